Source: an optimization exercise on an open RTL-to-GDS flow (aim: a short achievable clock period and few clock cycles per item). Production flows keep margins and buffers that such runs may drop.
The RTL was checked by simulation tests, not by an equivalence proof against the original design.
Order is by start time. A run may have started before the one above it ended, and the first run may already hold edits.
The series may have gaps, and a smaller design here may also do less where the tests do not look.

File: config.mk
export PLATFORM = sky130hd
export DESIGN_NAME = match3_core
export DESIGN_NICKNAME = match3_core
export VERILOG_FILES = /design/flow/design.v
export SDC_FILE = /design/flow/constraint.sdc
export NUM_CORES = 4
export LEC_CHECK = 0
export CAP_MARGIN = 20
export CORE_MARGIN = 2
export CORE_UTILIZATION = 30
export SLEW_MARGIN = 20
File: constraint.sdc
create_clock -name core_clock -period 10.0 [get_ports {clk}]
set_input_delay 2.0000 -clock core_clock [delete_from_list [all_inputs] [get_ports {clk}]]
set_output_delay 2.0000 -clock core_clock [all_outputs]
set_load 0.01 [all_outputs]
File: design.v
`timescale 1ns/10ps
package board_pkg;
    localparam int grid_rows = 8;
    localparam int grid_cols = 8;
    typedef logic [2:0] row_t;
    typedef logic [2:0] col_t;
    typedef logic [2:0] cell_t;
    localparam int gem_kinds = 5;
    localparam cell_t cell_empty = 3'd7;
    localparam int run_length = 3;
    typedef logic [grid_rows*grid_cols*3-1:0] board_t;
    typedef logic [grid_rows*grid_cols-1:0] mask_t;
endpackage
`timescale 1ns/10ps
package control_pkg;
    typedef enum logic [1:0] {
        st_idle    = 2'd0,
        st_fill    = 2'd1,
        st_gravity = 2'd2,
        st_clear   = 2'd3
    } engine_state_t;
    typedef enum logic [2:0] {
        dir_none  = 3'd0,
        dir_left  = 3'd1,
        dir_right = 3'd2,
        dir_up    = 3'd3,
        dir_down  = 3'd4
    } dir_t;
endpackage
`timescale 1ns/10ps
module cell_lfsr (
    input  logic             clk,
    input  logic             reset,
    input  logic             draw,
    output board_pkg::cell_t gem,
    output logic             draw_ok
);
    logic [15:0] lfsr;
    always_ff @(posedge clk or posedge reset) begin
        if (reset) begin
            lfsr <= 16'hace1;
        end else if (draw) begin
            lfsr <= {lfsr[14:0], lfsr[15] ^ lfsr[14] ^ lfsr[12] ^ lfsr[3]};
        end
    end
    assign gem = lfsr[2:0] - 3'd1;
    assign draw_ok = (gem < board_pkg::gem_kinds);
endmodule
`timescale 1ns/10ps
module scan_counter (
    input  logic            clk,
    input  logic            reset,
    input  logic            start,
    input  logic            step,
    output board_pkg::row_t scan_row,
    output board_pkg::col_t scan_col,
    output logic            scan_last
);
    localparam board_pkg::row_t last_row = board_pkg::row_t'(board_pkg::grid_rows - 1);
    localparam board_pkg::col_t last_col = board_pkg::col_t'(board_pkg::grid_cols - 1);
    always_ff @(posedge clk or posedge reset) begin
        if (reset) begin
            scan_row <= '0;
            scan_col <= '0;
        end else if (start) begin
            scan_row <= '0;
            scan_col <= '0;
        end else if (step) begin
            if (scan_col == last_col) begin
                scan_col <= '0;
                if (scan_row == last_row) begin
                    scan_row <= '0;
                end else begin
                    scan_row <= scan_row + 1'b1;
                end
            end else begin
                scan_col <= scan_col + 1'b1;
            end
        end
    end
    assign scan_last = (scan_row == last_row) && (scan_col == last_col);
endmodule
`timescale 1ns/10ps
module match_finder (
    input  board_pkg::board_t cells,
    output board_pkg::mask_t  mask
);
    localparam int rows = board_pkg::grid_rows;
    localparam int cols = board_pkg::grid_cols;
    localparam int runl = board_pkg::run_length;
    always_comb begin
        logic hit;
        mask = '0;
        hit  = 1'b0;
        for (int r = 0; r < rows; r++) begin
            for (int c = 0; c <= cols - runl; c++) begin
                hit = (cells[(r*cols+c)*3 +: 3] != board_pkg::cell_empty);
                for (int j = 1; j < runl; j++) begin
                    hit = hit && (cells[(r*cols+c+j)*3 +: 3] == cells[(r*cols+c)*3 +: 3]);
                end
                if (hit) begin
                    for (int j = 0; j < runl; j++) begin
                        mask[r*cols+c+j] = 1'b1;
                    end
                end
            end
        end
        for (int c = 0; c < cols; c++) begin
            for (int r = 0; r <= rows - runl; r++) begin
                hit = (cells[(r*cols+c)*3 +: 3] != board_pkg::cell_empty);
                for (int j = 1; j < runl; j++) begin
                    hit = hit && (cells[((r+j)*cols+c)*3 +: 3] == cells[(r*cols+c)*3 +: 3]);
                end
                if (hit) begin
                    for (int j = 0; j < runl; j++) begin
                        mask[(r+j)*cols+c] = 1'b1;
                    end
                end
            end
        end
    end
endmodule
`timescale 1ns/10ps
module board_store (
    input  logic               clk,
    input  logic               reset,
    input  logic               fill_en,
    input  logic               grav_en,
    input  logic               clear_en,
    input  logic               swap_commit,
    input  board_pkg::row_t    scan_row,
    input  board_pkg::col_t    scan_col,
    input  board_pkg::cell_t   gem,
    input  board_pkg::row_t    cursor_row,
    input  board_pkg::col_t    cursor_col,
    input  control_pkg::dir_t  swap_dir,
    input  board_pkg::mask_t   clear_mask,
    input  board_pkg::row_t    rd_row,
    input  board_pkg::col_t    rd_col,
    output board_pkg::board_t  board,
    output board_pkg::board_t  trial,
    output board_pkg::cell_t   rd_cell,
    output logic               grav_moved
);
    board_pkg::row_t  below_row;
    logic [5:0]       cur_idx;
    logic [5:0]       nb_idx;
    logic [5:0]       scan_idx;
    logic [5:0]       below_idx;
    board_pkg::cell_t cur_cell;
    board_pkg::cell_t nb_cell;
    board_pkg::cell_t scan_cell;
    board_pkg::cell_t below_cell;
    always_comb begin
        board_pkg::row_t nb_row;
        board_pkg::col_t nb_col;
        nb_row = cursor_row;
        nb_col = cursor_col;
        case (swap_dir)
            control_pkg::dir_left:  nb_col = cursor_col - 1'b1;
            control_pkg::dir_right: nb_col = cursor_col + 1'b1;
            control_pkg::dir_up:    nb_row = cursor_row - 1'b1;
            control_pkg::dir_down:  nb_row = cursor_row + 1'b1;
            default:   ;
        endcase
        cur_idx = {cursor_row, cursor_col};
        nb_idx  = {nb_row, nb_col};
    end
    assign cur_cell = board[cur_idx*3 +: 3];
    assign nb_cell  = board[nb_idx*3 +: 3];
    always_comb begin
        trial = board;
        for (int i = 0; i < board_pkg::grid_rows*board_pkg::grid_cols; i++) begin
            if (6'(i) == cur_idx) begin
                trial[i*3 +: 3] = nb_cell;
            end
            if (6'(i) == nb_idx) begin
                trial[i*3 +: 3] = cur_cell;
            end
        end
    end
    assign below_row  = scan_row + 1'b1;
    assign scan_idx   = {scan_row, scan_col};
    assign below_idx  = {below_row, scan_col};
    assign scan_cell  = board[scan_idx*3 +: 3];
    assign below_cell = board[below_idx*3 +: 3];
    assign grav_moved = grav_en
                     && (scan_row != board_pkg::row_t'(board_pkg::grid_rows - 1))
                     && (scan_cell != board_pkg::cell_empty)
                     && (below_cell == board_pkg::cell_empty);
    always_ff @(posedge clk or posedge reset) begin
        if (reset) begin
            board <= {board_pkg::grid_rows*board_pkg::grid_cols{board_pkg::cell_empty}};
        end else if (swap_commit) begin
            board <= trial;
        end else if (fill_en) begin
            for (int i = 0; i < board_pkg::grid_rows*board_pkg::grid_cols; i++) begin
                if (6'(i) == scan_idx) begin
                    board[i*3 +: 3] <= gem;
                end
            end
        end else if (grav_moved) begin
            for (int i = 0; i < board_pkg::grid_rows*board_pkg::grid_cols; i++) begin
                if (6'(i) == scan_idx) begin
                    board[i*3 +: 3] <= board_pkg::cell_empty;
                end
                if (6'(i) == below_idx) begin
                    board[i*3 +: 3] <= scan_cell;
                end
            end
        end else if (clear_en) begin
            for (int i = 0; i < board_pkg::grid_rows*board_pkg::grid_cols; i++) begin
                if (clear_mask[i]) begin
                    board[i*3 +: 3] <= board_pkg::cell_empty;
                end
            end
        end
    end
    assign rd_cell = board[{rd_row, rd_col}*3 +: 3];
endmodule
`timescale 1ns/10ps
module cursor_ctrl (
    input  logic              clk,
    input  logic              reset,
    input  logic              enable,
    input  logic              left,
    input  logic              right,
    input  logic              up,
    input  logic              down,
    input  logic              enter,
    output board_pkg::row_t   cursor_row,
    output board_pkg::col_t   cursor_col,
    output logic              selected,
    output logic              swap_try,
    output control_pkg::dir_t swap_dir
);
    control_pkg::dir_t req_dir;
    logic has_neighbour;
    always_comb begin
        req_dir = control_pkg::dir_none;
        if (left) begin
            req_dir = control_pkg::dir_left;
        end else if (right) begin
            req_dir = control_pkg::dir_right;
        end else if (up) begin
            req_dir = control_pkg::dir_up;
        end else if (down) begin
            req_dir = control_pkg::dir_down;
        end
    end
    always_comb begin
        case (req_dir)
            control_pkg::dir_left:  has_neighbour = (cursor_col != '0);
            control_pkg::dir_right: has_neighbour = (cursor_col != board_pkg::col_t'(board_pkg::grid_cols - 1));
            control_pkg::dir_up:    has_neighbour = (cursor_row != '0);
            control_pkg::dir_down:  has_neighbour = (cursor_row != board_pkg::row_t'(board_pkg::grid_rows - 1));
            default:   has_neighbour = 1'b0;
        endcase
    end
    assign swap_try = enable && !enter && selected && has_neighbour;
    assign swap_dir = swap_try ? req_dir : control_pkg::dir_none;
    always_ff @(posedge clk or posedge reset) begin
        if (reset) begin
            cursor_row <= '0;
            cursor_col <= '0;
            selected   <= 1'b0;
        end else if (enable) begin
            if (enter) begin
                selected <= ~selected;
            end else if (req_dir != control_pkg::dir_none) begin
                if (selected) begin
                    selected <= 1'b0;
                end else if (has_neighbour) begin
                    case (req_dir)
                        control_pkg::dir_left:  cursor_col <= cursor_col - 1'b1;
                        control_pkg::dir_right: cursor_col <= cursor_col + 1'b1;
                        control_pkg::dir_up:    cursor_row <= cursor_row - 1'b1;
                        control_pkg::dir_down:  cursor_row <= cursor_row + 1'b1;
                        default:   ;
                    endcase
                end
            end
        end
    end
endmodule
`timescale 1ns/10ps
module game_fsm (
    input  logic clk,
    input  logic reset,
    input  logic game_reset,
    input  logic swap_try,
    input  logic trial_match,
    input  logic board_match,
    input  logic draw_ok,
    input  logic scan_last,
    input  logic grav_moved,
    output logic fill_en,
    output logic grav_en,
    output logic clear_en,
    output logic swap_commit,
    output logic scan_start,
    output logic scan_step,
    output logic fill_draw,
    output logic busy
);
    control_pkg::engine_state_t state;
    control_pkg::engine_state_t state_next;
    logic          moved_any;
    logic          sweep_again;
    assign fill_en  = (state == control_pkg::st_fill) && draw_ok;
    assign grav_en  = (state == control_pkg::st_gravity);
    assign clear_en = (state == control_pkg::st_clear);
    assign fill_draw = (state == control_pkg::st_fill);
    assign swap_commit = (state == control_pkg::st_idle) && swap_try && trial_match && !game_reset;
    assign sweep_again = moved_any || grav_moved;
    assign scan_step  = fill_en || grav_en;
    assign scan_start = ((state == control_pkg::st_idle) && (game_reset || swap_commit))
                     || ((state == control_pkg::st_gravity) && scan_last && sweep_again)
                     || (clear_en && board_match);
    assign busy = (state != control_pkg::st_idle);
    always_comb begin
        state_next = state;
        case (state)
            control_pkg::st_idle: begin
                if (game_reset) begin
                    state_next = control_pkg::st_fill;
                end else if (swap_commit) begin
                    state_next = control_pkg::st_gravity;
                end
            end
            control_pkg::st_fill: begin
                if (fill_en && scan_last) begin
                    state_next = control_pkg::st_gravity;
                end
            end
            control_pkg::st_gravity: begin
                if (scan_last && !sweep_again) begin
                    state_next = control_pkg::st_clear;
                end
            end
            control_pkg::st_clear: begin
                state_next = board_match ? control_pkg::st_gravity : control_pkg::st_idle;
            end
            default: state_next = control_pkg::st_idle;
        endcase
    end
    always_ff @(posedge clk or posedge reset) begin
        if (reset) begin
            state     <= control_pkg::st_idle;
            moved_any <= 1'b0;
        end else begin
            state <= state_next;
            if (scan_start) begin
                moved_any <= 1'b0;
            end else if (grav_moved) begin
                moved_any <= 1'b1;
            end
        end
    end
endmodule
`timescale 1ns/10ps
module match3_core (
    input  logic             clk,
    input  logic             reset,
    input  logic             left,
    input  logic             right,
    input  logic             up,
    input  logic             down,
    input  logic             enter,
    input  logic             game_reset,
    input  board_pkg::row_t  rd_row,
    input  board_pkg::col_t  rd_col,
    output board_pkg::cell_t rd_cell,
    output board_pkg::row_t  cursor_row,
    output board_pkg::col_t  cursor_col,
    output logic             selected,
    output logic             busy
);
    board_pkg::cell_t  gem;
    logic   draw_ok;
    board_pkg::row_t   scan_row;
    board_pkg::col_t   scan_col;
    logic   scan_last;
    logic   scan_start;
    logic   scan_step;
    board_pkg::board_t board;
    board_pkg::board_t trial;
    board_pkg::mask_t  clear_mask;
    board_pkg::mask_t  trial_mask;
    logic   grav_moved;
    logic   swap_try;
    control_pkg::dir_t   swap_dir;
    logic   fill_en;
    logic   grav_en;
    logic   clear_en;
    logic   swap_commit;
    logic   fill_draw;
    cell_lfsr u_cell_lfsr (
        .clk     (clk),
        .reset   (reset),
        .draw    (fill_draw),
        .gem     (gem),
        .draw_ok (draw_ok)
    );
    scan_counter u_scan_counter (
        .clk       (clk),
        .reset     (reset),
        .start     (scan_start),
        .step      (scan_step),
        .scan_row  (scan_row),
        .scan_col  (scan_col),
        .scan_last (scan_last)
    );
    board_store u_board_store (
        .clk         (clk),
        .reset       (reset),
        .fill_en     (fill_en),
        .grav_en     (grav_en),
        .clear_en    (clear_en),
        .swap_commit (swap_commit),
        .scan_row    (scan_row),
        .scan_col    (scan_col),
        .gem         (gem),
        .cursor_row  (cursor_row),
        .cursor_col  (cursor_col),
        .swap_dir    (swap_dir),
        .clear_mask  (clear_mask),
        .rd_row      (rd_row),
        .rd_col      (rd_col),
        .board       (board),
        .trial       (trial),
        .rd_cell     (rd_cell),
        .grav_moved  (grav_moved)
    );
    match_finder u_board_matches (
        .cells (board),
        .mask  (clear_mask)
    );
    match_finder u_trial_matches (
        .cells (trial),
        .mask  (trial_mask)
    );
    cursor_ctrl u_cursor_ctrl (
        .clk        (clk),
        .reset      (reset),
        .enable     (~busy),
        .left       (left),
        .right      (right),
        .up         (up),
        .down       (down),
        .enter      (enter),
        .cursor_row (cursor_row),
        .cursor_col (cursor_col),
        .selected   (selected),
        .swap_try   (swap_try),
        .swap_dir   (swap_dir)
    );
    game_fsm u_game_fsm (
        .clk         (clk),
        .reset       (reset),
        .game_reset  (game_reset),
        .swap_try    (swap_try),
        .trial_match (|trial_mask),
        .board_match (|clear_mask),
        .draw_ok     (draw_ok),
        .scan_last   (scan_last),
        .grav_moved  (grav_moved),
        .fill_en     (fill_en),
        .grav_en     (grav_en),
        .clear_en    (clear_en),
        .swap_commit (swap_commit),
        .scan_start  (scan_start),
        .scan_step   (scan_step),
        .fill_draw   (fill_draw),
        .busy        (busy)
    );
endmodule
File: run.sh
#!/bin/bash
# synth_recipe.tcl (not shown) runs the flow's synth.tcl, then flattens the netlist and writes it again
# the make line also repeats each setting of config.mk as NAME=value (left out here)
make -C /OpenROAD-flow-scripts/flow DESIGN_CONFIG=/design/flow/config.mk WORK_HOME=/design/flow/orfs CLKGATE_MAP_FILE= SYNTH_SCRIPT=/design/flow/synth_recipe.tcl finish
==> results of run 1 <==
==> Yosys cell counts (41+ instances only) <==
cell / number
o31ai_1: 42
or3_1: 232
a222oi_1: 41
dfstp_2: 200
a31oi_1: 199
mux4_2: 172
o2111ai_1: 42
o21ai_0: 374
a21o_1: 89
clkbuf_1: 551
nand4_1: 87
a221oi_1: 50
or2_2: 61
a21oi_1: 288
o22ai_1: 59
nor3_1: 304
nand3_1: 401
nand2_1: 679
o221ai_1: 57
nand2b_1: 95
buf_1: 48
and3_1: 117
a31o_2: 53
mux2i_1: 526
nor2_1: 346
buf_2: 57
==> cell type report <==
cell class              instances  area share
well taps                    1876      0.0491
diodes                         19    0.000995
repair buffers                565      0.0983
inverters                      27     0.00228
clock buffers                  49      0.0203
multi-input cells            4906       0.704
flip-flops and latches        224       0.123
clock inverters                 9     0.00259
==> worst max-delay path: cells and delay by family <==
kind | cells | cell delay, ns
buffers and inverters | 8 | 2.46
AOI/OAI and AO/OA | 5 | 1.71
and+or+nand+nor | 11 | 3.77
muxes | 1 | 0.24
==> through the flow <==
step                      setup TNS, ns  instance area (µm²)
after floorplan                       0                42300
after global placement            -7.77                46500
after detailed placement              0                46600
after CTS                             0                47700
after global routing                  0                47700
final                                 0                47800
==> logic make-up after synthesis <==
family	after synthesis	share of synthesized area
AND/OR/NAND/NOR	2502	0.293
AO/OA/AOI/OAI	1633	0.261
multiplexers	731	0.225
buffers and inverters	719	0.0722
flip-flops	224	0.139
XOR/XNOR	24	0.00497
adder cells (fa/ha/maj)	16	0.00474
==> layer usage <==
layer | vias to the layer above | share of wire
met5 | - | 0.0013
met1 | 27884 | 0.36
met4 | 22 | 0.097
met3 | 1507 | 0.15
met2 | 5498 | 0.39
li1 | 22284 | -
==> final timing paths <==
| check | from | end | slack (ns) | cells after the start |
|---|---|---|---|---|
| max | left | u_board_store.board[1] | 0.31 | 25 |
| min | u_cell_lfsr.lfsr[1] | u_cell_lfsr.lfsr[1] | 0.50 | 2 |
| max reg2reg | u_cursor_ctrl.cursor_col[0] | u_board_store.board[1] | 0.46 | 27 |
| min reg2reg | u_cell_lfsr.lfsr[1] | u_cell_lfsr.lfsr[1] | 0.50 | 2 |
| max in group asynchronous | reset | u_cell_lfsr.lfsr[12] | 6.61 | 3 |
| min in group asynchronous | reset | u_board_store.board[181] | 2.24 | 2 |
==> registers in the layout, indices dropped and copies added, names as in the netlist <==
name	cells
u_scan_counter.scan_col	3
u_board_store.board	192
u_cursor_ctrl.cursor_row	3
u_cursor_ctrl.cursor_col	3
u_game_fsm.state	2
u_cursor_ctrl.selected	1
u_game_fsm.moved_any	1
u_cell_lfsr.lfsr	16
u_scan_counter.scan_row	3
==> impl_metrics.toml, run 1 <==
[finish]
layout-drive-gt1-share = 0.206
final_cell_mix = "nand2_1, mux2i_1, buf_4"
area_delta_synth_final_pct = 13.0
regArea_mm2 = 0.00587
fin_cells = 7675
multi_input_area_mm2 = 0.0336
final_common_cell = "nand2_1"
fillers = 14855
final_util = 0.342
nNetsFinal = 5788

[drt]
dr.pass1.iters = 9
drt_first_iter_violations = 10984
via_per_inst = 7.45
wl_um = 341000
postRouteAntennaNets = 0
wl_per_cell_um = 44.5
num_vias = 57195
drc = 0

[grt]
grt_usage = 0.459
grt_util_met2 = 0.632
globalRouteMet1Util = 0.559
grt_pass1_vias = 50322
grt_max_degree = 142
grt_pass1_wl_um = 454000
antenna_found_initial = 40
grt_overflow_total = 0
grtUsageMet3 = 0.198
gr-max-usage-layer = "met2"

[timing]
holdWs_ns = 0.496
fmax_mhz = 103
rsz0062_at_grt = "no"
period_needed_ns = 9.69
period_share = 0.969
setup_ws_ns = 0.311
slew_headroom = 0.123
finalSetupViolations = 0
worst_pin_slew_ns = 1.31
clock_skew_ns = 0.0378
final_hold_viol_count = 0
drv_slew = 0

[floorplanning]
die_w_um = 379
start_util = 0.303
ios = 25
dieArea_mm2 = 0.144
core_area_mm2 = 0.140
fp.dieH_um = 379
rows = 137

[synth]
synth_area_mm2 = 0.0423
postSynthAreaPerCell_um2 = 7.23
syn_nets = 5879
ys_seq_elements = 224
synth-async-reset-ratio = 1.00
synth_top_area_share = 0.125
ys_seq_area_frac = 0.139
ys_dominant_reg_cell = "dfstp_2"
ys_warn_count = 6
synth_area_leaders = "mux2i_1, dfstp_2, mux4_2, nand2_1, clkbuf_1"
syn_inst = 5849
synth_cell_type_count = 109
synth_edf_count = 0
synth_area_leader_cell = "mux2i_1"

[hold_path]
hp-class = "flip-flop to flip-flop"

[cts]
clockRootBuffer = "clkbuf_16"
cts_repair_resize_count = 0
hold_buffers = 0
cts_max_level = 2
insertion_delay_ns = 0.65
clk_pin_slew_ns = 0.06
numCtsBuffers = 34
cts_num_sinks = 224
cts_setup_buffers = 0
cts_tree = "built"
clockBufferDepth = 3

[placed_design]
portBuffers = 24
post-place-ws_ns = 0.0251
gp_congestion = 1.09
placed_cells = 7594
hpwl_um = 253000

[worst_setup_path]
cpPeakStageDelay_ns = 0.66
worst_setup_path_end_kind = "flip-flop"
arrival_ns = 10.22
crit_required_ns = 10.53
path_common_cell = "buf_4"
crit_fanout = 16
critical_path.startpoint_type = "primary input"
critPathKind = "primary input to flip-flop"
crit_slowest_cell = "clkdlybuf4s50_1"

[job]
cap_viol_max_count = 0

[status]
status = "timing/DRC/antenna clean"
Testbench counts, summed over its fixed seeds: cycles 135,191, commands 492.
Power of run 1 is not shown: the default activity estimate is doubtful for this run.
==> inputs of run 2 (changes only) <==
==> design.v (replaced) <==
`timescale 1ns/10ps
package board_pkg;
    localparam int grid_rows = 8;
    localparam int grid_cols = 8;
    typedef logic [2:0] row_t;
    typedef logic [2:0] col_t;
    typedef logic [2:0] cell_t;
    localparam int gem_kinds = 5;
    localparam cell_t cell_empty = 3'd7;
    localparam int run_length = 3;
    typedef logic [grid_rows*grid_cols*3-1:0] board_t;
    typedef logic [grid_rows*grid_cols-1:0] mask_t;
endpackage
`timescale 1ns/10ps
package control_pkg;
    typedef enum logic [1:0] {
        st_idle    = 2'd0,
        st_fill    = 2'd1,
        st_gravity = 2'd2,
        st_clear   = 2'd3
    } engine_state_t;
    typedef enum logic [2:0] {
        dir_none  = 3'd0,
        dir_left  = 3'd1,
        dir_right = 3'd2,
        dir_up    = 3'd3,
        dir_down  = 3'd4
    } dir_t;
endpackage
`timescale 1ns/10ps
module gem_fill (
    input  logic              clk,
    input  logic              reset,
    input  logic              consume,
    output logic              ready,
    output board_pkg::board_t next_board
);
    localparam int K = 16;
    localparam logic [15:0] L_RESET = 16'h0852;
    localparam board_pkg::board_t F_RESET = 192'h0cc2190cc30c51450c21a0d068351421a84330c50c41a0d0;
    logic [15:0] lfsr;
    logic        full;
    logic        take;
    logic [6:0]  cnt;
    board_pkg::board_t fb;
    logic [15:0] st [K+1];
    always_comb begin
        st[0][0] = lfsr[0];
        st[0][1] = lfsr[1];
        st[0][2] = lfsr[2];
        st[0][3] = lfsr[3];
        st[0][4] = lfsr[4];
        st[0][5] = lfsr[5];
        st[0][6] = lfsr[6];
        st[0][7] = lfsr[7];
        st[0][8] = lfsr[8];
        st[0][9] = lfsr[9];
        st[0][10] = lfsr[10];
        st[0][11] = lfsr[11];
        st[0][12] = lfsr[12];
        st[0][13] = lfsr[13];
        st[0][14] = lfsr[14];
        st[0][15] = lfsr[15];
        st[1][0] = lfsr[3] ^ lfsr[12] ^ lfsr[14] ^ lfsr[15];
        st[1][1] = lfsr[0];
        st[1][2] = lfsr[1];
        st[1][3] = lfsr[2];
        st[1][4] = lfsr[3];
        st[1][5] = lfsr[4];
        st[1][6] = lfsr[5];
        st[1][7] = lfsr[6];
        st[1][8] = lfsr[7];
        st[1][9] = lfsr[8];
        st[1][10] = lfsr[9];
        st[1][11] = lfsr[10];
        st[1][12] = lfsr[11];
        st[1][13] = lfsr[12];
        st[1][14] = lfsr[13];
        st[1][15] = lfsr[14];
        st[2][0] = lfsr[2] ^ lfsr[11] ^ lfsr[13] ^ lfsr[14];
        st[2][1] = lfsr[3] ^ lfsr[12] ^ lfsr[14] ^ lfsr[15];
        st[2][2] = lfsr[0];
        st[2][3] = lfsr[1];
        st[2][4] = lfsr[2];
        st[2][5] = lfsr[3];
        st[2][6] = lfsr[4];
        st[2][7] = lfsr[5];
        st[2][8] = lfsr[6];
        st[2][9] = lfsr[7];
        st[2][10] = lfsr[8];
        st[2][11] = lfsr[9];
        st[2][12] = lfsr[10];
        st[2][13] = lfsr[11];
        st[2][14] = lfsr[12];
        st[2][15] = lfsr[13];
        st[3][0] = lfsr[1] ^ lfsr[10] ^ lfsr[12] ^ lfsr[13];
        st[3][1] = lfsr[2] ^ lfsr[11] ^ lfsr[13] ^ lfsr[14];
        st[3][2] = lfsr[3] ^ lfsr[12] ^ lfsr[14] ^ lfsr[15];
        st[3][3] = lfsr[0];
        st[3][4] = lfsr[1];
        st[3][5] = lfsr[2];
        st[3][6] = lfsr[3];
        st[3][7] = lfsr[4];
        st[3][8] = lfsr[5];
        st[3][9] = lfsr[6];
        st[3][10] = lfsr[7];
        st[3][11] = lfsr[8];
        st[3][12] = lfsr[9];
        st[3][13] = lfsr[10];
        st[3][14] = lfsr[11];
        st[3][15] = lfsr[12];
        st[4][0] = lfsr[0] ^ lfsr[9] ^ lfsr[11] ^ lfsr[12];
        st[4][1] = lfsr[1] ^ lfsr[10] ^ lfsr[12] ^ lfsr[13];
        st[4][2] = lfsr[2] ^ lfsr[11] ^ lfsr[13] ^ lfsr[14];
        st[4][3] = lfsr[3] ^ lfsr[12] ^ lfsr[14] ^ lfsr[15];
        st[4][4] = lfsr[0];
        st[4][5] = lfsr[1];
        st[4][6] = lfsr[2];
        st[4][7] = lfsr[3];
        st[4][8] = lfsr[4];
        st[4][9] = lfsr[5];
        st[4][10] = lfsr[6];
        st[4][11] = lfsr[7];
        st[4][12] = lfsr[8];
        st[4][13] = lfsr[9];
        st[4][14] = lfsr[10];
        st[4][15] = lfsr[11];
        st[5][0] = lfsr[3] ^ lfsr[8] ^ lfsr[10] ^ lfsr[11] ^ lfsr[12] ^ lfsr[14] ^ lfsr[15];
        st[5][1] = lfsr[0] ^ lfsr[9] ^ lfsr[11] ^ lfsr[12];
        st[5][2] = lfsr[1] ^ lfsr[10] ^ lfsr[12] ^ lfsr[13];
        st[5][3] = lfsr[2] ^ lfsr[11] ^ lfsr[13] ^ lfsr[14];
        st[5][4] = lfsr[3] ^ lfsr[12] ^ lfsr[14] ^ lfsr[15];
        st[5][5] = lfsr[0];
        st[5][6] = lfsr[1];
        st[5][7] = lfsr[2];
        st[5][8] = lfsr[3];
        st[5][9] = lfsr[4];
        st[5][10] = lfsr[5];
        st[5][11] = lfsr[6];
        st[5][12] = lfsr[7];
        st[5][13] = lfsr[8];
        st[5][14] = lfsr[9];
        st[5][15] = lfsr[10];
        st[6][0] = lfsr[2] ^ lfsr[7] ^ lfsr[9] ^ lfsr[10] ^ lfsr[11] ^ lfsr[13] ^ lfsr[14];
        st[6][1] = lfsr[3] ^ lfsr[8] ^ lfsr[10] ^ lfsr[11] ^ lfsr[12] ^ lfsr[14] ^ lfsr[15];
        st[6][2] = lfsr[0] ^ lfsr[9] ^ lfsr[11] ^ lfsr[12];
        st[6][3] = lfsr[1] ^ lfsr[10] ^ lfsr[12] ^ lfsr[13];
        st[6][4] = lfsr[2] ^ lfsr[11] ^ lfsr[13] ^ lfsr[14];
        st[6][5] = lfsr[3] ^ lfsr[12] ^ lfsr[14] ^ lfsr[15];
        st[6][6] = lfsr[0];
        st[6][7] = lfsr[1];
        st[6][8] = lfsr[2];
        st[6][9] = lfsr[3];
        st[6][10] = lfsr[4];
        st[6][11] = lfsr[5];
        st[6][12] = lfsr[6];
        st[6][13] = lfsr[7];
        st[6][14] = lfsr[8];
        st[6][15] = lfsr[9];
        st[7][0] = lfsr[1] ^ lfsr[6] ^ lfsr[8] ^ lfsr[9] ^ lfsr[10] ^ lfsr[12] ^ lfsr[13];
        st[7][1] = lfsr[2] ^ lfsr[7] ^ lfsr[9] ^ lfsr[10] ^ lfsr[11] ^ lfsr[13] ^ lfsr[14];
        st[7][2] = lfsr[3] ^ lfsr[8] ^ lfsr[10] ^ lfsr[11] ^ lfsr[12] ^ lfsr[14] ^ lfsr[15];
        st[7][3] = lfsr[0] ^ lfsr[9] ^ lfsr[11] ^ lfsr[12];
        st[7][4] = lfsr[1] ^ lfsr[10] ^ lfsr[12] ^ lfsr[13];
        st[7][5] = lfsr[2] ^ lfsr[11] ^ lfsr[13] ^ lfsr[14];
        st[7][6] = lfsr[3] ^ lfsr[12] ^ lfsr[14] ^ lfsr[15];
        st[7][7] = lfsr[0];
        st[7][8] = lfsr[1];
        st[7][9] = lfsr[2];
        st[7][10] = lfsr[3];
        st[7][11] = lfsr[4];
        st[7][12] = lfsr[5];
        st[7][13] = lfsr[6];
        st[7][14] = lfsr[7];
        st[7][15] = lfsr[8];
        st[8][0] = lfsr[0] ^ lfsr[5] ^ lfsr[7] ^ lfsr[8] ^ lfsr[9] ^ lfsr[11] ^ lfsr[12];
        st[8][1] = lfsr[1] ^ lfsr[6] ^ lfsr[8] ^ lfsr[9] ^ lfsr[10] ^ lfsr[12] ^ lfsr[13];
        st[8][2] = lfsr[2] ^ lfsr[7] ^ lfsr[9] ^ lfsr[10] ^ lfsr[11] ^ lfsr[13] ^ lfsr[14];
        st[8][3] = lfsr[3] ^ lfsr[8] ^ lfsr[10] ^ lfsr[11] ^ lfsr[12] ^ lfsr[14] ^ lfsr[15];
        st[8][4] = lfsr[0] ^ lfsr[9] ^ lfsr[11] ^ lfsr[12];
        st[8][5] = lfsr[1] ^ lfsr[10] ^ lfsr[12] ^ lfsr[13];
        st[8][6] = lfsr[2] ^ lfsr[11] ^ lfsr[13] ^ lfsr[14];
        st[8][7] = lfsr[3] ^ lfsr[12] ^ lfsr[14] ^ lfsr[15];
        st[8][8] = lfsr[0];
        st[8][9] = lfsr[1];
        st[8][10] = lfsr[2];
        st[8][11] = lfsr[3];
        st[8][12] = lfsr[4];
        st[8][13] = lfsr[5];
        st[8][14] = lfsr[6];
        st[8][15] = lfsr[7];
        st[9][0] = lfsr[3] ^ lfsr[4] ^ lfsr[6] ^ lfsr[7] ^ lfsr[8] ^ lfsr[10] ^ lfsr[11] ^ lfsr[12] ^ lfsr[14] ^ lfsr[15];
        st[9][1] = lfsr[0] ^ lfsr[5] ^ lfsr[7] ^ lfsr[8] ^ lfsr[9] ^ lfsr[11] ^ lfsr[12];
        st[9][2] = lfsr[1] ^ lfsr[6] ^ lfsr[8] ^ lfsr[9] ^ lfsr[10] ^ lfsr[12] ^ lfsr[13];
        st[9][3] = lfsr[2] ^ lfsr[7] ^ lfsr[9] ^ lfsr[10] ^ lfsr[11] ^ lfsr[13] ^ lfsr[14];
        st[9][4] = lfsr[3] ^ lfsr[8] ^ lfsr[10] ^ lfsr[11] ^ lfsr[12] ^ lfsr[14] ^ lfsr[15];
        st[9][5] = lfsr[0] ^ lfsr[9] ^ lfsr[11] ^ lfsr[12];
        st[9][6] = lfsr[1] ^ lfsr[10] ^ lfsr[12] ^ lfsr[13];
        st[9][7] = lfsr[2] ^ lfsr[11] ^ lfsr[13] ^ lfsr[14];
        st[9][8] = lfsr[3] ^ lfsr[12] ^ lfsr[14] ^ lfsr[15];
        st[9][9] = lfsr[0];
        st[9][10] = lfsr[1];
        st[9][11] = lfsr[2];
        st[9][12] = lfsr[3];
        st[9][13] = lfsr[4];
        st[9][14] = lfsr[5];
        st[9][15] = lfsr[6];
        st[10][0] = lfsr[2] ^ lfsr[3] ^ lfsr[5] ^ lfsr[6] ^ lfsr[7] ^ lfsr[9] ^ lfsr[10] ^ lfsr[11] ^ lfsr[13] ^ lfsr[14];
        st[10][1] = lfsr[3] ^ lfsr[4] ^ lfsr[6] ^ lfsr[7] ^ lfsr[8] ^ lfsr[10] ^ lfsr[11] ^ lfsr[12] ^ lfsr[14] ^ lfsr[15];
        st[10][2] = lfsr[0] ^ lfsr[5] ^ lfsr[7] ^ lfsr[8] ^ lfsr[9] ^ lfsr[11] ^ lfsr[12];
        st[10][3] = lfsr[1] ^ lfsr[6] ^ lfsr[8] ^ lfsr[9] ^ lfsr[10] ^ lfsr[12] ^ lfsr[13];
        st[10][4] = lfsr[2] ^ lfsr[7] ^ lfsr[9] ^ lfsr[10] ^ lfsr[11] ^ lfsr[13] ^ lfsr[14];
        st[10][5] = lfsr[3] ^ lfsr[8] ^ lfsr[10] ^ lfsr[11] ^ lfsr[12] ^ lfsr[14] ^ lfsr[15];
        st[10][6] = lfsr[0] ^ lfsr[9] ^ lfsr[11] ^ lfsr[12];
        st[10][7] = lfsr[1] ^ lfsr[10] ^ lfsr[12] ^ lfsr[13];
        st[10][8] = lfsr[2] ^ lfsr[11] ^ lfsr[13] ^ lfsr[14];
        st[10][9] = lfsr[3] ^ lfsr[12] ^ lfsr[14] ^ lfsr[15];
        st[10][10] = lfsr[0];
        st[10][11] = lfsr[1];
        st[10][12] = lfsr[2];
        st[10][13] = lfsr[3];
        st[10][14] = lfsr[4];
        st[10][15] = lfsr[5];
        st[11][0] = lfsr[1] ^ lfsr[2] ^ lfsr[4] ^ lfsr[5] ^ lfsr[6] ^ lfsr[8] ^ lfsr[9] ^ lfsr[10] ^ lfsr[12] ^ lfsr[13];
        st[11][1] = lfsr[2] ^ lfsr[3] ^ lfsr[5] ^ lfsr[6] ^ lfsr[7] ^ lfsr[9] ^ lfsr[10] ^ lfsr[11] ^ lfsr[13] ^ lfsr[14];
        st[11][2] = lfsr[3] ^ lfsr[4] ^ lfsr[6] ^ lfsr[7] ^ lfsr[8] ^ lfsr[10] ^ lfsr[11] ^ lfsr[12] ^ lfsr[14] ^ lfsr[15];
        st[11][3] = lfsr[0] ^ lfsr[5] ^ lfsr[7] ^ lfsr[8] ^ lfsr[9] ^ lfsr[11] ^ lfsr[12];
        st[11][4] = lfsr[1] ^ lfsr[6] ^ lfsr[8] ^ lfsr[9] ^ lfsr[10] ^ lfsr[12] ^ lfsr[13];
        st[11][5] = lfsr[2] ^ lfsr[7] ^ lfsr[9] ^ lfsr[10] ^ lfsr[11] ^ lfsr[13] ^ lfsr[14];
        st[11][6] = lfsr[3] ^ lfsr[8] ^ lfsr[10] ^ lfsr[11] ^ lfsr[12] ^ lfsr[14] ^ lfsr[15];
        st[11][7] = lfsr[0] ^ lfsr[9] ^ lfsr[11] ^ lfsr[12];
        st[11][8] = lfsr[1] ^ lfsr[10] ^ lfsr[12] ^ lfsr[13];
        st[11][9] = lfsr[2] ^ lfsr[11] ^ lfsr[13] ^ lfsr[14];
        st[11][10] = lfsr[3] ^ lfsr[12] ^ lfsr[14] ^ lfsr[15];
        st[11][11] = lfsr[0];
        st[11][12] = lfsr[1];
        st[11][13] = lfsr[2];
        st[11][14] = lfsr[3];
        st[11][15] = lfsr[4];
        st[12][0] = lfsr[0] ^ lfsr[1] ^ lfsr[3] ^ lfsr[4] ^ lfsr[5] ^ lfsr[7] ^ lfsr[8] ^ lfsr[9] ^ lfsr[11] ^ lfsr[12];
        st[12][1] = lfsr[1] ^ lfsr[2] ^ lfsr[4] ^ lfsr[5] ^ lfsr[6] ^ lfsr[8] ^ lfsr[9] ^ lfsr[10] ^ lfsr[12] ^ lfsr[13];
        st[12][2] = lfsr[2] ^ lfsr[3] ^ lfsr[5] ^ lfsr[6] ^ lfsr[7] ^ lfsr[9] ^ lfsr[10] ^ lfsr[11] ^ lfsr[13] ^ lfsr[14];
        st[12][3] = lfsr[3] ^ lfsr[4] ^ lfsr[6] ^ lfsr[7] ^ lfsr[8] ^ lfsr[10] ^ lfsr[11] ^ lfsr[12] ^ lfsr[14] ^ lfsr[15];
        st[12][4] = lfsr[0] ^ lfsr[5] ^ lfsr[7] ^ lfsr[8] ^ lfsr[9] ^ lfsr[11] ^ lfsr[12];
        st[12][5] = lfsr[1] ^ lfsr[6] ^ lfsr[8] ^ lfsr[9] ^ lfsr[10] ^ lfsr[12] ^ lfsr[13];
        st[12][6] = lfsr[2] ^ lfsr[7] ^ lfsr[9] ^ lfsr[10] ^ lfsr[11] ^ lfsr[13] ^ lfsr[14];
        st[12][7] = lfsr[3] ^ lfsr[8] ^ lfsr[10] ^ lfsr[11] ^ lfsr[12] ^ lfsr[14] ^ lfsr[15];
        st[12][8] = lfsr[0] ^ lfsr[9] ^ lfsr[11] ^ lfsr[12];
        st[12][9] = lfsr[1] ^ lfsr[10] ^ lfsr[12] ^ lfsr[13];
        st[12][10] = lfsr[2] ^ lfsr[11] ^ lfsr[13] ^ lfsr[14];
        st[12][11] = lfsr[3] ^ lfsr[12] ^ lfsr[14] ^ lfsr[15];
        st[12][12] = lfsr[0];
        st[12][13] = lfsr[1];
        st[12][14] = lfsr[2];
        st[12][15] = lfsr[3];
        st[13][0] = lfsr[0] ^ lfsr[2] ^ lfsr[4] ^ lfsr[6] ^ lfsr[7] ^ lfsr[8] ^ lfsr[10] ^ lfsr[11] ^ lfsr[12] ^ lfsr[14] ^ lfsr[15];
        st[13][1] = lfsr[0] ^ lfsr[1] ^ lfsr[3] ^ lfsr[4] ^ lfsr[5] ^ lfsr[7] ^ lfsr[8] ^ lfsr[9] ^ lfsr[11] ^ lfsr[12];
        st[13][2] = lfsr[1] ^ lfsr[2] ^ lfsr[4] ^ lfsr[5] ^ lfsr[6] ^ lfsr[8] ^ lfsr[9] ^ lfsr[10] ^ lfsr[12] ^ lfsr[13];
        st[13][3] = lfsr[2] ^ lfsr[3] ^ lfsr[5] ^ lfsr[6] ^ lfsr[7] ^ lfsr[9] ^ lfsr[10] ^ lfsr[11] ^ lfsr[13] ^ lfsr[14];
        st[13][4] = lfsr[3] ^ lfsr[4] ^ lfsr[6] ^ lfsr[7] ^ lfsr[8] ^ lfsr[10] ^ lfsr[11] ^ lfsr[12] ^ lfsr[14] ^ lfsr[15];
        st[13][5] = lfsr[0] ^ lfsr[5] ^ lfsr[7] ^ lfsr[8] ^ lfsr[9] ^ lfsr[11] ^ lfsr[12];
        st[13][6] = lfsr[1] ^ lfsr[6] ^ lfsr[8] ^ lfsr[9] ^ lfsr[10] ^ lfsr[12] ^ lfsr[13];
        st[13][7] = lfsr[2] ^ lfsr[7] ^ lfsr[9] ^ lfsr[10] ^ lfsr[11] ^ lfsr[13] ^ lfsr[14];
        st[13][8] = lfsr[3] ^ lfsr[8] ^ lfsr[10] ^ lfsr[11] ^ lfsr[12] ^ lfsr[14] ^ lfsr[15];
        st[13][9] = lfsr[0] ^ lfsr[9] ^ lfsr[11] ^ lfsr[12];
        st[13][10] = lfsr[1] ^ lfsr[10] ^ lfsr[12] ^ lfsr[13];
        st[13][11] = lfsr[2] ^ lfsr[11] ^ lfsr[13] ^ lfsr[14];
        st[13][12] = lfsr[3] ^ lfsr[12] ^ lfsr[14] ^ lfsr[15];
        st[13][13] = lfsr[0];
        st[13][14] = lfsr[1];
        st[13][15] = lfsr[2];
        st[14][0] = lfsr[1] ^ lfsr[5] ^ lfsr[6] ^ lfsr[7] ^ lfsr[9] ^ lfsr[10] ^ lfsr[11] ^ lfsr[12] ^ lfsr[13] ^ lfsr[15];
        st[14][1] = lfsr[0] ^ lfsr[2] ^ lfsr[4] ^ lfsr[6] ^ lfsr[7] ^ lfsr[8] ^ lfsr[10] ^ lfsr[11] ^ lfsr[12] ^ lfsr[14] ^ lfsr[15];
        st[14][2] = lfsr[0] ^ lfsr[1] ^ lfsr[3] ^ lfsr[4] ^ lfsr[5] ^ lfsr[7] ^ lfsr[8] ^ lfsr[9] ^ lfsr[11] ^ lfsr[12];
        st[14][3] = lfsr[1] ^ lfsr[2] ^ lfsr[4] ^ lfsr[5] ^ lfsr[6] ^ lfsr[8] ^ lfsr[9] ^ lfsr[10] ^ lfsr[12] ^ lfsr[13];
        st[14][4] = lfsr[2] ^ lfsr[3] ^ lfsr[5] ^ lfsr[6] ^ lfsr[7] ^ lfsr[9] ^ lfsr[10] ^ lfsr[11] ^ lfsr[13] ^ lfsr[14];
        st[14][5] = lfsr[3] ^ lfsr[4] ^ lfsr[6] ^ lfsr[7] ^ lfsr[8] ^ lfsr[10] ^ lfsr[11] ^ lfsr[12] ^ lfsr[14] ^ lfsr[15];
        st[14][6] = lfsr[0] ^ lfsr[5] ^ lfsr[7] ^ lfsr[8] ^ lfsr[9] ^ lfsr[11] ^ lfsr[12];
        st[14][7] = lfsr[1] ^ lfsr[6] ^ lfsr[8] ^ lfsr[9] ^ lfsr[10] ^ lfsr[12] ^ lfsr[13];
        st[14][8] = lfsr[2] ^ lfsr[7] ^ lfsr[9] ^ lfsr[10] ^ lfsr[11] ^ lfsr[13] ^ lfsr[14];
        st[14][9] = lfsr[3] ^ lfsr[8] ^ lfsr[10] ^ lfsr[11] ^ lfsr[12] ^ lfsr[14] ^ lfsr[15];
        st[14][10] = lfsr[0] ^ lfsr[9] ^ lfsr[11] ^ lfsr[12];
        st[14][11] = lfsr[1] ^ lfsr[10] ^ lfsr[12] ^ lfsr[13];
        st[14][12] = lfsr[2] ^ lfsr[11] ^ lfsr[13] ^ lfsr[14];
        st[14][13] = lfsr[3] ^ lfsr[12] ^ lfsr[14] ^ lfsr[15];
        st[14][14] = lfsr[0];
        st[14][15] = lfsr[1];
        st[15][0] = lfsr[0] ^ lfsr[4] ^ lfsr[5] ^ lfsr[6] ^ lfsr[8] ^ lfsr[9] ^ lfsr[10] ^ lfsr[11] ^ lfsr[12] ^ lfsr[14];
        st[15][1] = lfsr[1] ^ lfsr[5] ^ lfsr[6] ^ lfsr[7] ^ lfsr[9] ^ lfsr[10] ^ lfsr[11] ^ lfsr[12] ^ lfsr[13] ^ lfsr[15];
        st[15][2] = lfsr[0] ^ lfsr[2] ^ lfsr[4] ^ lfsr[6] ^ lfsr[7] ^ lfsr[8] ^ lfsr[10] ^ lfsr[11] ^ lfsr[12] ^ lfsr[14] ^ lfsr[15];
        st[15][3] = lfsr[0] ^ lfsr[1] ^ lfsr[3] ^ lfsr[4] ^ lfsr[5] ^ lfsr[7] ^ lfsr[8] ^ lfsr[9] ^ lfsr[11] ^ lfsr[12];
        st[15][4] = lfsr[1] ^ lfsr[2] ^ lfsr[4] ^ lfsr[5] ^ lfsr[6] ^ lfsr[8] ^ lfsr[9] ^ lfsr[10] ^ lfsr[12] ^ lfsr[13];
        st[15][5] = lfsr[2] ^ lfsr[3] ^ lfsr[5] ^ lfsr[6] ^ lfsr[7] ^ lfsr[9] ^ lfsr[10] ^ lfsr[11] ^ lfsr[13] ^ lfsr[14];
        st[15][6] = lfsr[3] ^ lfsr[4] ^ lfsr[6] ^ lfsr[7] ^ lfsr[8] ^ lfsr[10] ^ lfsr[11] ^ lfsr[12] ^ lfsr[14] ^ lfsr[15];
        st[15][7] = lfsr[0] ^ lfsr[5] ^ lfsr[7] ^ lfsr[8] ^ lfsr[9] ^ lfsr[11] ^ lfsr[12];
        st[15][8] = lfsr[1] ^ lfsr[6] ^ lfsr[8] ^ lfsr[9] ^ lfsr[10] ^ lfsr[12] ^ lfsr[13];
        st[15][9] = lfsr[2] ^ lfsr[7] ^ lfsr[9] ^ lfsr[10] ^ lfsr[11] ^ lfsr[13] ^ lfsr[14];
        st[15][10] = lfsr[3] ^ lfsr[8] ^ lfsr[10] ^ lfsr[11] ^ lfsr[12] ^ lfsr[14] ^ lfsr[15];
        st[15][11] = lfsr[0] ^ lfsr[9] ^ lfsr[11] ^ lfsr[12];
        st[15][12] = lfsr[1] ^ lfsr[10] ^ lfsr[12] ^ lfsr[13];
        st[15][13] = lfsr[2] ^ lfsr[11] ^ lfsr[13] ^ lfsr[14];
        st[15][14] = lfsr[3] ^ lfsr[12] ^ lfsr[14] ^ lfsr[15];
        st[15][15] = lfsr[0];
        st[16][0] = lfsr[4] ^ lfsr[5] ^ lfsr[7] ^ lfsr[8] ^ lfsr[9] ^ lfsr[10] ^ lfsr[11] ^ lfsr[12] ^ lfsr[13] ^ lfsr[14] ^ lfsr[15];
        st[16][1] = lfsr[0] ^ lfsr[4] ^ lfsr[5] ^ lfsr[6] ^ lfsr[8] ^ lfsr[9] ^ lfsr[10] ^ lfsr[11] ^ lfsr[12] ^ lfsr[14];
        st[16][2] = lfsr[1] ^ lfsr[5] ^ lfsr[6] ^ lfsr[7] ^ lfsr[9] ^ lfsr[10] ^ lfsr[11] ^ lfsr[12] ^ lfsr[13] ^ lfsr[15];
        st[16][3] = lfsr[0] ^ lfsr[2] ^ lfsr[4] ^ lfsr[6] ^ lfsr[7] ^ lfsr[8] ^ lfsr[10] ^ lfsr[11] ^ lfsr[12] ^ lfsr[14] ^ lfsr[15];
        st[16][4] = lfsr[0] ^ lfsr[1] ^ lfsr[3] ^ lfsr[4] ^ lfsr[5] ^ lfsr[7] ^ lfsr[8] ^ lfsr[9] ^ lfsr[11] ^ lfsr[12];
        st[16][5] = lfsr[1] ^ lfsr[2] ^ lfsr[4] ^ lfsr[5] ^ lfsr[6] ^ lfsr[8] ^ lfsr[9] ^ lfsr[10] ^ lfsr[12] ^ lfsr[13];
        st[16][6] = lfsr[2] ^ lfsr[3] ^ lfsr[5] ^ lfsr[6] ^ lfsr[7] ^ lfsr[9] ^ lfsr[10] ^ lfsr[11] ^ lfsr[13] ^ lfsr[14];
        st[16][7] = lfsr[3] ^ lfsr[4] ^ lfsr[6] ^ lfsr[7] ^ lfsr[8] ^ lfsr[10] ^ lfsr[11] ^ lfsr[12] ^ lfsr[14] ^ lfsr[15];
        st[16][8] = lfsr[0] ^ lfsr[5] ^ lfsr[7] ^ lfsr[8] ^ lfsr[9] ^ lfsr[11] ^ lfsr[12];
        st[16][9] = lfsr[1] ^ lfsr[6] ^ lfsr[8] ^ lfsr[9] ^ lfsr[10] ^ lfsr[12] ^ lfsr[13];
        st[16][10] = lfsr[2] ^ lfsr[7] ^ lfsr[9] ^ lfsr[10] ^ lfsr[11] ^ lfsr[13] ^ lfsr[14];
        st[16][11] = lfsr[3] ^ lfsr[8] ^ lfsr[10] ^ lfsr[11] ^ lfsr[12] ^ lfsr[14] ^ lfsr[15];
        st[16][12] = lfsr[0] ^ lfsr[9] ^ lfsr[11] ^ lfsr[12];
        st[16][13] = lfsr[1] ^ lfsr[10] ^ lfsr[12] ^ lfsr[13];
        st[16][14] = lfsr[2] ^ lfsr[11] ^ lfsr[13] ^ lfsr[14];
        st[16][15] = lfsr[3] ^ lfsr[12] ^ lfsr[14] ^ lfsr[15];
    end
    logic [K-1:0] v;
    logic [2:0]   g [K];
    logic [5:0]   pre [K+1];
    logic [6:0]   room;
    logic [6:0]   n;
    logic         last;
    logic [15:0]  lfsr_next;
    logic [2:0]   comp [K];
    board_pkg::board_t fb_next;
    always_comb begin
        for (int t = 0; t < K; t++) begin
            g[t] = st[t][2:0] - 3'd1;
            v[t] = (g[t] < 3'd5);
        end
        for (int t = 0; t <= K; t++) begin
            pre[t] = '0;
            for (int u = 0; u < t; u++) pre[t] = pre[t] + 6'(v[u]);
        end
        room = 7'd64 - cnt;
        last = (7'(pre[K]) >= room);
        n    = last ? room : 7'(pre[K]);
        lfsr_next = st[K];
        for (int t = 0; t < K; t++) begin
            if (last && v[t] && (7'(pre[t]) == room - 7'd1)) lfsr_next = st[t+1];
        end
        for (int j = 0; j < K; j++) begin
            comp[j] = '0;
            for (int t = j; t < K; t++) begin
                if (v[t] && (pre[t] == 6'(j))) comp[j] = comp[j] | g[t];
            end
        end
        fb_next = fb;
        for (int s = 0; s <= K; s++) begin
            if (n == 7'(s)) begin
                for (int i = 0; i < 64; i++) begin
                    if (i < 64 - s) fb_next[i*3 +: 3] = fb[(i+s)*3 +: 3];
                    else            fb_next[i*3 +: 3] = comp[i-64+s];
                end
            end
        end
    end
    always_ff @(posedge clk or posedge reset) begin
        if (reset) begin
            lfsr <= L_RESET;
            cnt  <= 7'd64;
            fb   <= F_RESET;
        end else if (take) begin
            cnt  <= 7'd0;
        end else if (cnt != 7'd64) begin
            lfsr <= lfsr_next;
            cnt  <= cnt + n;
            fb   <= fb_next;
        end
    end
    localparam board_pkg::board_t S_RESET = 192'h6628406a288330c41b4610d19ffff8ffffffffffffffffff;
    board_pkg::board_t sb;
    board_pkg::mask_t  smask;
    board_pkg::board_t sb_step;
    logic              svalid;
    match_finder u_smatch (.cells(sb), .mask(smask));
    board_pack   u_spack  (.cells(sb), .kill(smask), .cells_out(sb_step));
    assign full = (cnt == 7'd64);
    assign take = full && (!svalid || consume);
    always_ff @(posedge clk or posedge reset) begin
        if (reset) begin
            sb     <= S_RESET;
            svalid <= 1'b1;
        end else if (take) begin
            sb     <= fb;
            svalid <= 1'b1;
        end else if (consume) begin
            svalid <= 1'b0;
        end else begin
            sb     <= sb_step;
        end
    end
    assign ready      = svalid;
    assign next_board = sb_step;
endmodule
`timescale 1ns/10ps
`timescale 1ns/10ps
module match_finder (
    input  board_pkg::board_t cells,
    output board_pkg::mask_t  mask
);
    localparam int rows = board_pkg::grid_rows;
    localparam int cols = board_pkg::grid_cols;
    localparam int runl = board_pkg::run_length;
    always_comb begin
        logic hit;
        mask = '0;
        hit  = 1'b0;
        for (int r = 0; r < rows; r++) begin
            for (int c = 0; c <= cols - runl; c++) begin
                hit = (cells[(r*cols+c)*3 +: 3] != board_pkg::cell_empty);
                for (int j = 1; j < runl; j++) begin
                    hit = hit && (cells[(r*cols+c+j)*3 +: 3] == cells[(r*cols+c)*3 +: 3]);
                end
                if (hit) begin
                    for (int j = 0; j < runl; j++) begin
                        mask[r*cols+c+j] = 1'b1;
                    end
                end
            end
        end
        for (int c = 0; c < cols; c++) begin
            for (int r = 0; r <= rows - runl; r++) begin
                hit = (cells[(r*cols+c)*3 +: 3] != board_pkg::cell_empty);
                for (int j = 1; j < runl; j++) begin
                    hit = hit && (cells[((r+j)*cols+c)*3 +: 3] == cells[(r*cols+c)*3 +: 3]);
                end
                if (hit) begin
                    for (int j = 0; j < runl; j++) begin
                        mask[(r+j)*cols+c] = 1'b1;
                    end
                end
            end
        end
    end
endmodule
`timescale 1ns/10ps
module board_pack (
    input  board_pkg::board_t cells,
    input  board_pkg::mask_t  kill,
    output board_pkg::board_t cells_out
);
    localparam int rows = board_pkg::grid_rows;
    localparam int cols = board_pkg::grid_cols;
    always_comb begin
        logic [rows-1:0] keep;
        logic [2:0]      below [rows];
        logic [2:0]      v;
        logic            any;
        cells_out = '1;
        for (int c = 0; c < cols; c++) begin
            for (int r = 0; r < rows; r++) begin
                keep[r] = (cells[(r*cols+c)*3 +: 3] != board_pkg::cell_empty) && !kill[r*cols+c];
            end
            for (int r = 0; r < rows; r++) begin
                below[r] = '0;
                for (int q = r + 1; q < rows; q++) below[r] = below[r] + 3'(keep[q]);
            end
            for (int j = 0; j < rows; j++) begin
                v   = '0;
                any = 1'b0;
                for (int r = 0; r <= j; r++) begin
                    if (keep[r] && (below[r] == 3'(rows - 1 - j))) begin
                        v   = v | cells[(r*cols+c)*3 +: 3];
                        any = 1'b1;
                    end
                end
                cells_out[(j*cols+c)*3 +: 3] = any ? v : board_pkg::cell_empty;
            end
        end
    end
endmodule
`timescale 1ns/10ps
module cursor_ctrl (
    input  logic              clk,
    input  logic              reset,
    input  logic              enable,
    input  logic              left,
    input  logic              right,
    input  logic              up,
    input  logic              down,
    input  logic              enter,
    output board_pkg::row_t   cursor_row,
    output board_pkg::col_t   cursor_col,
    output logic              selected,
    output logic              swap_try,
    output logic [3:0]        swap_dir
);
    logic [3:0] req;
    logic [3:0] nb_ok;
    logic       has_neighbour;
    assign req[0] = left;
    assign req[1] = !left && right;
    assign req[2] = !left && !right && up;
    assign req[3] = !left && !right && !up && down;
    assign nb_ok[0] = (cursor_col != '0);
    assign nb_ok[1] = (cursor_col != board_pkg::col_t'(board_pkg::grid_cols - 1));
    assign nb_ok[2] = (cursor_row != '0);
    assign nb_ok[3] = (cursor_row != board_pkg::row_t'(board_pkg::grid_rows - 1));
    assign has_neighbour = |(req & nb_ok);
    assign swap_try = enable && !enter && selected && has_neighbour;
    assign swap_dir = req;
    always_ff @(posedge clk or posedge reset) begin
        if (reset) begin
            cursor_row <= '0;
            cursor_col <= '0;
            selected   <= 1'b0;
        end else if (enable) begin
            if (enter) begin
                selected <= ~selected;
            end else if (|req) begin
                if (selected) begin
                    selected <= 1'b0;
                end else if (has_neighbour) begin
                    if (req[0]) cursor_col <= cursor_col - 1'b1;
                    if (req[1]) cursor_col <= cursor_col + 1'b1;
                    if (req[2]) cursor_row <= cursor_row - 1'b1;
                    if (req[3]) cursor_row <= cursor_row + 1'b1;
                end
            end
        end
    end
endmodule
`timescale 1ns/10ps
module swap_trial (
    input  board_pkg::board_t cells,
    input  logic [5:0]        cur_idx,
    input  logic [5:0]        nb_idx,
    output logic              keep,
    output board_pkg::board_t next
);
    board_pkg::cell_t  cur_cell;
    board_pkg::cell_t  nb_cell;
    board_pkg::board_t trial;
    board_pkg::mask_t  tmask;
    board_pkg::mask_t  kill;
    assign cur_cell = cells[cur_idx*3 +: 3];
    assign nb_cell  = cells[nb_idx*3 +: 3];
    always_comb begin
        trial = cells;
        for (int i = 0; i < board_pkg::grid_rows*board_pkg::grid_cols; i++) begin
            if (6'(i) == cur_idx) begin
                trial[i*3 +: 3] = nb_cell;
            end
            if (6'(i) == nb_idx) begin
                trial[i*3 +: 3] = cur_cell;
            end
        end
    end
    match_finder u_tmatch (
        .cells (trial),
        .mask  (tmask)
    );
    assign keep = |tmask;
    assign kill = ((cur_cell == board_pkg::cell_empty) || (nb_cell == board_pkg::cell_empty)) ? '0 : tmask;
    board_pack u_tpack (
        .cells  (trial),
        .kill   (kill),
        .cells_out (next)
    );
endmodule
`timescale 1ns/10ps
module match3_core (
    input  logic             clk,
    input  logic             reset,
    input  logic             left,
    input  logic             right,
    input  logic             up,
    input  logic             down,
    input  logic             enter,
    input  logic             game_reset,
    input  board_pkg::row_t  rd_row,
    input  board_pkg::col_t  rd_col,
    output board_pkg::cell_t rd_cell,
    output board_pkg::row_t  cursor_row,
    output board_pkg::col_t  cursor_col,
    output logic             selected,
    output logic             busy
);
    board_pkg::board_t board;
    board_pkg::mask_t  bmask;
    board_pkg::board_t board_step;
    logic              wait_game;
    logic              board_match;
    logic              accept;
    logic              swap_try;
    logic [3:0]        swap_dir;
    logic [3:0]        dir_keep;
    board_pkg::board_t dir_next [4];
    logic [5:0]        cur_idx;
    logic [5:0]        nb_idx [4];
    logic              swap_keep;
    board_pkg::board_t swap_next;
    logic              game_ready;
    logic              game_take;
    board_pkg::board_t game_board;
    match_finder u_board_matches (
        .cells (board),
        .mask  (bmask)
    );
    board_pack u_board_pack (
        .cells  (board),
        .kill   (bmask),
        .cells_out (board_step)
    );
    assign board_match = |bmask;
    assign busy        = wait_game || board_match;
    assign accept      = !busy;
    cursor_ctrl u_cursor_ctrl (
        .clk        (clk),
        .reset      (reset),
        .enable     (accept),
        .left       (left),
        .right      (right),
        .up         (up),
        .down       (down),
        .enter      (enter),
        .cursor_row (cursor_row),
        .cursor_col (cursor_col),
        .selected   (selected),
        .swap_try   (swap_try),
        .swap_dir   (swap_dir)
    );
    assign cur_idx   = {cursor_row, cursor_col};
    assign nb_idx[0] = {cursor_row, cursor_col - 3'd1};
    assign nb_idx[1] = {cursor_row, cursor_col + 3'd1};
    assign nb_idx[2] = {cursor_row - 3'd1, cursor_col};
    assign nb_idx[3] = {cursor_row + 3'd1, cursor_col};
    for (genvar d = 0; d < 4; d++) begin : g_trial
        swap_trial u_trial (
            .cells   (board),
            .cur_idx (cur_idx),
            .nb_idx  (nb_idx[d]),
            .keep    (dir_keep[d]),
            .next    (dir_next[d])
        );
    end
    assign swap_keep = swap_try && |(swap_dir & dir_keep);
    always_comb begin
        swap_next = dir_next[3];
        if (swap_dir[0]) swap_next = dir_next[0];
        else if (swap_dir[1]) swap_next = dir_next[1];
        else if (swap_dir[2]) swap_next = dir_next[2];
    end
    assign game_take = game_ready && ((accept && game_reset) || wait_game);
    gem_fill u_gem_fill (
        .clk        (clk),
        .reset      (reset),
        .consume    (game_take),
        .ready      (game_ready),
        .next_board (game_board)
    );
    always_ff @(posedge clk or posedge reset) begin
        if (reset) begin
            board     <= {board_pkg::grid_rows*board_pkg::grid_cols{board_pkg::cell_empty}};
            wait_game <= 1'b0;
        end else if (game_take) begin
            board     <= game_board;
            wait_game <= 1'b0;
        end else if (accept && game_reset) begin
            wait_game <= 1'b1;
        end else if (accept && swap_keep) begin
            board     <= swap_next;
        end else begin
            board     <= board_step;
        end
    end
    assign rd_cell = board[{rd_row, rd_col}*3 +: 3];
endmodule
==> impl_metrics.toml, run 2 <==
[cts]
hold_buffers = 0
cts_max_level = 3
numCtsBuffers = 91
cts_num_sinks = 608
clockRootBuffer = "clkbuf_16"
clockBufferDepth = 4

[synth]
syn_nets = 32518
synth_edf_count = 0
synth_area_leader_cell = "nand2_1"
ys_warn_count = 14
syn_inst = 31531
synth_area_mm2 = 0.206
synth-async-reset-ratio = 1.00
postSynthAreaPerCell_um2 = 6.52
ys_seq_elements = 608
ys_dominant_reg_cell = "dfstp_2"
yosysMostFrequentCell = "nand2_1"
synth_area_leaders = "nand2_1, nand3_1, nor2_1, a21oi_1, dfstp_2"
synth_top_area_share = 0.0670
yosys-top-cells-count = "nand2_1, nor2_1, clkbuf_1"
synth_cell_type_count = 133
ys_seq_area_frac = 0.0763

[grt]
grt_max_degree = 170
grt_pass1_wl_um = 3690000
grt_usage = 0.758
grt_pass1_vias = 379058
grt_overflow_total = 1694

[floorplanning]
die_w_um = 832
rows = 304
ios = 25
fp.dieH_um = 832
start_util = 0.301

[status]
stop_error = "[ERROR GRT-0116] Global routing finished with congestion. Check the congestion regions in the DRC Viewer."
status = "aborted with a tool error"
stop_stage = "global routing"

[placed_design]
hpwl_um = 2000000
gp_congestion = 1.43
place_area_mm2 = 0.298
portBuffers = 24
run 2: cell types whose count changed after synthesis, sizes merged, moves of 674 or more:
cell	before	now
nand3	401	2217
o21ai	384	2007
a21oi	290	2170
clkbuf	554	2374
a22oi	31	705
inv	25	870
o22ai	59	886
nand2	680	3673
nor2	348	2932
nor3	305	1226
run 2: logic make-up after synthesis:
kind of cell,share of synthesized area
mux,0.0462
buf+inv,0.0732
xor+xnor,0.0112
compound gates,0.396
flops,0.0763
simple gates,0.320
fa+ha+maj,0.0766
run 2: metrics by stage:
stage | std cells | worst slack, ns | utilization | hold slack (ns)
4_1_cts | 48995 | -0.180 | 0.451 | 0.500
2_1_floorplan | 31531 | -0.877 | - | 0.440
3_3_place_gp | 48495 | -1.90 | 0.435 | 0.487
3_5_place_dp | 48503 | -1.52 | 0.435 | 0.487
run 2: what timing repair did:
item | 4_1_cts
endpoints found under the setup margin | 404
setup buffers | 319
pin swaps | 448
cloned | 28
endpoints found under the hold margin | 0
resized for setup | 1036
run 2: how the worst max path moves through the flow:
stage | startpoint | cells after the start | endpoint | slack, ns
4_1_cts | u_gem_fill.lfsr[14] | 52 | u_gem_fill.fb[31] | -0.18
3_5_place_dp | u_gem_fill.lfsr[15] | 47 | u_gem_fill.fb[51] | -1.52
3_3_place_gp | u_gem_fill.lfsr[3] | 48 | u_gem_fill.fb[51] | -1.90
2_1_floorplan | u_gem_fill.lfsr[11] | 51 | u_gem_fill.lfsr[7] | -0.88
run 2: metal layers:
metal  track usage  GRT overflow
met1         0.762            11
met4         0.784           617
met5         0.310             0
met3         0.586            38
met2         0.917          1028
Testbench counts for the RTL of run 2, summed over its fixed seeds: cycles 3,313, commands 492.
==> inputs of run 3 (changes only) <==
==> design.v (replaced) <==
`timescale 1ns/10ps
package board_pkg;
    localparam int grid_rows = 8;
    localparam int grid_cols = 8;
    typedef logic [2:0] row_t;
    typedef logic [2:0] col_t;
    typedef logic [2:0] cell_t;
    localparam int gem_kinds = 5;
    localparam cell_t cell_empty = 3'd7;
    localparam int run_length = 3;
    typedef logic [grid_rows*grid_cols*3-1:0] board_t;
    typedef logic [grid_rows*grid_cols-1:0] mask_t;
endpackage
`timescale 1ns/10ps
package control_pkg;
    typedef enum logic [1:0] {
        st_idle    = 2'd0,
        st_fill    = 2'd1,
        st_gravity = 2'd2,
        st_clear   = 2'd3
    } engine_state_t;
    typedef enum logic [2:0] {
        dir_none  = 3'd0,
        dir_left  = 3'd1,
        dir_right = 3'd2,
        dir_up    = 3'd3,
        dir_down  = 3'd4
    } dir_t;
endpackage
`timescale 1ns/10ps
module gem_fill (
    input  logic              clk,
    input  logic              reset,
    input  logic              consume,
    output logic              ready,
    output board_pkg::board_t next_board
);
    localparam int K   = 16;
    localparam logic [15:0]          L_RESET = 16'h0852;
    localparam logic [383:0]         Q_RESET = 384'h0000000000000000000000000000000000000000000000000cc2190cc30c51450c21a0d068351421a84330c50c41a0d0;
    localparam board_pkg::board_t    S_RESET = 192'h6628406a288330c41b4610d19ffff8ffffffffffffffffff;
    logic [15:0]    lfsr;
    logic [15:0]    lfsr_adv;
    logic [K*3-1:0] draw_next;
    logic           hold;
    logic [K-1:0]   dv_next;
    logic [2:0]     dg_next [K];
    logic [4:0]     gap_next [K];
    logic [K-1:0]   dv;
    logic [2:0]     dg [K];
    logic [4:0]     gap [K];
    always_comb begin
        draw_next[0] = lfsr[0];
        draw_next[1] = lfsr[1];
        draw_next[2] = lfsr[2];
        draw_next[3] = lfsr[3] ^ lfsr[12] ^ lfsr[14] ^ lfsr[15];
        draw_next[4] = lfsr[0];
        draw_next[5] = lfsr[1];
        draw_next[6] = lfsr[2] ^ lfsr[11] ^ lfsr[13] ^ lfsr[14];
        draw_next[7] = lfsr[3] ^ lfsr[12] ^ lfsr[14] ^ lfsr[15];
        draw_next[8] = lfsr[0];
        draw_next[9] = lfsr[1] ^ lfsr[10] ^ lfsr[12] ^ lfsr[13];
        draw_next[10] = lfsr[2] ^ lfsr[11] ^ lfsr[13] ^ lfsr[14];
        draw_next[11] = lfsr[3] ^ lfsr[12] ^ lfsr[14] ^ lfsr[15];
        draw_next[12] = lfsr[0] ^ lfsr[9] ^ lfsr[11] ^ lfsr[12];
        draw_next[13] = lfsr[1] ^ lfsr[10] ^ lfsr[12] ^ lfsr[13];
        draw_next[14] = lfsr[2] ^ lfsr[11] ^ lfsr[13] ^ lfsr[14];
        draw_next[15] = lfsr[3] ^ lfsr[8] ^ lfsr[10] ^ lfsr[11] ^ lfsr[12] ^ lfsr[14] ^ lfsr[15];
        draw_next[16] = lfsr[0] ^ lfsr[9] ^ lfsr[11] ^ lfsr[12];
        draw_next[17] = lfsr[1] ^ lfsr[10] ^ lfsr[12] ^ lfsr[13];
        draw_next[18] = lfsr[2] ^ lfsr[7] ^ lfsr[9] ^ lfsr[10] ^ lfsr[11] ^ lfsr[13] ^ lfsr[14];
        draw_next[19] = lfsr[3] ^ lfsr[8] ^ lfsr[10] ^ lfsr[11] ^ lfsr[12] ^ lfsr[14] ^ lfsr[15];
        draw_next[20] = lfsr[0] ^ lfsr[9] ^ lfsr[11] ^ lfsr[12];
        draw_next[21] = lfsr[1] ^ lfsr[6] ^ lfsr[8] ^ lfsr[9] ^ lfsr[10] ^ lfsr[12] ^ lfsr[13];
        draw_next[22] = lfsr[2] ^ lfsr[7] ^ lfsr[9] ^ lfsr[10] ^ lfsr[11] ^ lfsr[13] ^ lfsr[14];
        draw_next[23] = lfsr[3] ^ lfsr[8] ^ lfsr[10] ^ lfsr[11] ^ lfsr[12] ^ lfsr[14] ^ lfsr[15];
        draw_next[24] = lfsr[0] ^ lfsr[5] ^ lfsr[7] ^ lfsr[8] ^ lfsr[9] ^ lfsr[11] ^ lfsr[12];
        draw_next[25] = lfsr[1] ^ lfsr[6] ^ lfsr[8] ^ lfsr[9] ^ lfsr[10] ^ lfsr[12] ^ lfsr[13];
        draw_next[26] = lfsr[2] ^ lfsr[7] ^ lfsr[9] ^ lfsr[10] ^ lfsr[11] ^ lfsr[13] ^ lfsr[14];
        draw_next[27] = lfsr[3] ^ lfsr[4] ^ lfsr[6] ^ lfsr[7] ^ lfsr[8] ^ lfsr[10] ^ lfsr[11] ^ lfsr[12] ^ lfsr[14] ^ lfsr[15];
        draw_next[28] = lfsr[0] ^ lfsr[5] ^ lfsr[7] ^ lfsr[8] ^ lfsr[9] ^ lfsr[11] ^ lfsr[12];
        draw_next[29] = lfsr[1] ^ lfsr[6] ^ lfsr[8] ^ lfsr[9] ^ lfsr[10] ^ lfsr[12] ^ lfsr[13];
        draw_next[30] = lfsr[2] ^ lfsr[3] ^ lfsr[5] ^ lfsr[6] ^ lfsr[7] ^ lfsr[9] ^ lfsr[10] ^ lfsr[11] ^ lfsr[13] ^ lfsr[14];
        draw_next[31] = lfsr[3] ^ lfsr[4] ^ lfsr[6] ^ lfsr[7] ^ lfsr[8] ^ lfsr[10] ^ lfsr[11] ^ lfsr[12] ^ lfsr[14] ^ lfsr[15];
        draw_next[32] = lfsr[0] ^ lfsr[5] ^ lfsr[7] ^ lfsr[8] ^ lfsr[9] ^ lfsr[11] ^ lfsr[12];
        draw_next[33] = lfsr[1] ^ lfsr[2] ^ lfsr[4] ^ lfsr[5] ^ lfsr[6] ^ lfsr[8] ^ lfsr[9] ^ lfsr[10] ^ lfsr[12] ^ lfsr[13];
        draw_next[34] = lfsr[2] ^ lfsr[3] ^ lfsr[5] ^ lfsr[6] ^ lfsr[7] ^ lfsr[9] ^ lfsr[10] ^ lfsr[11] ^ lfsr[13] ^ lfsr[14];
        draw_next[35] = lfsr[3] ^ lfsr[4] ^ lfsr[6] ^ lfsr[7] ^ lfsr[8] ^ lfsr[10] ^ lfsr[11] ^ lfsr[12] ^ lfsr[14] ^ lfsr[15];
        draw_next[36] = lfsr[0] ^ lfsr[1] ^ lfsr[3] ^ lfsr[4] ^ lfsr[5] ^ lfsr[7] ^ lfsr[8] ^ lfsr[9] ^ lfsr[11] ^ lfsr[12];
        draw_next[37] = lfsr[1] ^ lfsr[2] ^ lfsr[4] ^ lfsr[5] ^ lfsr[6] ^ lfsr[8] ^ lfsr[9] ^ lfsr[10] ^ lfsr[12] ^ lfsr[13];
        draw_next[38] = lfsr[2] ^ lfsr[3] ^ lfsr[5] ^ lfsr[6] ^ lfsr[7] ^ lfsr[9] ^ lfsr[10] ^ lfsr[11] ^ lfsr[13] ^ lfsr[14];
        draw_next[39] = lfsr[0] ^ lfsr[2] ^ lfsr[4] ^ lfsr[6] ^ lfsr[7] ^ lfsr[8] ^ lfsr[10] ^ lfsr[11] ^ lfsr[12] ^ lfsr[14] ^ lfsr[15];
        draw_next[40] = lfsr[0] ^ lfsr[1] ^ lfsr[3] ^ lfsr[4] ^ lfsr[5] ^ lfsr[7] ^ lfsr[8] ^ lfsr[9] ^ lfsr[11] ^ lfsr[12];
        draw_next[41] = lfsr[1] ^ lfsr[2] ^ lfsr[4] ^ lfsr[5] ^ lfsr[6] ^ lfsr[8] ^ lfsr[9] ^ lfsr[10] ^ lfsr[12] ^ lfsr[13];
        draw_next[42] = lfsr[1] ^ lfsr[5] ^ lfsr[6] ^ lfsr[7] ^ lfsr[9] ^ lfsr[10] ^ lfsr[11] ^ lfsr[12] ^ lfsr[13] ^ lfsr[15];
        draw_next[43] = lfsr[0] ^ lfsr[2] ^ lfsr[4] ^ lfsr[6] ^ lfsr[7] ^ lfsr[8] ^ lfsr[10] ^ lfsr[11] ^ lfsr[12] ^ lfsr[14] ^ lfsr[15];
        draw_next[44] = lfsr[0] ^ lfsr[1] ^ lfsr[3] ^ lfsr[4] ^ lfsr[5] ^ lfsr[7] ^ lfsr[8] ^ lfsr[9] ^ lfsr[11] ^ lfsr[12];
        draw_next[45] = lfsr[0] ^ lfsr[4] ^ lfsr[5] ^ lfsr[6] ^ lfsr[8] ^ lfsr[9] ^ lfsr[10] ^ lfsr[11] ^ lfsr[12] ^ lfsr[14];
        draw_next[46] = lfsr[1] ^ lfsr[5] ^ lfsr[6] ^ lfsr[7] ^ lfsr[9] ^ lfsr[10] ^ lfsr[11] ^ lfsr[12] ^ lfsr[13] ^ lfsr[15];
        draw_next[47] = lfsr[0] ^ lfsr[2] ^ lfsr[4] ^ lfsr[6] ^ lfsr[7] ^ lfsr[8] ^ lfsr[10] ^ lfsr[11] ^ lfsr[12] ^ lfsr[14] ^ lfsr[15];
        for (int t = 0; t < K; t++) begin
            dg_next[t] = draw_next[t*3 +: 3] - 3'd1;
            dv_next[t] = (dg_next[t] < 3'd5);
        end
        gap_next[0] = 5'd0;
        gap_next[1] = 5'(!dv_next[0]);
        gap_next[2] = (5'(!dv_next[0]) + 5'(!dv_next[1]));
        gap_next[3] = (5'(!dv_next[0]) + (5'(!dv_next[1]) + 5'(!dv_next[2])));
        gap_next[4] = ((5'(!dv_next[0]) + 5'(!dv_next[1])) + (5'(!dv_next[2]) + 5'(!dv_next[3])));
        gap_next[5] = ((5'(!dv_next[0]) + 5'(!dv_next[1])) + (5'(!dv_next[2]) + (5'(!dv_next[3]) + 5'(!dv_next[4]))));
        gap_next[6] = ((5'(!dv_next[0]) + (5'(!dv_next[1]) + 5'(!dv_next[2]))) + (5'(!dv_next[3]) + (5'(!dv_next[4]) + 5'(!dv_next[5]))));
        gap_next[7] = ((5'(!dv_next[0]) + (5'(!dv_next[1]) + 5'(!dv_next[2]))) + ((5'(!dv_next[3]) + 5'(!dv_next[4])) + (5'(!dv_next[5]) + 5'(!dv_next[6]))));
        gap_next[8] = (((5'(!dv_next[0]) + 5'(!dv_next[1])) + (5'(!dv_next[2]) + 5'(!dv_next[3]))) + ((5'(!dv_next[4]) + 5'(!dv_next[5])) + (5'(!dv_next[6]) + 5'(!dv_next[7]))));
        gap_next[9] = (((5'(!dv_next[0]) + 5'(!dv_next[1])) + (5'(!dv_next[2]) + 5'(!dv_next[3]))) + ((5'(!dv_next[4]) + 5'(!dv_next[5])) + (5'(!dv_next[6]) + (5'(!dv_next[7]) + 5'(!dv_next[8])))));
        gap_next[10] = (((5'(!dv_next[0]) + 5'(!dv_next[1])) + (5'(!dv_next[2]) + (5'(!dv_next[3]) + 5'(!dv_next[4])))) + ((5'(!dv_next[5]) + 5'(!dv_next[6])) + (5'(!dv_next[7]) + (5'(!dv_next[8]) + 5'(!dv_next[9])))));
        gap_next[11] = (((5'(!dv_next[0]) + 5'(!dv_next[1])) + (5'(!dv_next[2]) + (5'(!dv_next[3]) + 5'(!dv_next[4])))) + ((5'(!dv_next[5]) + (5'(!dv_next[6]) + 5'(!dv_next[7]))) + (5'(!dv_next[8]) + (5'(!dv_next[9]) + 5'(!dv_next[10])))));
        gap_next[12] = (((5'(!dv_next[0]) + (5'(!dv_next[1]) + 5'(!dv_next[2]))) + (5'(!dv_next[3]) + (5'(!dv_next[4]) + 5'(!dv_next[5])))) + ((5'(!dv_next[6]) + (5'(!dv_next[7]) + 5'(!dv_next[8]))) + (5'(!dv_next[9]) + (5'(!dv_next[10]) + 5'(!dv_next[11])))));
        gap_next[13] = (((5'(!dv_next[0]) + (5'(!dv_next[1]) + 5'(!dv_next[2]))) + (5'(!dv_next[3]) + (5'(!dv_next[4]) + 5'(!dv_next[5])))) + ((5'(!dv_next[6]) + (5'(!dv_next[7]) + 5'(!dv_next[8]))) + ((5'(!dv_next[9]) + 5'(!dv_next[10])) + (5'(!dv_next[11]) + 5'(!dv_next[12])))));
        gap_next[14] = (((5'(!dv_next[0]) + (5'(!dv_next[1]) + 5'(!dv_next[2]))) + ((5'(!dv_next[3]) + 5'(!dv_next[4])) + (5'(!dv_next[5]) + 5'(!dv_next[6])))) + ((5'(!dv_next[7]) + (5'(!dv_next[8]) + 5'(!dv_next[9]))) + ((5'(!dv_next[10]) + 5'(!dv_next[11])) + (5'(!dv_next[12]) + 5'(!dv_next[13])))));
        gap_next[15] = (((5'(!dv_next[0]) + (5'(!dv_next[1]) + 5'(!dv_next[2]))) + ((5'(!dv_next[3]) + 5'(!dv_next[4])) + (5'(!dv_next[5]) + 5'(!dv_next[6])))) + (((5'(!dv_next[7]) + 5'(!dv_next[8])) + (5'(!dv_next[9]) + 5'(!dv_next[10]))) + ((5'(!dv_next[11]) + 5'(!dv_next[12])) + (5'(!dv_next[13]) + 5'(!dv_next[14])))));
    end
    always_comb begin
        lfsr_adv[0] = lfsr[4] ^ lfsr[5] ^ lfsr[7] ^ lfsr[8] ^ lfsr[9] ^ lfsr[10] ^ lfsr[11] ^ lfsr[12] ^ lfsr[13] ^ lfsr[14] ^ lfsr[15];
        lfsr_adv[1] = lfsr[0] ^ lfsr[4] ^ lfsr[5] ^ lfsr[6] ^ lfsr[8] ^ lfsr[9] ^ lfsr[10] ^ lfsr[11] ^ lfsr[12] ^ lfsr[14];
        lfsr_adv[2] = lfsr[1] ^ lfsr[5] ^ lfsr[6] ^ lfsr[7] ^ lfsr[9] ^ lfsr[10] ^ lfsr[11] ^ lfsr[12] ^ lfsr[13] ^ lfsr[15];
        lfsr_adv[3] = lfsr[0] ^ lfsr[2] ^ lfsr[4] ^ lfsr[6] ^ lfsr[7] ^ lfsr[8] ^ lfsr[10] ^ lfsr[11] ^ lfsr[12] ^ lfsr[14] ^ lfsr[15];
        lfsr_adv[4] = lfsr[0] ^ lfsr[1] ^ lfsr[3] ^ lfsr[4] ^ lfsr[5] ^ lfsr[7] ^ lfsr[8] ^ lfsr[9] ^ lfsr[11] ^ lfsr[12];
        lfsr_adv[5] = lfsr[1] ^ lfsr[2] ^ lfsr[4] ^ lfsr[5] ^ lfsr[6] ^ lfsr[8] ^ lfsr[9] ^ lfsr[10] ^ lfsr[12] ^ lfsr[13];
        lfsr_adv[6] = lfsr[2] ^ lfsr[3] ^ lfsr[5] ^ lfsr[6] ^ lfsr[7] ^ lfsr[9] ^ lfsr[10] ^ lfsr[11] ^ lfsr[13] ^ lfsr[14];
        lfsr_adv[7] = lfsr[3] ^ lfsr[4] ^ lfsr[6] ^ lfsr[7] ^ lfsr[8] ^ lfsr[10] ^ lfsr[11] ^ lfsr[12] ^ lfsr[14] ^ lfsr[15];
        lfsr_adv[8] = lfsr[0] ^ lfsr[5] ^ lfsr[7] ^ lfsr[8] ^ lfsr[9] ^ lfsr[11] ^ lfsr[12];
        lfsr_adv[9] = lfsr[1] ^ lfsr[6] ^ lfsr[8] ^ lfsr[9] ^ lfsr[10] ^ lfsr[12] ^ lfsr[13];
        lfsr_adv[10] = lfsr[2] ^ lfsr[7] ^ lfsr[9] ^ lfsr[10] ^ lfsr[11] ^ lfsr[13] ^ lfsr[14];
        lfsr_adv[11] = lfsr[3] ^ lfsr[8] ^ lfsr[10] ^ lfsr[11] ^ lfsr[12] ^ lfsr[14] ^ lfsr[15];
        lfsr_adv[12] = lfsr[0] ^ lfsr[9] ^ lfsr[11] ^ lfsr[12];
        lfsr_adv[13] = lfsr[1] ^ lfsr[10] ^ lfsr[12] ^ lfsr[13];
        lfsr_adv[14] = lfsr[2] ^ lfsr[11] ^ lfsr[13] ^ lfsr[14];
        lfsr_adv[15] = lfsr[3] ^ lfsr[12] ^ lfsr[14] ^ lfsr[15];
    end
    logic [K*3-1:0] comp_next;
    logic [K*3-1:0] comp;
    logic [5:0]     cnt;
    always_comb begin
        logic [2:0] lg [K];
        logic       lv [K];
        logic [4:0] lz [K];
        logic [2:0] ng [K];
        logic       nv [K];
        logic [4:0] nz [K];
        for (int t = 0; t < K; t++) begin
            lg[t] = dg[t];
            lv[t] = dv[t];
            lz[t] = gap[t];
        end
        for (int b = 0; b < 5; b++) begin
            if ((1 << b) < K) begin
                for (int p = 0; p < K; p++) begin
                    ng[p] = '0;
                    nv[p] = 1'b0;
                    nz[p] = '0;
                    if (lv[p] && !lz[p][b]) begin
                        ng[p] = lg[p];
                        nv[p] = 1'b1;
                        nz[p] = lz[p];
                    end
                    if (p + (1 << b) < K) begin
                        if (lv[p + (1 << b)] && lz[p + (1 << b)][b]) begin
                            ng[p] = lg[p + (1 << b)];
                            nv[p] = 1'b1;
                            nz[p] = lz[p + (1 << b)];
                        end
                    end
                end
                for (int p = 0; p < K; p++) begin
                    lg[p] = ng[p];
                    lv[p] = nv[p];
                    lz[p] = nz[p];
                end
            end
        end
        for (int p = 0; p < K; p++) begin
            comp_next[p*3 +: 3] = lg[p];
        end
    end
    localparam int CAP = 128;
    logic [CAP*3-1:0] q;
    logic [7:0]       qn;
    logic [6:0]       wp;
    logic             rp;
    logic             take;
    logic [2:0]       rot [K];
    logic [K-1:0]     lane_en;
    logic [2:0]       lane_blk [K];
    logic [3:0]       wlo;
    logic [2:0]       whi;
    assign hold = (qn > 8'(CAP - K));
    assign wlo  = wp[3:0];
    assign whi  = wp[6:4];
    always_comb begin
        logic [3:0] lane_ofs;
        for (int j = 0; j < K; j++) begin
            lane_ofs    = 4'(j) - wlo;
            rot[j]      = comp[((j - int'(wlo)) & (K - 1))*3 +: 3];
            lane_en[j]  = ({1'b0, lane_ofs} < 5'(cnt)) || (cnt == 6'd16);
            lane_blk[j] = (4'(j) >= wlo) ? whi : whi + 3'd1;
        end
    end
    always_ff @(posedge clk or posedge reset) begin
        if (reset) begin
            lfsr <= L_RESET;
            dv   <= '0;
            for (int t = 0; t < K; t++) begin
                dg[t]  <= '0;
                gap[t] <= 5'(t);
            end
            comp <= '0;
            cnt  <= '0;
            q    <= Q_RESET;
            qn   <= 8'd64;
            wp   <= 7'd64;
            rp   <= 1'b0;
        end else begin
            if (!hold) begin
                lfsr <= lfsr_adv;
                dv   <= dv_next;
                for (int t = 0; t < K; t++) begin
                    dg[t]  <= dg_next[t];
                    gap[t] <= gap_next[t];
                end
                comp <= comp_next;
                cnt  <= 6'(K) - 6'(gap[K-1]) - 6'(!dv[K-1]);
                wp   <= wp + 7'(cnt);
                for (int i = 0; i < CAP; i++) begin
                    if (lane_en[i % K] && (lane_blk[i % K] == 3'(i / K))) q[i*3 +: 3] <= rot[i % K];
                end
            end
            qn <= qn + (hold ? 8'd0 : 8'(cnt)) - (take ? 8'd64 : 8'd0);
            if (take) rp <= !rp;
        end
    end
    board_pkg::board_t sb;
    board_pkg::mask_t  smask;
    board_pkg::board_t sb_step;
    logic              svalid;
    match_finder u_smatch (.cells(sb), .mask(smask));
    board_pack   u_spack  (.cells(sb), .kill(smask), .cells_out(sb_step));
    assign take = (qn >= 8'd64) && (!svalid || consume);
    always_ff @(posedge clk or posedge reset) begin
        if (reset) begin
            sb     <= S_RESET;
            svalid <= 1'b1;
        end else if (take) begin
            sb     <= rp ? q[383:192] : q[191:0];
            svalid <= 1'b1;
        end else if (consume) begin
            svalid <= 1'b0;
        end else begin
            sb     <= sb_step;
        end
    end
    assign ready      = svalid;
    assign next_board = sb_step;
endmodule
`timescale 1ns/10ps
`timescale 1ns/10ps
module match_finder (
    input  board_pkg::board_t cells,
    output board_pkg::mask_t  mask
);
    localparam int rows = board_pkg::grid_rows;
    localparam int cols = board_pkg::grid_cols;
    localparam int runl = board_pkg::run_length;
    always_comb begin
        logic hit;
        mask = '0;
        hit  = 1'b0;
        for (int r = 0; r < rows; r++) begin
            for (int c = 0; c <= cols - runl; c++) begin
                hit = (cells[(r*cols+c)*3 +: 3] != board_pkg::cell_empty);
                for (int j = 1; j < runl; j++) begin
                    hit = hit && (cells[(r*cols+c+j)*3 +: 3] == cells[(r*cols+c)*3 +: 3]);
                end
                if (hit) begin
                    for (int j = 0; j < runl; j++) begin
                        mask[r*cols+c+j] = 1'b1;
                    end
                end
            end
        end
        for (int c = 0; c < cols; c++) begin
            for (int r = 0; r <= rows - runl; r++) begin
                hit = (cells[(r*cols+c)*3 +: 3] != board_pkg::cell_empty);
                for (int j = 1; j < runl; j++) begin
                    hit = hit && (cells[((r+j)*cols+c)*3 +: 3] == cells[(r*cols+c)*3 +: 3]);
                end
                if (hit) begin
                    for (int j = 0; j < runl; j++) begin
                        mask[(r+j)*cols+c] = 1'b1;
                    end
                end
            end
        end
    end
endmodule
`timescale 1ns/10ps
module board_pack (
    input  board_pkg::board_t cells,
    input  board_pkg::mask_t  kill,
    output board_pkg::board_t cells_out
);
    function automatic logic [8:0] add_oh(input logic [8:0] a, input logic [8:0] b);
        logic [8:0] s;
        s = '0;
        for (int i = 0; i <= 8; i++) begin
            for (int j = 0; i + j <= 8; j++) begin
                s[i+j] = s[i+j] | (a[i] & b[j]);
            end
        end
        add_oh = s;
    endfunction
    function automatic logic [8:0] bit_oh(input logic k);
        bit_oh = {7'b0, k, !k};
    endfunction
    always_comb begin
        logic [7:0] keep;
        logic [8:0] p23, p45, p67, q47, c1, c3, c5, c7;
        logic [8:0] below [8];
        logic [2:0] v;
        logic       any;
        cells_out = '1;
        for (int c = 0; c < 8; c++) begin
            for (int r = 0; r < 8; r++) begin
                keep[r] = (cells[(r*8+c)*3 +: 3] != board_pkg::cell_empty) && !kill[r*8+c];
            end
            p67 = add_oh(bit_oh(keep[6]), bit_oh(keep[7]));
            p45 = add_oh(bit_oh(keep[4]), bit_oh(keep[5]));
            p23 = add_oh(bit_oh(keep[2]), bit_oh(keep[3]));
            q47 = add_oh(p45, p67);
            c7  = bit_oh(keep[7]);
            c5  = add_oh(bit_oh(keep[5]), p67);
            c3  = add_oh(bit_oh(keep[3]), q47);
            c1  = add_oh(add_oh(bit_oh(keep[1]), p23), q47);
            below[7] = 9'b1;
            below[6] = c7;
            below[5] = p67;
            below[4] = c5;
            below[3] = q47;
            below[2] = c3;
            below[1] = add_oh(p23, q47);
            below[0] = c1;
            for (int j = 0; j < 8; j++) begin
                v   = '0;
                any = 1'b0;
                for (int r = 0; r <= j; r++) begin
                    if (keep[r] && below[r][7-j]) begin
                        v   = v | cells[(r*8+c)*3 +: 3];
                        any = 1'b1;
                    end
                end
                cells_out[(j*8+c)*3 +: 3] = any ? v : board_pkg::cell_empty;
            end
        end
    end
endmodule
`timescale 1ns/10ps
module cursor_ctrl (
    input  logic              clk,
    input  logic              reset,
    input  logic              enable,
    input  logic              left,
    input  logic              right,
    input  logic              up,
    input  logic              down,
    input  logic              enter,
    output board_pkg::row_t   cursor_row,
    output board_pkg::col_t   cursor_col,
    output logic              selected,
    output logic              swap_try,
    output logic [3:0]        swap_dir,
    output logic [63:0]       cursor_oh
);
    logic [3:0] req;
    logic [3:0] nb_ok;
    logic       has_neighbour;
    assign req[0] = left;
    assign req[1] = !left && right;
    assign req[2] = !left && !right && up;
    assign req[3] = !left && !right && !up && down;
    assign nb_ok[0] = (cursor_col != '0);
    assign nb_ok[1] = (cursor_col != board_pkg::col_t'(board_pkg::grid_cols - 1));
    assign nb_ok[2] = (cursor_row != '0);
    assign nb_ok[3] = (cursor_row != board_pkg::row_t'(board_pkg::grid_rows - 1));
    assign has_neighbour = |(req & nb_ok);
    assign swap_try = enable && !enter && selected && has_neighbour;
    assign swap_dir = req;
    board_pkg::row_t row_next;
    board_pkg::col_t col_next;
    logic            sel_next;
    always_comb begin
        row_next = cursor_row;
        col_next = cursor_col;
        sel_next = selected;
        if (enable) begin
            if (enter) begin
                sel_next = ~selected;
            end else if (|req) begin
                if (selected) begin
                    sel_next = 1'b0;
                end else if (has_neighbour) begin
                    if (req[0]) col_next = cursor_col - 1'b1;
                    if (req[1]) col_next = cursor_col + 1'b1;
                    if (req[2]) row_next = cursor_row - 1'b1;
                    if (req[3]) row_next = cursor_row + 1'b1;
                end
            end
        end
    end
    always_ff @(posedge clk or posedge reset) begin
        if (reset) begin
            cursor_row <= '0;
            cursor_col <= '0;
            selected   <= 1'b0;
            cursor_oh  <= 64'b1;
        end else begin
            cursor_row <= row_next;
            cursor_col <= col_next;
            selected   <= sel_next;
            for (int i = 0; i < 64; i++) begin
                cursor_oh[i] <= ({row_next, col_next} == 6'(i));
            end
        end
    end
endmodule
`timescale 1ns/10ps
module swap_trial #(
    parameter int D = 0
) (
    input  board_pkg::board_t cells,
    input  logic [63:0]       cur_oh,
    output logic              keep,
    output board_pkg::board_t next
);
    localparam int OFS = (D == 0) ? -1 : (D == 1) ? 1 : (D == 2) ? -8 : 8;
    board_pkg::board_t trial;
    board_pkg::mask_t  tmask;
    board_pkg::mask_t  kill;
    logic              moves_empty;
    function automatic logic has_nb(input int i);
        case (D)
            0:       has_nb = ((i % 8) != 0);
            1:       has_nb = ((i % 8) != 7);
            2:       has_nb = ((i / 8) != 0);
            default: has_nb = ((i / 8) != 7);
        endcase
    endfunction
    always_comb begin
        trial       = cells;
        moves_empty = 1'b0;
        for (int i = 0; i < 64; i++) begin
            if (has_nb(i)) begin
                if (cur_oh[i]) begin
                    trial[i*3 +: 3] = cells[(i+OFS)*3 +: 3];
                    moves_empty = moves_empty
                               || (cells[i*3 +: 3] == board_pkg::cell_empty)
                               || (cells[(i+OFS)*3 +: 3] == board_pkg::cell_empty);
                end
            end
            if (i - OFS >= 0 && i - OFS < 64) begin
                if (has_nb(i - OFS) && cur_oh[i-OFS]) begin
                    trial[i*3 +: 3] = cells[(i-OFS)*3 +: 3];
                end
            end
        end
    end
    match_finder u_tmatch (
        .cells (trial),
        .mask  (tmask)
    );
    assign keep = |tmask;
    assign kill = moves_empty ? '0 : tmask;
    board_pack u_tpack (
        .cells     (trial),
        .kill      (kill),
        .cells_out (next)
    );
endmodule
`timescale 1ns/10ps
module match3_core (
    input  logic             clk,
    input  logic             reset,
    input  logic             left,
    input  logic             right,
    input  logic             up,
    input  logic             down,
    input  logic             enter,
    input  logic             game_reset,
    input  board_pkg::row_t  rd_row,
    input  board_pkg::col_t  rd_col,
    output board_pkg::cell_t rd_cell,
    output board_pkg::row_t  cursor_row,
    output board_pkg::col_t  cursor_col,
    output logic             selected,
    output logic             busy
);
    board_pkg::board_t board;
    board_pkg::mask_t  bmask;
    board_pkg::board_t board_step;
    logic              wait_game;
    logic              board_match;
    logic              accept;
    logic              swap_try;
    logic [3:0]        swap_dir;
    logic [3:0]        dir_keep;
    board_pkg::board_t dir_next [4];
    logic [63:0]       cur_oh;
    logic              swap_keep;
    board_pkg::board_t swap_next;
    logic              game_ready;
    logic              game_take;
    board_pkg::board_t game_board;
    match_finder u_board_matches (
        .cells (board),
        .mask  (bmask)
    );
    board_pack u_board_pack (
        .cells  (board),
        .kill   (bmask),
        .cells_out (board_step)
    );
    assign board_match = |bmask;
    assign busy        = wait_game || board_match;
    assign accept      = !busy;
    cursor_ctrl u_cursor_ctrl (
        .clk        (clk),
        .reset      (reset),
        .enable     (accept),
        .left       (left),
        .right      (right),
        .up         (up),
        .down       (down),
        .enter      (enter),
        .cursor_row (cursor_row),
        .cursor_col (cursor_col),
        .selected   (selected),
        .swap_try   (swap_try),
        .swap_dir   (swap_dir),
        .cursor_oh  (cur_oh)
    );
    for (genvar d = 0; d < 4; d++) begin : g_trial
        swap_trial #(.D(d)) u_trial (
            .cells   (board),
            .cur_oh  (cur_oh),
            .keep    (dir_keep[d]),
            .next    (dir_next[d])
        );
    end
    assign swap_keep = swap_try && |(swap_dir & dir_keep);
    always_comb begin
        swap_next = dir_next[3];
        if (swap_dir[0]) swap_next = dir_next[0];
        else if (swap_dir[1]) swap_next = dir_next[1];
        else if (swap_dir[2]) swap_next = dir_next[2];
    end
    assign game_take = game_ready && ((accept && game_reset) || wait_game);
    gem_fill u_gem_fill (
        .clk        (clk),
        .reset      (reset),
        .consume    (game_take),
        .ready      (game_ready),
        .next_board (game_board)
    );
    always_ff @(posedge clk or posedge reset) begin
        if (reset) begin
            board     <= {board_pkg::grid_rows*board_pkg::grid_cols{board_pkg::cell_empty}};
            wait_game <= 1'b0;
        end else if (game_take) begin
            board     <= game_board;
            wait_game <= 1'b0;
        end else if (accept && game_reset) begin
            wait_game <= 1'b1;
        end else if (accept && swap_keep) begin
            board     <= swap_next;
        end else begin
            board     <= board_step;
        end
    end
    always_comb begin
        logic [7:0] rsel;
        logic [7:0] csel;
        logic [2:0] rowv [8];
        for (int i = 0; i < 8; i++) begin
            rsel[i] = (rd_row == 3'(i));
            csel[i] = (rd_col == 3'(i));
        end
        rd_cell = '0;
        for (int r = 0; r < 8; r++) begin
            rowv[r] = '0;
            for (int c = 0; c < 8; c++) begin
                rowv[r] = rowv[r] | (board[(r*8+c)*3 +: 3] & {3{csel[c]}});
            end
            rd_cell = rd_cell | (rowv[r] & {3{rsel[r]}});
        end
    end
endmodule
--- a/config.mk
+++ b/config.mk
@@ -7,5 +7,8 @@
 export LEC_CHECK = 0
 export CAP_MARGIN = 20
 export CORE_MARGIN = 2
-export CORE_UTILIZATION = 30
+export CORE_UTILIZATION = 25
+export PLACE_DENSITY = 0.55
+export SETUP_SLACK_MARGIN = 4.5
 export SLEW_MARGIN = 20
+export TNS_END_PERCENT = 10
==> impl_metrics.toml, run 3 <==
[placed_design]
place_area_mm2 = 0.221
gp_congestion = 1.44
hpwl_um = 1460000
post-place-ws_ns = 1.11
portBuffers = 24

[status]
stop_stage = "global routing"
stop_error = "[ERROR GRT-0232] Routing congestion too high. Check the congestion heatmap in the GUI."
status = "aborted with a tool error"

[synth]
postSynthAreaPerCell_um2 = 6.85
synth-async-reset-ratio = 1.00
ys_seq_area_frac = 0.140
ys_dominant_reg_cell = "dfrtp_1"
yosys-top-cells-count = "nand2_1, nand3_1, a21oi_1"
yosysMostFrequentCell = "nand2_1"
synth_area_leaders = "dfrtp_1, nand3_1, a21oi_1, dfstp_2, nand2_1"
ys_warn_count = 25
synth_edf_count = 0
synth_area_mm2 = 0.190
synth_top_area_share = 0.0823
syn_nets = 28242
synth_area_leader_cell = "dfrtp_1"
synth_cell_type_count = 128
syn_inst = 27747
ys_seq_elements = 1044

[floorplanning]
rows = 320
ios = 25
start_util = 0.251
die_w_um = 876
fp.dieH_um = 876

[grt]
grt_usage = 0.510
grt_max_degree = 278
grt_overflow_total = 1

[cts]
cts_num_sinks = 1044
hold_buffers = 0
clockRootBuffer = "clkbuf_16"
numCtsBuffers = 151
clockBufferDepth = 4
cts_max_level = 4
[run 3: cell count changes after synthesis, sizes merged, moves of 294 or more]
cell	before	now
nand2	3673	2598
nor2	2932	1911
o21ai	2007	1462
a21o	169	671
fa	473	46
dfrtp	223	625
mux2	78	464
clkbuf	2374	1994
nor3	1226	849
a221oi	662	356
o22ai	886	592
[run 3: how the worst max path moves through the flow]
stage	from	to	slack, ns	cells past startpoint
after CTS	rd_col[2]	rd_cell[1]	3.31	14
after floorplan	reset	u_cursor_ctrl.cursor_col[0]	-6.05	1
after detailed placement	u_cursor_ctrl.cursor_oh[22]	board[163]	1.11	23
after global placement	u_cursor_ctrl.cursor_oh[60]	board[110]	-0.82	27
[run 3: cell families after synthesis]
group,count (synthesis),synth area share
compound gates,10771,0.405
fa+ha+maj,481,0.0335
buf+inv,3312,0.0683
flops,1044,0.140
xor+xnor,135,0.00622
simple gates,10918,0.283
mux,1086,0.0637
[run 3: stage by stage]
stage                     cells  utilization  hold slack (ns)
after detailed placement  38594        0.291            0.467
after global placement    38516        0.289            0.460
after floorplan           27747            -            0.442
after CTS                 39622        0.320            0.478
[run 3: what timing repair did]
| action | in CTS |
|---|---|
| resized for setup | 2412 |
| pin swaps | 364 |
| cloned | 33 |
| setup endpoints to repair | 481 |
| setup buffers | 721 |
| endpoints found under the hold margin | 0 |
[run 3: routing by layer]
metal,global-route usage,overflow
met5,0.342,0
met4,0.503,0
met3,0.425,0
met2,0.615,1
met1,0.493,0
Testbench counts for the RTL of run 3, summed over its fixed seeds: cycles 3,309, commands 492.
==> inputs of run 4 (changes only) <==
--- a/design.v
+++ b/design.v
@@ -36,8 +36,8 @@
     output board_pkg::board_t next_board
 );
     localparam int K   = 16;
-    localparam logic [15:0]          L_RESET = 16'h0852;
-    localparam logic [383:0]         Q_RESET = 384'h0000000000000000000000000000000000000000000000000cc2190cc30c51450c21a0d068351421a84330c50c41a0d0;
+    localparam logic [15:0]          L_RESET = 16'h36b7;
+    localparam logic [383:0]         Q_RESET = 384'h51431441a0cc3086834190cc31064331068341a0cc5144190cc2190cc30c51450c21a0d068351421a84330c50c41a0d0;
     localparam board_pkg::board_t    S_RESET = 192'h6628406a288330c41b4610d19ffff8ffffffffffffffffff;
     logic [15:0]    lfsr;
     logic [15:0]    lfsr_adv;
@@ -216,8 +216,8 @@
             comp <= '0;
             cnt  <= '0;
             q    <= Q_RESET;
-            qn   <= 8'd64;
-            wp   <= 7'd64;
+            qn   <= 8'd128;
+            wp   <= 7'd0;
             rp   <= 1'b0;
         end else begin
             if (!hold) begin
@@ -432,21 +432,26 @@
     end
 endmodule
 `timescale 1ns/10ps
-module swap_trial #(
-    parameter int D = 0
-) (
+module swap_trial (
     input  board_pkg::board_t cells,
     input  logic [63:0]       cur_oh,
+    input  logic [3:0]        dir,
     output logic              keep,
-    output board_pkg::board_t next
+    output board_pkg::board_t trial,
+    output board_pkg::mask_t  kill
 );
-    localparam int OFS = (D == 0) ? -1 : (D == 1) ? 1 : (D == 2) ? -8 : 8;
-    board_pkg::board_t trial;
     board_pkg::mask_t  tmask;
-    board_pkg::mask_t  kill;
     logic              moves_empty;
-    function automatic logic has_nb(input int i);
-        case (D)
+    function automatic int ofs(input int d);
+        case (d)
+            0:       ofs = -1;
+            1:       ofs = 1;
+            2:       ofs = -8;
+            default: ofs = 8;
+        endcase
+    endfunction
+    function automatic logic has_nb(input int i, input int d);
+        case (d)
             0:       has_nb = ((i % 8) != 0);
             1:       has_nb = ((i % 8) != 7);
             2:       has_nb = ((i / 8) != 0);
@@ -456,18 +461,20 @@
     always_comb begin
         trial       = cells;
         moves_empty = 1'b0;
-        for (int i = 0; i < 64; i++) begin
-            if (has_nb(i)) begin
-                if (cur_oh[i]) begin
-                    trial[i*3 +: 3] = cells[(i+OFS)*3 +: 3];
-                    moves_empty = moves_empty
-                               || (cells[i*3 +: 3] == board_pkg::cell_empty)
-                               || (cells[(i+OFS)*3 +: 3] == board_pkg::cell_empty);
+        for (int d = 0; d < 4; d++) begin
+            for (int i = 0; i < 64; i++) begin
+                if (has_nb(i, d)) begin
+                    if (dir[d] && cur_oh[i]) begin
+                        trial[i*3 +: 3] = cells[(i+ofs(d))*3 +: 3];
+                        moves_empty = moves_empty
+                                   || (cells[i*3 +: 3] == board_pkg::cell_empty)
+                                   || (cells[(i+ofs(d))*3 +: 3] == board_pkg::cell_empty);
+                    end
                 end
-            end
-            if (i - OFS >= 0 && i - OFS < 64) begin
-                if (has_nb(i - OFS) && cur_oh[i-OFS]) begin
-                    trial[i*3 +: 3] = cells[(i-OFS)*3 +: 3];
+                if (i - ofs(d) >= 0 && i - ofs(d) < 64) begin
+                    if (has_nb(i - ofs(d), d) && dir[d] && cur_oh[i-ofs(d)]) begin
+                        trial[i*3 +: 3] = cells[(i-ofs(d))*3 +: 3];
+                    end
                 end
             end
         end
@@ -478,11 +485,6 @@
     );
     assign keep = |tmask;
     assign kill = moves_empty ? '0 : tmask;
-    board_pack u_tpack (
-        .cells     (trial),
-        .kill      (kill),
-        .cells_out (next)
-    );
 endmodule
 `timescale 1ns/10ps
 module match3_core (
@@ -503,18 +505,24 @@
     output logic             busy
 );
     board_pkg::board_t board;
+    board_pkg::board_t nboard;
+    board_pkg::board_t board_next;
+    board_pkg::board_t bcopy;
     board_pkg::mask_t  bmask;
+    board_pkg::mask_t  cmask;
     board_pkg::board_t board_step;
     logic              wait_game;
     logic              board_match;
     logic              accept;
     logic              swap_try;
     logic [3:0]        swap_dir;
-    logic [3:0]        dir_keep;
-    board_pkg::board_t dir_next [4];
+    logic              trial_keep;
+    board_pkg::board_t trial_board;
+    board_pkg::mask_t  trial_kill;
+    board_pkg::board_t pack_in;
+    board_pkg::mask_t  pack_kill;
     logic [63:0]       cur_oh;
     logic              swap_keep;
-    board_pkg::board_t swap_next;
     logic              game_ready;
     logic              game_take;
     board_pkg::board_t game_board;
@@ -522,12 +530,11 @@
         .cells (board),
         .mask  (bmask)
     );
-    board_pack u_board_pack (
-        .cells  (board),
-        .kill   (bmask),
-        .cells_out (board_step)
+    match_finder u_copy_matches (
+        .cells (bcopy),
+        .mask  (cmask)
     );
-    assign board_match = |bmask;
+    assign board_match = |cmask;
     assign busy        = wait_game || board_match;
     assign accept      = !busy;
     cursor_ctrl u_cursor_ctrl (
@@ -546,21 +553,28 @@
         .swap_dir   (swap_dir),
         .cursor_oh  (cur_oh)
     );
-    for (genvar d = 0; d < 4; d++) begin : g_trial
-        swap_trial #(.D(d)) u_trial (
-            .cells   (board),
-            .cur_oh  (cur_oh),
-            .keep    (dir_keep[d]),
-            .next    (dir_next[d])
-        );
-    end
-    assign swap_keep = swap_try && |(swap_dir & dir_keep);
-    always_comb begin
-        swap_next = dir_next[3];
-        if (swap_dir[0]) swap_next = dir_next[0];
-        else if (swap_dir[1]) swap_next = dir_next[1];
-        else if (swap_dir[2]) swap_next = dir_next[2];
+    swap_trial u_trial (
+        .cells   (board),
+        .cur_oh  (cur_oh),
+        .dir     (swap_dir),
+        .keep    (trial_keep),
+        .trial   (trial_board),
+        .kill    (trial_kill)
+    );
+    assign swap_keep = swap_try && !game_reset && trial_keep;
+    always_comb begin
+        pack_in   = board;
+        pack_kill = bmask;
+        if (accept && swap_keep) begin
+            pack_in   = trial_board;
+            pack_kill = trial_kill;
+        end
     end
+    board_pack u_board_pack (
+        .cells     (pack_in),
+        .kill      (pack_kill),
+        .cells_out (board_step)
+    );
     assign game_take = game_ready && ((accept && game_reset) || wait_game);
     gem_fill u_gem_fill (
         .clk        (clk),
@@ -569,21 +583,29 @@
         .ready      (game_ready),
         .next_board (game_board)
     );
+    always_comb begin
+        if (game_take) begin
+            board_next = game_board;
+        end else begin
+            board_next = board_step;
+        end
+    end
     always_ff @(posedge clk or posedge reset) begin
         if (reset) begin
-            board     <= {board_pkg::grid_rows*board_pkg::grid_cols{board_pkg::cell_empty}};
+            nboard    <= '0;
+            bcopy     <= {board_pkg::grid_rows*board_pkg::grid_cols{board_pkg::cell_empty}};
             wait_game <= 1'b0;
-        end else if (game_take) begin
-            board     <= game_board;
-            wait_game <= 1'b0;
-        end else if (accept && game_reset) begin
-            wait_game <= 1'b1;
-        end else if (accept && swap_keep) begin
-            board     <= swap_next;
         end else begin
-            board     <= board_step;
+            nboard    <= ~board_next;
+            bcopy     <= board_next;
+            if (game_take) begin
+                wait_game <= 1'b0;
+            end else if (accept && game_reset) begin
+                wait_game <= 1'b1;
+            end
         end
     end
+    assign board = ~nboard;
     always_comb begin
         logic [7:0] rsel;
         logic [7:0] csel;
@@ -596,7 +618,7 @@
         for (int r = 0; r < 8; r++) begin
             rowv[r] = '0;
             for (int c = 0; c < 8; c++) begin
-                rowv[r] = rowv[r] | (board[(r*8+c)*3 +: 3] & {3{csel[c]}});
+                rowv[r] = rowv[r] | (bcopy[(r*8+c)*3 +: 3] & {3{csel[c]}});
             end
             rd_cell = rd_cell | (rowv[r] & {3{rsel[r]}});
         end
==> config.mk (replaced) <==
export PLATFORM = sky130hd
export DESIGN_NAME = match3_core
export DESIGN_NICKNAME = match3_core
export VERILOG_FILES = /design/flow/design.v
export SDC_FILE = /design/flow/constraint.sdc
export NUM_CORES = 4
export LEC_CHECK = 0
export CAP_MARGIN = 40
export CORE_MARGIN = 2
export CORE_UTILIZATION = 30
export PLACE_DENSITY = 0.5
export SLEW_MARGIN = 40
==> impl_metrics.toml, run 4 <==
[job]
cap_viol_max_count = 0

[grt]
grt_usage = 0.352
grt_max_degree = 155
grt_pass1_vias = 142385
antenna_found_initial = 57
grt_pass1_wl_um = 1130000
grt_overflow_total = 0

[cts]
numCtsBuffers = 162
cts_max_level = 4
cts_tree = "built"
clockBufferDepth = 4
cts_setup_buffers = 0
cts_num_sinks = 1235
cts_repair_resize_count = 0
clockRootBuffer = "clkbuf_16"
insertion_delay_ns = 0.95
hold_buffers = 0
clk_pin_slew_ns = 0.06

[drt]
num_vias = 156798
wl_per_cell_um = 35.0
postRouteAntennaNets = 0
drc = 0
drt_first_iter_violations = 25327
wl_um = 814000
dr.pass1.iters = 17
via_per_inst = 6.74

[worst_setup_path]
crit_slowest_cell = "or4_1"
crit_fanout = 30
path_depth = 28
cpPeakStageDelay_ns = 0.90
worst_setup_path_end_kind = "flip-flop"
critPathKind = "primary input to flip-flop"
path_common_cell = "buf_4"
crit_required_ns = 10.86
worst-r2r-cell-count = 29
critical_path.startpoint_type = "primary input"
arrival_ns = 10.35
crit_family = "simple AND/OR/NAND/NOR gates"
critPathBufInv = 9

[finish]
largest_reg_flops = 384
regMostFlops = "u_gem_fill.q"
area_delta_synth_final_pct = 13.8
nNetsFinal = 17648
fillers = 46101
final_cell_mix = "nand2_1, buf_4, nor2_1"
layout-drive-gt1-share = 0.161
final_common_cell = "nand2_1"
fin_cells = 23254

[status]
status = "timing/DRC/antenna clean"

[floorplanning]
rows = 242
fp.dieH_um = 663
die_w_um = 663
core_area_mm2 = 0.434
dieArea_mm2 = 0.440
start_util = 0.301
ios = 25

[synth]
synth_cell_type_count = 126
postSynthAreaPerCell_um2 = 7.45
yosysMostFrequentCell = "nand2_1"
synth_area_leader_cell = "dfrtp_1"
synth-async-reset-ratio = 1.00
ys_dominant_reg_cell = "dfrtp_1"
ys_warn_count = 20
synth_top_area_share = 0.143
ys_seq_elements = 1235
yosys-top-cells-count = "nand2_1, clkbuf_1, nor2_1"
ys_seq_area_frac = 0.242
synth_edf_count = 0
syn_nets = 17817
syn_inst = 17522
synth_area_mm2 = 0.130
synth_area_leaders = "dfrtp_1, dfstp_2, nand2_1, a21oi_1, nand3_1"

[placed_design]
post-place-ws_ns = 0.0644
portBuffers = 24
hpwl_um = 615000
gp_congestion = 1.07
placed_cells = 22912

[hold_path]
hp-class = "flip-flop to flip-flop"
hold_depth = 2

[timing]
period_share = 0.949
clock_skew_ns = 0.104
rsz0062_at_grt = "no"
final_hold_viol_count = 0
period_needed_ns = 9.49
finalSetupViolations = 0
worst_pin_slew_ns = 1.04
slew_headroom = 0.304
setup_ws_ns = 0.509
fmax_mhz = 105
drv_slew = 0
run 4: cell types whose count changed after synthesis, moves of 226 or more:
cell,previous run,this run
nand2b_1,371,116
nand3_1,2275,1056
o2111ai_1,405,80
a21o_1,671,115
a222oi_1,816,325
a21oi_1,2216,1059
nor2_1,1908,1234
nor3_1,848,608
o21a_1,305,77
o21ai_0,1282,1056
clkbuf_1,1991,1398
nand2_1,2596,1829
a22oi_1,686,315
run 4: worst paths after layout:
| kind | from | end | slack, ns |
|---|---|---|---|
| setup / recovery | left | bcopy[164] | 0.51 |
| hold / removal | u_gem_fill.gap[1][0] | u_gem_fill.gap[1][0] | 0.47 |
| setup reg to reg | u_cursor_ctrl.cursor_oh[4] | bcopy[164] | 1.26 |
| hold reg to reg | u_gem_fill.gap[1][0] | u_gem_fill.gap[1][0] | 0.47 |
| max in group asynchronous | reset | u_gem_fill.q[218] | 6.17 |
| min in group asynchronous | reset | u_gem_fill.q[334] | 1.59 |
run 4: logic make-up after synthesis:
kind of cell | after synthesis | synth area share
buffers and inverters | 2239 | 0.0683
AOI/OAI and AO/OA | 5853 | 0.318
adders and majority gates | 281 | 0.0295
xor gates and xnor gates | 121 | 0.00812
muxes | 755 | 0.0651
DFF | 1235 | 0.242
and+or+nand+nor | 7038 | 0.269
run 4: area by class of cell:
type	instances	area, µm²	area share
antenna	33	82.6	0.000556
clock inverter	71	948	0.00639
timing repair buffer	1348	10700	0.0723
inverter	558	2100	0.0142
multi-input combinational	14048	91200	0.615
sequential	1235	31500	0.213
clock buffer	227	4620	0.0311
tap	5734	7170	0.0483
run 4: worst min-delay path: stages, from the launching register on:
cell and delay [ns]:
dfstp_2 0.37, nand2_1 0.05, nand2_1 0.04
run 4: per-stage QoR:
stage          utilization  TNS (ns)  area (µm²)  hold WS, ns
5_1_grt              0.342         0      148000        0.479
6_report             0.342         0      148000        0.466
2_1_floorplan            -  -8360.86      130000        0.441
3_3_place_gp         0.327   -0.0103      142000        0.454
4_1_cts              0.341         0      148000        0.468
3_5_place_dp         0.328         0      142000        0.455
run 4: metal layers:
| layer | track usage | routed length (µm) | up-vias |
|---|---|---|---|
| li1 | - | - | 66843 |
| met3 | 0.0934 | 89600 | 3039 |
| met2 | 0.512 | 332000 | 10976 |
| met5 | 0 | 346 | - |
| met1 | 0.438 | 310000 | 75908 |
| met4 | 0.282 | 81000 | 32 |
Testbench counts for the RTL of run 4, summed over its fixed seeds: cycles 3,291, commands 492.
Power of run 4 is left out: the tool's default activity adds up to more than one toggle a clock period on the data nets, which glitch-free logic cannot reach.

-- static timing again, ports no longer ideal --
Ports are ideal in the flow. The routed layouts listed here were re-timed in OpenROAD.
Step 1, drivers: a clkbuf_16 drives clk and a buf_2 each remaining input, both assumed.
Step 2 also shifts input and output timing later by t, the mid clock arrival at the registers, as if the neighbouring blocks saw the same clock.
Three values: ideal, step 1, step 2; two values: the first two.
| run | shift t [ns] | slack for setup (ns) | hold slack, ns | clock arrival spread, ns |
|---|---|---|---|---|
| run 1 | 0.701 | 0.311 / 0.358 / -0.342 | 0.496 / 0.496 / 0.496 | 0.043 / 0.043 |
| run 4 | 1.002 | 0.509 / 0.559 / -0.443 | 0.466 / 0.466 / 0.466 | 0.105 / 0.104 |
Met with ideal ports but missed after step 2: setup timing in run 1 and run 4. For run 4, which loses most, drivers alone change the setup slack by +0.050 ns; drivers and shift together by -0.952 ns.
